Context: an optimization exercise on an open-source flow, tuned for small area, a short achievable clock period and few clock cycles per item. The choices shown serve that exercise and are no tape-out recipe.
In this exercise RTL edits were held to simulation tests only and were not proved equivalent to the original.
The runs stand in the order in which they began. Some may have run side by side, so a run need not build on the results above it, and the first need not be the original design.
Some runs may be left out. An edit can pass the tests and still lose a function that they never use.

**design/flow/constraint.sdc**
```tcl
create_clock -name core_clock -period 11.0 [get_ports {clk}]
set_input_delay 2.2000 -clock core_clock [delete_from_list [all_inputs] [get_ports {clk}]]
set_output_delay 2.2000 -clock core_clock [all_outputs]
set_load 0.01 [all_outputs]
```
**design/flow/run.sh**
```bash
#!/bin/bash
# synth_recipe.tcl (not shown) runs the flow's synth.tcl, then flattens the netlist and writes it again
# the make line also repeats each setting of config.mk as NAME=value (left out here)
make -C /OpenROAD-flow-scripts/flow DESIGN_CONFIG=/design/flow/config.mk WORK_HOME=/design/flow/orfs CLKGATE_MAP_FILE= SYNTH_SCRIPT=/design/flow/synth_recipe.tcl finish
```
**design/flow/design.v**
```verilog
package ypdt_pkg;
  localparam int ANGLE_W = 17;
  localparam int SPEED_W = 16;
  localparam int DT_W    = 20;
  localparam int GAIN_W  = 24;
  localparam int LIMIT_W = 30;
  localparam int DRIVE_W = 16;
  localparam int DATA_W  = 32;
  localparam int ADDR_W  = 4;
  localparam int WRAP_W  = ANGLE_W + 1;     
  localparam int ERR_W   = 16;              
  localparam int INTEG_W = 32;              
  localparam int ACC_W   = 38;              
  localparam int DT_FRAC = 16;              
  localparam int QUO_W   = ERR_W + DT_FRAC;
  localparam int CNT_W   = $clog2(QUO_W);
  localparam int DERIV_W = QUO_W + 1;
  localparam int PROD_W  = GAIN_W + DERIV_W;
  localparam int SUM_W   = PROD_W + 1;
  localparam int GAIN_FRAC = 16;
  localparam int STEER_SHIFT = 9;
  localparam logic signed [WRAP_W-1:0]  HALF_TURN  = 23040;
  localparam logic signed [WRAP_W-1:0]  FULL_TURN  = 46080;
  localparam logic signed [WRAP_W-1:0]  ERROR_IDLE = 640;
  localparam logic signed [SUM_W-1:0]   STEER_MAX  = 9830;
  localparam logic signed [SPEED_W:0]   DRIVE_MAX  = 16384;
  localparam logic signed [SPEED_W-1:0] SPEED_IDLE = 820;
  localparam logic signed [GAIN_W-1:0]  GAIN_P_RST = 52429;
  localparam logic signed [GAIN_W-1:0]  GAIN_I_RST = 3277;
  localparam logic signed [GAIN_W-1:0]  GAIN_D_RST = 13107;
  localparam logic [LIMIT_W-1:0]        LIMIT_RST  = 2516582;
  typedef enum logic [1:0] {
    REG_GAIN_P,
    REG_GAIN_I,
    REG_GAIN_D,
    REG_LIMIT
  } reg_idx_t;
  typedef struct packed {
    logic              start;
    logic              neg;
    logic [QUO_W-1:0]  dividend;
    logic [DT_W-1:0]   divisor;
  } div_req_t;
  typedef struct packed {
    logic                      done;
    logic signed [DERIV_W-1:0] quotient;
  } div_rsp_t;
endpackage
import ypdt_pkg::*;
module ypdt_divider (
  input  logic               clk,
  input  logic               rst_n,
  input  ypdt_pkg::div_req_t req,
  output ypdt_pkg::div_rsp_t rsp
);
  logic              busy_r;
  logic              done_r;
  logic              neg_r;
  logic [CNT_W-1:0]  cnt_r;
  logic [QUO_W-1:0]  quo_r;
  logic [DT_W-1:0]   rem_r;
  logic [DT_W-1:0]   dsor_r;
  logic [DT_W+1:0]   trial;
  logic              fits;
  logic signed [DERIV_W-1:0] quo_ext;
  assign trial   = {1'b0, rem_r, quo_r[QUO_W-1]} - {2'b00, dsor_r};
  assign fits    = ~trial[DT_W+1];
  assign quo_ext = $signed({1'b0, quo_r});
  assign rsp.done     = done_r;
  assign rsp.quotient = neg_r ? -quo_ext : quo_ext;
  always_ff @(posedge clk) begin
    if (!rst_n) begin
      busy_r <= 1'b0;
      done_r <= 1'b0;
      cnt_r  <= '0;
    end else if (req.start) begin
      busy_r <= 1'b1;
      done_r <= 1'b0;
      cnt_r  <= CNT_W'(QUO_W - 1);
      neg_r  <= req.neg;
      quo_r  <= req.dividend;
      dsor_r <= req.divisor;
      rem_r  <= '0;
    end else if (busy_r) begin
      rem_r <= fits ? trial[DT_W-1:0] : {rem_r[DT_W-2:0], quo_r[QUO_W-1]};
      quo_r <= {quo_r[QUO_W-2:0], fits};
      cnt_r <= cnt_r - 1'b1;
      if (cnt_r == '0) begin
        busy_r <= 1'b0;
        done_r <= 1'b1;
      end
    end
  end
endmodule
import ypdt_pkg::*;
module yaw_pid_differential_thrust (
  input  logic                                     clk,
  input  logic                                     rst_n,
  input  logic                                     in_valid,
  output logic                                     in_stall,
  input  logic signed [ypdt_pkg::ANGLE_W-1:0]      in_heading_now,
  input  logic signed [ypdt_pkg::ANGLE_W-1:0]      in_heading_goal,
  input  logic signed [ypdt_pkg::SPEED_W-1:0]      in_forward_speed,
  input  logic        [ypdt_pkg::DT_W-1:0]         in_time_step,
  output logic                                     out_valid,
  input  logic                                     out_stall,
  output logic signed [ypdt_pkg::DRIVE_W-1:0]      out_left_drive,
  output logic signed [ypdt_pkg::DRIVE_W-1:0]      out_right_drive,
  input  logic                                     psel,
  input  logic                                     penable,
  input  logic                                     pwrite,
  input  logic        [ypdt_pkg::ADDR_W-1:0]       paddr,
  input  logic        [ypdt_pkg::DATA_W-1:0]       pwdata,
  output logic        [ypdt_pkg::DATA_W-1:0]       prdata,
  output logic                                     pready
);
  typedef enum logic [3:0] {
    S_IDLE,
    S_WRAP,
    S_MUL_INT,
    S_ACC_INT,
    S_MUL_KI,
    S_ACC_KI,
    S_WAIT_DIV,
    S_MUL_KD,
    S_ACC_KD,
    S_OUT
  } state_t;
  state_t state_r;
  logic signed [GAIN_W-1:0]  gain_p_r, gain_i_r, gain_d_r;
  logic        [LIMIT_W-1:0] limit_r;
  logic signed [INTEG_W-1:0] integ_r;
  logic signed [ERR_W-1:0]   prev_err_r;
  logic signed [WRAP_W-1:0]  err_r;
  logic signed [SPEED_W-1:0] speed_r;
  logic        [DT_W-1:0]    dt_r;
  logic                      zero_r;
  logic signed [PROD_W-1:0]  mul_p_r;
  logic signed [SUM_W-1:0]   sum_r;
  logic                      out_valid_r;
  logic signed [DRIVE_W-1:0] out_left_r, out_right_r;
  logic     cfg_wr;
  logic [1:0] cfg_idx;
  assign pready  = 1'b1;
  assign cfg_wr  = psel & penable & pwrite;
  assign cfg_idx = paddr[ADDR_W-1:2];
  always_comb begin
    unique case (cfg_idx)
      REG_GAIN_P: prdata = DATA_W'(gain_p_r);
      REG_GAIN_I: prdata = DATA_W'(gain_i_r);
      REG_GAIN_D: prdata = DATA_W'(gain_d_r);
      REG_LIMIT:  prdata = DATA_W'(limit_r);
      default:    prdata = '0;
    endcase
  end
  logic signed [GAIN_W-1:0]  mul_a;
  logic signed [DERIV_W-1:0] mul_b;
  logic signed [PROD_W-1:0]  mul_full;
  ypdt_pkg::div_rsp_t                div_rsp;
  always_comb begin
    unique case (state_r)
      S_MUL_INT: begin
        mul_a = GAIN_W'(err_r);
        mul_b = $signed(DERIV_W'(dt_r));
      end
      S_ACC_INT: begin
        mul_a = gain_p_r;
        mul_b = DERIV_W'(err_r);
      end
      S_MUL_KI: begin
        mul_a = gain_i_r;
        mul_b = DERIV_W'(integ_r);
      end
      default: begin
        mul_a = gain_d_r;
        mul_b = div_rsp.quotient;
      end
    endcase
  end
  assign mul_full = mul_a * mul_b;
  logic signed [ACC_W-1:0]   integ_acc, lim_pos, lim_neg, integ_clamped;
  assign integ_acc = ACC_W'(integ_r) + mul_p_r[ACC_W-1:0];
  assign lim_pos   = $signed(ACC_W'(limit_r));
  assign lim_neg   = -lim_pos;
  always_comb begin
    priority if (integ_acc > lim_pos) integ_clamped = lim_pos;
    else if (integ_acc < lim_neg)     integ_clamped = lim_neg;
    else                              integ_clamped = integ_acc;
  end
  logic signed [ERR_W:0] err_diff;
  logic        [ERR_W:0] diff_mag;
  ypdt_pkg::div_req_t    div_req;
  assign err_diff = (ERR_W+1)'(err_r) - (ERR_W+1)'(prev_err_r);
  assign diff_mag = err_diff[ERR_W] ? -err_diff : err_diff;
  assign div_req.start    = (state_r == S_ACC_INT);
  assign div_req.neg      = err_diff[ERR_W];
  assign div_req.dividend = {diff_mag[ERR_W-1:0], {DT_FRAC{1'b0}}};
  assign div_req.divisor  = dt_r;
  ypdt_divider u_divider (
    .clk   (clk),
    .rst_n (rst_n),
    .req   (div_req),
    .rsp   (div_rsp)
  );
  logic signed [PROD_W-1:0] ki_bias;
  logic signed [PROD_W-1:0] ki_term;
  assign ki_bias = mul_p_r + (mul_p_r[PROD_W-1] ? PROD_W'((1 << GAIN_FRAC) - 1) : '0);
  assign ki_term = ki_bias >>> GAIN_FRAC;
  logic signed [SUM_W-1:0]   sum_bias, steer_raw, steer_cl;
  logic signed [SPEED_W-1:0] steer;
  logic signed [SPEED_W:0]   left_sum, right_sum, left_cl, right_cl;
  logic                      dead_zone;
  assign sum_bias  = sum_r + (sum_r[SUM_W-1] ? SUM_W'((1 << STEER_SHIFT) - 1) : '0);
  assign steer_raw = sum_bias >>> STEER_SHIFT;
  always_comb begin
    priority if (steer_raw > STEER_MAX) steer_cl = STEER_MAX;
    else if (steer_raw < -STEER_MAX)    steer_cl = -STEER_MAX;
    else                                steer_cl = steer_raw;
  end
  assign steer     = SPEED_W'(steer_cl);
  assign left_sum  = (SPEED_W+1)'(speed_r) + (SPEED_W+1)'(steer);
  assign right_sum = (SPEED_W+1)'(speed_r) - (SPEED_W+1)'(steer);
  always_comb begin
    priority if (left_sum > DRIVE_MAX) left_cl = DRIVE_MAX;
    else if (left_sum < -DRIVE_MAX)    left_cl = -DRIVE_MAX;
    else                               left_cl = left_sum;
    priority if (right_sum > DRIVE_MAX) right_cl = DRIVE_MAX;
    else if (right_sum < -DRIVE_MAX)    right_cl = -DRIVE_MAX;
    else                                right_cl = right_sum;
  end
  assign dead_zone = (speed_r < SPEED_IDLE) && (err_r < ERROR_IDLE) && (err_r > -ERROR_IDLE);
  assign in_stall        = (state_r != S_IDLE);
  assign out_valid       = out_valid_r;
  assign out_left_drive  = out_left_r;
  assign out_right_drive = out_right_r;
  always_ff @(posedge clk) begin
    if (!rst_n) begin
      state_r     <= S_IDLE;
      out_valid_r <= 1'b0;
      gain_p_r    <= GAIN_P_RST;
      gain_i_r    <= GAIN_I_RST;
      gain_d_r    <= GAIN_D_RST;
      limit_r     <= LIMIT_RST;
      integ_r     <= '0;
      prev_err_r  <= '0;
      zero_r      <= 1'b0;
    end else begin
      if (out_valid_r && !out_stall) begin
        out_valid_r <= 1'b0;
      end
      unique case (state_r)
        S_IDLE: begin
          if (in_valid) begin
            err_r   <= WRAP_W'(in_heading_goal) - WRAP_W'(in_heading_now);
            speed_r <= in_forward_speed;
            dt_r    <= in_time_step;
            zero_r  <= (in_time_step == '0);
            state_r <= (in_time_step == '0) ? S_OUT : S_WRAP;
          end
        end
        S_WRAP: begin
          priority if (err_r > HALF_TURN) begin
            err_r <= err_r - FULL_TURN;
          end else if (err_r < -HALF_TURN) begin
            err_r <= err_r + FULL_TURN;
          end else begin
            state_r <= S_MUL_INT;
          end
        end
        S_MUL_INT: begin
          mul_p_r <= mul_full;
          state_r <= S_ACC_INT;
        end
        S_ACC_INT: begin
          integ_r    <= INTEG_W'(integ_clamped);
          prev_err_r <= ERR_W'(err_r);
          mul_p_r    <= mul_full;
          state_r    <= S_MUL_KI;
        end
        S_MUL_KI: begin
          sum_r   <= SUM_W'(mul_p_r);
          mul_p_r <= mul_full;
          state_r <= S_ACC_KI;
        end
        S_ACC_KI: begin
          sum_r   <= sum_r + SUM_W'(ki_term);
          state_r <= S_WAIT_DIV;
        end
        S_WAIT_DIV: begin
          if (div_rsp.done) begin
            state_r <= S_MUL_KD;
          end
        end
        S_MUL_KD: begin
          mul_p_r <= mul_full;
          state_r <= S_ACC_KD;
        end
        S_ACC_KD: begin
          sum_r   <= sum_r + SUM_W'(mul_p_r);
          state_r <= S_OUT;
        end
        S_OUT: begin
          if (!out_valid_r || !out_stall) begin
            out_valid_r <= 1'b1;
            if (zero_r || dead_zone) begin
              out_left_r  <= '0;
              out_right_r <= '0;
            end else begin
              out_left_r  <= DRIVE_W'(left_cl);
              out_right_r <= DRIVE_W'(right_cl);
            end
            state_r <= S_IDLE;
          end
        end
        default: state_r <= S_IDLE;
      endcase
      if (cfg_wr) begin
        unique case (cfg_idx)
          REG_GAIN_P: begin
            gain_p_r <= pwdata[GAIN_W-1:0];
            integ_r  <= '0;
          end
          REG_GAIN_I: begin
            gain_i_r <= pwdata[GAIN_W-1:0];
            integ_r  <= '0;
          end
          REG_GAIN_D: begin
            gain_d_r <= pwdata[GAIN_W-1:0];
            integ_r  <= '0;
          end
          REG_LIMIT: limit_r <= pwdata[LIMIT_W-1:0];
          default: ;
        endcase
      end
    end
  end
endmodule
```
**design/flow/config.mk**
```make
export PLATFORM = sky130hd
export DESIGN_NAME = yaw_pid_differential_thrust
export DESIGN_NICKNAME = yaw_pid_differential_thrust
export VERILOG_FILES = /design/flow/design.v
export SDC_FILE = /design/flow/constraint.sdc
export NUM_CORES = 4
export LEC_CHECK = 0
export CAP_MARGIN = 20
export CORE_MARGIN = 2
export CORE_UTILIZATION = 40
export SLEW_MARGIN = 20
```
==> results of run 1 <==
## how the worst max path moves through the flow
stage                            endpoint  cells after the start
floorplan           mul_p_r[56]$_DFFE_PP_                     32
global placement    mul_p_r[53]$_DFFE_PP_                     34
detailed placement  mul_p_r[53]$_DFFE_PP_                     34
CTS                 mul_p_r[53]$_DFFE_PP_                     34
global route        mul_p_r[55]$_DFFE_PP_                     33
finish              mul_p_r[55]$_DFFE_PP_                     34
## metrics by stage
| step | utilization [%] | instance area, um^2 | setup slack, ns |
|---|---|---|---|
| 5_1_grt | 44.3 | 68000 | 0.0556 |
| 3_3_place_gp | 43.1 | 66100 | 0.622 |
| 3_5_place_dp | 43.1 | 66100 | 0.644 |
| 6_report | 44.3 | 68000 | 0.534 |
| 2_1_floorplan | - | 61600 | 1.66 |
| 4_1_cts | 44.3 | 68000 | 0.610 |
## placed cells by master (no fill, tap or decap), types with 55 or more instances in the layout
cell                n
a21boi_0          111
a21o_1            127
a21oi_1           242
buf_4             166
clkdlybuf4s50_1   171
dfxtp_1           163
edfxtp_1          274
fa_1              813
ha_1              433
inv_1            1070
mux2i_1            69
nand2_1          1065
nand3_1           148
nand4_1            64
nor2_1            673
nor3_1             85
o21a_1             55
o21ai_0           248
xnor2_1           213
xor2_1            124
## sequential cells by signal (all words and copies together), names as in the netlist, 18 cells and up
register / flops
limit_r: 30
sum_r: 58
u_divider.rem_r: 20
gain_d_r: 24
u_divider.quo_r: 32
integ_r: 32
mul_p_r: 57
gain_p_r: 24
u_divider.dsor_r: 20
dt_r: 20
gain_i_r: 24
err_r: 18
## final cells by class
cell class | instances | area (um^2) | area share [%]
Timing Repair Buffer | 342 | 3010 | 4.43
Clock inverter | 44 | 546 | 0.802
Multi-Input combinational cell | 5315 | 45000 | 66.2
Clock buffer | 54 | 1350 | 1.99
Sequential cell | 437 | 11500 | 16.9
Tap cell | 2044 | 2560 | 3.76
Inverter | 1077 | 4040 | 5.94
## metal layers
layer / global-route usage, % / share of wire (%)
met4: 11.0 / 4.8
met5: 0 / 0.013
met3: 5.13 / 8.6
met1: 34.9 / 41
met2: 42.5 / 45
## critical path: cells and delay by family, from the launching register on
kind            cells  cell delay [ns]
xor+xnor            2             0.35
compound gates      9             2.35
flops               1             0.43
simple gates       11             2.86
fa+ha+maj           8             4.02
buf+inv             4             0.24
## logic make-up after synthesis
family          count (synthesis)  share of synthesized area (%)
other cells                     1                        0.00608
fa+ha+maj                    1246                           35.2
simple gates                 2427                           17.4
buf+inv                      1398                           8.59
flops                         437                           18.6
compound gates               1208                           13.3
xor+xnor                      337                           4.79
mux                            96                           2.03
==> flow_summary.toml, run 1 <==
[outcome]
status = "finished clean"

[floorplan]
design.die.area_um2 = 157000
die_w_um = 397
core-area_um2 = 154000
fp-row-count = 144
start_util_pct = 40.2
die-height_um = 397
pin_count = 180

[detailed_routing]
vias = 51855
drtIter0Drc = 4862
post-route-drc-count = 0
antenna_left = 0
wl_per_cell_um = 22.4
wl_mm = 209
drtPass1Iterations = 8
viasPerCell = 5.57

[yosys]
synth_flop_cell = "edfxtp_1"
synth.most_common_cell = "inv_1"
postSynthCellCount = 7150
async_reset_ff_share_pct = 0
synth_area_leaders = "fa_1 26%, edfxtp_1 13%, ha_1 8.8%"
ys_seq_area_share_pct = 18.6
syn-num-nets = 8509
ys_warn_count = 2
synth_top_area_share_pct = 26.4
yosysUniqueCellTypes = 98
ys_ff_latch = 437
synth_top_cell_by_area = "fa_1"
synth_common_cells = "1070 x inv_1, 1065 x nand2_1, 813 x fa_1"
syn-mean-instance-area_um2 = 8.62
syn-cell-area_um2 = 61600
synth_edf_count = 274

[timing]
holdWs_ns = 0.463
worst_pin_slew_ns = 1.21
rsz0062_at_grt = "false"
finalSetupTns_ns = 0
min_period_ns = 10.47
final-setup-viol-count = 0
relSlewSlack_pct = 19.0
fin_crit_sh_pct = 95.1
clock_skew_ns = 0.0338
finalMaxSlewViolations = 0
fmax_mhz = 95.6
hold_viol = 0

[global_route]
grt_pass1_vias = 52232
antenna_found_initial = 5
grt_usage_pct = 26.5
grt_pass1_wl_mm = 318
grt_max_degree = 80
overflow = 0

[setup_path]
worstRegToRegCells = 34
r2r-start = "u_divider.quo_r[4]$_SDFFCE_PN0P_"
slowest_delay_ns = 0.61
crit_path_end_kind = "register"
cpMostUsedCell = "fa_1"
arrival_ns = 10.87
slowest_stage = "fa_1"
cp_max_fo = 5
critPathKind = "register to register"
setup.worst_path.start_class = "register"
r2r_slack_ns = 0.53
required_ns = 11.40
crit_start = "u_divider.quo_r[4]$_SDFFCE_PN0P_"
rr_endpoint = "mul_p_r[55]$_DFFE_PP_"

[place]
gp_congestion = 0.955
dp_hpwl_mm = 167
io_buffers = 174
place_inst = 9214

[hold_path]
min_path_type = "register to register"
hp-start = "dt_r[1]$_DFFE_PP_"
hold_depth = 0
hold_end = "u_divider.dsor_r[1]$_DFFE_PP_"

[layout]
n_antenna_cell = 0
layout-drive-gt1-share_pct = 5.41
nets = 8584
finalNonFillerCells = 9313
area_growth_pct = 10.3
num-fill-cells = 15111

[clock_tree]
cts.path.max_buffers = 3
hold_buffers = 0
cts_made_buffers = 52
clock_latency_ns = 0.66
clock-sinks = 437
cts_tree = "built"
root_buffer = "clkbuf_16"
path_clk_slew_ns = 0.08
post-cts-setup-buffer-count = 0
htreeDepth = 2
ctsResizeCount = 0

[flow_run]
maxCapViolations = 0
Testbench counts, summed over its fixed seeds: cycles 48,852, items 1,200.
Power of run 1 is not shown: default switching activity piles up to over one toggle a cycle in this logic, so the estimate is an artifact.
--- run 2: outline of the changes from run 1 ---
design/flow/design.v: 337 -> 4975 lines; modules unchanged: 1
  yaw_pid_differential_thrust: edited, 242 -> 4880 lines, shown in part
==> module yaw_pid_differential_thrust, changes in run 2, first 57 of 5072 lines <==
@@ -20,222 +20,4860 @@
   output logic                                     pready
 );
-  typedef enum logic [3:0] {
-    S_IDLE,
-    S_WRAP,
-    S_MUL_INT,
-    S_ACC_INT,
-    S_MUL_KI,
-    S_ACC_KI,
-    S_WAIT_DIV,
-    S_MUL_KD,
-    S_ACC_KD,
-    S_OUT
-  } state_t;
-  state_t state_r;
-  logic signed [GAIN_W-1:0]  gain_p_r, gain_i_r, gain_d_r;
-  logic        [LIMIT_W-1:0] limit_r;
-  logic signed [INTEG_W-1:0] integ_r;
-  logic signed [ERR_W-1:0]   prev_err_r;
-  logic signed [WRAP_W-1:0]  err_r;
-  logic signed [SPEED_W-1:0] speed_r;
-  logic        [DT_W-1:0]    dt_r;
-  logic                      zero_r;
-  logic signed [PROD_W-1:0]  mul_p_r;
-  logic signed [SUM_W-1:0]   sum_r;
-  logic                      out_valid_r;
-  logic signed [DRIVE_W-1:0] out_left_r, out_right_r;
-  logic     cfg_wr;
-  logic [1:0] cfg_idx;
-  assign pready  = 1'b1;
-  assign cfg_wr  = psel & penable & pwrite;
-  assign cfg_idx = paddr[ADDR_W-1:2];
-  always_comb begin
-    unique case (cfg_idx)
-      REG_GAIN_P: prdata = DATA_W'(gain_p_r);
-      REG_GAIN_I: prdata = DATA_W'(gain_i_r);
-      REG_GAIN_D: prdata = DATA_W'(gain_d_r);
-      REG_LIMIT:  prdata = DATA_W'(limit_r);
-      default:    prdata = '0;
+  logic signed [23:0] gain_p_r, gain_i_r, gain_d_r;
+  logic        [29:0] limit_r;
+  logic signed [31:0] integ_r;
+  logic signed [15:0] prev_err_r;
+  logic cfg_wr;
+  logic [31:0] rd_mux;
+  assign pready = 1'b1;
+  assign cfg_wr = psel & penable & pwrite;
+  always_comb begin
+    case (paddr[3:2])
+      2'd0: rd_mux = {{8{gain_p_r[23]}}, gain_p_r};
+      2'd1: rd_mux = {{8{gain_i_r[23]}}, gain_i_r};
+      2'd2: rd_mux = {{8{gain_d_r[23]}}, gain_d_r};
+      default: rd_mux = {2'b00, limit_r};
     endcase
   end
-  logic signed [GAIN_W-1:0]  mul_a;
--- a/design/flow/config.mk
+++ b/design/flow/config.mk
@@ -8,4 +8,6 @@
 export CAP_MARGIN = 20
 export CORE_MARGIN = 2
-export CORE_UTILIZATION = 40
+export CORE_UTILIZATION = 30
+export PLACE_DENSITY = 0.5
+export SETUP_SLACK_MARGIN = 5
 export SLEW_MARGIN = 20
==> run 2 against run 1 <==
Effect of this change:
- still clean
- synthesized cell count grew to 3.4 times the previous value
- via count grew to 3.1 times the previous value
- sequential share of layout area increased by 10 points
- routed wire length grew to 2.8 times the previous value
- global-route usage fell by 8.8 points
- clock skew rose by 0.058 ns
- sequential cell count up 2368
- clock-buffer cell count is 376 higher
- non-clock buffer count up 159
==> flow_summary.toml, run 2 <==
[outcome]
status = "finished clean"

[yosys]
postSynthCellCount = 24073
ys_warn_count = 1
synth_edf_count = 64
syn-cell-area_um2 = 191000
syn-num-nets = 26479
synthSimpleGateAreaFrac_pct = 14.8
synth.most_common_cell = "dfxtp_1"
synthXorXnorAreaFrac_pct = 3.94
synth_common_cells = "2741 x dfxtp_1, 2647 x nand2_1, 2546 x nor2_1"
synth_compound_area_share_pct = 22.4
yosysUniqueCellTypes = 105
async_reset_ff_share_pct = 0
synth_area_leaders = "dfxtp_1 29%, fa_1 11%, ha_1 8.2%"
synth_comb_area_leader = "compound AO/OA/AOI/OAI gates"
synth_flop_cell = "dfxtp_1"
ys_seq_area_share_pct = 29.7
muxShareOfSynthArea_pct = 1.44
synth_top_area_share_pct = 28.7
ys_ff_latch = 2805
syn-mean-instance-area_um2 = 7.93
synth-adder-area-share_pct = 20.2
synth_top_cell_by_area = "dfxtp_1"

[setup_path]
critPathKind = "register to register"
required_ns = 11.75
rr_endpoint = "s1_r[36]$_DFF_P_"
r2r-start = "gain_d_r[3]$_SDFFE_PN0P_"
cp_max_fo = 13
arrival_ns = 6.51
worstRegToRegCells = 17
setup.worst_path.start_class = "register"
crit_path_end_kind = "register"
r2r_slack_ns = 5.25

[timing]
rsz0062_at_grt = "false"
relSlewSlack_pct = 23.4
min_period_ns = 5.75
worst_pin_slew_ns = 1.15
clock_skew_ns = 0.0923
finalMaxSlewViolations = 0
holdWs_ns = 0.291
fin_crit_sh_pct = 52.3
finalSetupTns_ns = 0
hold_viol = 0
final-setup-viol-count = 0
fmax_mhz = 174

[global_route]
grt_usage_pct = 17.6
overflow = 0
grt_max_degree = 113
use_met2_pct = 28.8
antenna_found_initial = 23
gr-usage-met3_pct = 2.07
use_met1_pct = 24.5
grt_pass1_vias = 152951
grt_pass1_wl_mm = 909
top_usage_layer = "met2"

[clock_tree]
cts_made_buffers = 314
cts_tree = "built"
hold_buffers = 0
clock_latency_ns = 0.98
clock-sinks = 2805
path_clk_slew_ns = 0.07
root_buffer = "clkbuf_16"
htreeDepth = 5
cts.path.max_buffers = 4

[detailed_routing]
wl_per_cell_um = 18.5
viasPerCell = 5.12
post-route-drc-count = 0
drtIter0Drc = 12717
wl_mm = 589
drtPass1Iterations = 6
antenna_left = 0
vias = 162477

[layout]
fin_util_pct = 33.1
area_growth_pct = 10.3
most-common-layout-cells = "2645 x nand2_1, 2626 x dfxtp_1, 2532 x nor2_1"
finalNonFillerCells = 31759
final_common_cell = "nand2_1"
nets = 25488
top_regs = "saf1: 56 flops, sbf1: 56 flops, ka_r: 55 flops"
layout-drive-gt1-share_pct = 5.24

[floorplan]
fp-row-count = 293
core-area_um2 = 635000
design.die.area_um2 = 643000
start_util_pct = 30.0
die_w_um = 802
die-height_um = 802
pin_count = 180

[flow_run]
maxCapViolations = 0

[hold_path]
hold_depth = 0
hold_end = "dzd15$_DFF_P_"
min_path_type = "register to register"
hp-start = "dzd14$_DFF_P_"

[place]
place_inst = 31170
io_buffers = 174
gp_congestion = 0.872
dp_hpwl_mm = 434
-- run 2: cell types whose count changed after synthesis, sizes merged, moves of 299 or more --
cell | previous run | this run
a21oi | 246 | 2474
buf | 41 | 340
clkbuf | 280 | 1468
dfxtp | 163 | 2741
ha | 433 | 1253
inv | 1077 | 1988
nand2 | 1065 | 2648
nor2 | 677 | 2546
o211ai | 38 | 556
o21ai | 258 | 2185
o22ai | 5 | 332
xnor2 | 213 | 539
-- run 2: stage by stage --
step                instance area, um^2  setup slack [ns]
floorplan                        191000              5.27
detailed placement               199000              5.09
CTS                              210000              5.07
global route                     211000              5.02
finish                           211000              5.25
global placement                 199000              5.10
-- run 2: area by class of cell --
class                   count  area, um^2
well taps                8407       10500
flip-flops and latches   2805       57100
repair buffers            501        4220
inverters                2005        7540
clock inverters           145        2140
diodes                     11        27.5
clock buffers             430        8990
fillers                 66353      425000
multi-input cells       17455      120000
-- run 2: logic make-up after synthesis --
logic type                 count (synthesis)
AOI/OAI and AO/OA                       7193
and+or+nand+nor                         6664
buffers and inverters                   3813
DFF                                     2805
adders and majority gates               2503
xor gates and xnor gates                 859
muxes                                    235
other                                      1
-- run 2: repair_timing --
| item | 4_1_cts | 5_1_grt |
|---|---|---|
| endpoints found under the setup margin | 0 | 22 |
| setup buffers | 0 | 2 |
| gates resized for setup | 0 | 6 |
-- run 2: metal layers --
metal	part of all wire, %	up-vias
li1	-	79952
met1	46	77616
met5	0.0024	-
met3	5.3	724
met2	45	4183
met4	2.9	2
-- run 2: how the worst max path moves through the flow --
stage	startpoint	to	slack [ns]	cells after the start
after global placement	gain_d_r[7]$_SDFFE_PN0P_	s1_r[35]$_DFF_P_	5.10	14
final	gain_d_r[3]$_SDFFE_PN0P_	s1_r[36]$_DFF_P_	5.25	17
after detailed placement	Dd10[2]$_DFF_P_	Rd11[6]$_DFF_P_	5.09	15
after global routing	gain_d_r[3]$_SDFFE_PN0P_	s1_r[36]$_DFF_P_	5.02	17
after floorplan	out_stall	sd_r[0]$_DFFE_PP_	5.27	2
after CTS	gain_d_r[1]$_SDFFE_PN1P_	s1_r[35]$_DFF_P_	5.07	18
-- run 2: worst max-delay path: stages, from the launching register on --
cell	delay [ns]
dfxtp_4	0.52
clkinvlp_4	0.53
fa_1	0.68
fa_1	0.50
inv_1	0.04
ha_1	0.32
a21o_1	0.17
a21oi_1	0.23
nand2b_1	0.16
a211oi_1	0.07
o21ai_0	0.31
a31oi_1	0.24
a21oi_1	0.32
o211ai_1	0.19
a31oi_1	0.42
nand2b_1	0.16
nand2_1	0.09
xor2_1	0.56
Testbench counts for the RTL of run 2, summed over its fixed seeds: cycles 1,376, items 1,200.
Power of run 2 is not shown: the default activity estimate is doubtful for this run.
## Run 3: large edit since run 2, in outline
design/flow/design.v: 4975 -> 4127 lines; modules unchanged: 1
  yaw_pid_differential_thrust: edited, 4880 -> 4032 lines, shown in part
==> module yaw_pid_differential_thrust, changes in run 3, first 53 of 7073 lines <==
@@ -25,4 +25,10 @@
   logic signed [15:0] prev_err_r;
   logic cfg_wr;
+  logic signed [25:0] k3p_r, k3i_r, k3d_r;
+  always_ff @(posedge clk) begin
+    k3p_r <= 26'(gain_p_r) + {gain_p_r[23], gain_p_r, 1'b0};
+    k3i_r <= 26'(gain_i_r) + {gain_i_r[23], gain_i_r, 1'b0};
+    k3d_r <= 26'(gain_d_r) + {gain_d_r[23], gain_d_r, 1'b0};
+  end
   logic [31:0] rd_mux;
   assign pready = 1'b1;
@@ -47,18 +53,5 @@
   assign out_left_drive  = od_r[31:16];
   assign out_right_drive = od_r[15:0];
-  logic        v0, p0, h0;
-  logic signed [16:0] hn0, hg0;
-  logic signed [15:0] sp0;
-  logic        [19:0] dt0;
-  always_ff @(posedge clk) begin
-    if (!rst_n) v0 <= 1'b0;
-    else        v0 <= (in_valid & ~stall_r) | recirc;
-    p0  <= recirc;
-    h0  <= recirc & eff_front;
-    hn0 <= recirc ? 17'sd0 : in_heading_now;
-    hg0 <= recirc ? {arr_d[31], arr_d[31:16]} : in_heading_goal;
-    sp0 <= recirc ? arr_d[15:0] : in_forward_speed;
-    dt0 <= recirc ? 20'd0 : in_time_step;
-  end
+  wire signed [17:0] in_df = 18'(in_heading_goal) - 18'(in_heading_now);
   logic v1;
   logic  p1;
@@ -69,11 +62,11 @@
   logic [19:0] dt1;
   always_ff @(posedge clk) begin
-    if (!rst_n) v1 <= 1'b0; else v1 <= v0;
-    p1 <= p0;
-    h1 <= h0;
-    z1 <= (dt0 == 20'd0);
-    df1 <= 18'(hg0) - 18'(hn0);
-    sp1 <= sp0;
-    dt1 <= dt0;
+    if (!rst_n) v1 <= 1'b0; else v1 <= (in_valid & ~stall_r) | recirc;
+    p1 <= recirc;
+    h1 <= recirc & eff_front;
+    z1 <= recirc | (in_time_step == 20'd0);
+    df1 <= recirc ? {{2{arr_d[31]}}, arr_d[31:16]} : in_df;
+    sp1 <= recirc ? arr_d[15:0] : in_forward_speed;
+    dt1 <= recirc ? 20'd0 : in_time_step;
   end
   logic signed [15:0] ew;
@@ -798,4 +791,54 @@
   wire qh_191 = g_187;
   wire ql_192 = g_189 | (g_185 & ~g_187);
removed: design/flow/run.sh
==> design/flow/flow/run.sh (new file) <==
#!/bin/bash
# The standard layout (standard.sh runs the standard synthesis and the
# ORFS steps unchanged), with the timing repair after placement, CTS and
# global routing asked to leave this much setup slack at the design's clock
# period, so that it sizes up the slow paths of this deeply pipelined design.
set -euo pipefail
bash standard.sh SETUP_SLACK_MARGIN=6.5 finish > standard_flow.log 2>&1
==> design/flow/standard.sh (new file) <==
#!/bin/bash
# synth_recipe.tcl (not shown) runs the flow's synth.tcl, then flattens the netlist and writes it again
# the make line also repeats each setting of config.mk as NAME=value (left out here)
make -C /OpenROAD-flow-scripts/flow DESIGN_CONFIG=/design/flow/config.mk WORK_HOME=/design/flow/orfs CLKGATE_MAP_FILE= SYNTH_SCRIPT=/design/flow/synth_recipe.tcl "${@:-finish}"
--- a/design/flow/config.mk
+++ b/design/flow/config.mk
@@ -9,5 +9,5 @@
 export CORE_MARGIN = 2
 export CORE_UTILIZATION = 30
+export CTS_CLUSTER_SIZE = 20
 export PLACE_DENSITY = 0.5
-export SETUP_SLACK_MARGIN = 5
 export SLEW_MARGIN = 20
==> run 3 against run 2 <==
Effect of this change:
- first-iteration DRC count is 17% lower
- clock-buffer cell count is 26 higher
- sequential share of layout area is 3.5 points higher
- sequential cell count is 140 higher
- still clean on timing, DRC and antenna
- cell count is 18% lower
- clock skew is 0.024 ns lower
- core utilization is 1.2 points higher
- setup slack better by 1.3 ns
- maximum frequency is 29% higher
- non-clock buffer count is 120 higher
==> flow_summary.toml, run 3 <==
[outcome]
status = "finished clean"

[setup_path]
cpMostUsedCell = "or4_1"
worstPathCellList = "inv_2 -> fa_2 -> a21o_1 -> a21oi_2 -> o21bai_2 -> a21oi_2 -> xnor2_2 -> or4_1 -> or4_1 -> or4_1 -> or3_1 -> a211o_1 -> a21oi_4 -> buf_12 -> buf_6 -> a22o_4 -> mux2_1"
arrival_ns = 5.31
critical_path.top_delay_family = "simple AND/OR/NAND/NOR gates"
slowest_delay_ns = 0.51
crit_path_end_kind = "register"
required_ns = 11.84
cp.buffers_inverters = 3
setup.worst_path.start_class = "register"
slowest_stage = "or4_1"
cp_max_fo = 7
critPathKind = "register to register"

[clock_tree]
hold_buffers = 0
cts_tree = "built"
htreeDepth = 5
clock-sinks = 2945
root_buffer = "clkbuf_16"
path_clk_slew_ns = 0.06
clock_latency_ns = 0.99
cts.path.max_buffers = 4
cts_made_buffers = 324

[yosys]
syn-mean-instance-area_um2 = 9.28
synth.most_common_cell = "dfxtp_1"
synth_top_cell_by_area = "dfxtp_1"
synth_edf_count = 64
synth_flop_cell = "dfxtp_1"
synth_common_cells = "2881 x dfxtp_1, 1844 x inv_1, 1400 x ha_1"
yosysUniqueCellTypes = 91
postSynthCellCount = 18459
ys_seq_area_share_pct = 34.8
ys_ff_latch = 2945
ys_warn_count = 1
syn-num-nets = 20721
synth_top_area_share_pct = 33.7
syn-cell-area_um2 = 171000
async_reset_ff_share_pct = 0
synth_area_leaders = "dfxtp_1 34%, ha_1 10%, fa_1 8.8%"

[timing]
relSlewSlack_pct = 17.8
finalSetupTns_ns = 0
finalMaxSlewViolations = 0
hold_viol = 0
min_period_ns = 4.46
final-setup-viol-count = 0
fmax_mhz = 224
rsz0062_at_grt = "true"
clock_skew_ns = 0.0684
worst_pin_slew_ns = 1.22
holdWs_ns = 0.303
setup_ws_ns = 6.54
fin_crit_sh_pct = 40.6

[global_route]
grt_pass1_vias = 132216
grt_usage_pct = 17.7
grt_max_degree = 93
grt_pass1_wl_mm = 807
overflow = 0
antenna_found_initial = 23

[flow_run]
maxCapViolations = 0

[detailed_routing]
post-route-drc-count = 0
antenna_left = 0
wl_mm = 535
drtIter0Drc = 10550
wl_per_cell_um = 20.5
vias = 134153
drtPass1Iterations = 7
viasPerCell = 5.14

[hold_path]
min_path_type = "register to register"

[floorplan]
die-height_um = 760
core-area_um2 = 569000
start_util_pct = 30.1
design.die.area_um2 = 577000
die_w_um = 760
fp-row-count = 277
pin_count = 180

[place]
dp_hpwl_mm = 390
dp_slack_ns = 5.34
io_buffers = 174
gp_congestion = 0.908

[layout]
nets = 20564
layout-drive-gt1-share_pct = 8.06
largest-register = "saf1"
top_regs = "saf1: 57 flops, ka_r: 56 flops, sbf1: 56 flops"
final_common_cell = "dfxtp_1"
area_growth_pct = 13.9
most-common-layout-cells = "2814 x dfxtp_1, 1827 x inv_1, 1379 x ha_1"
largest_register_ff_count = 57
## run 3: changes by cell type in the layout (fill, tap and decap cells not counted), moves of 528 or more
cell / before / now
o21ai_0: 2167 / 841
nor2_1: 2532 / 941
a22o_1: 11 / 589
a21oi_1: 2472 / 1104
xnor2_1: 538 / 1066
nand2_1: 2645 / 1147
## run 3: final timing paths
kind / start / to / slack [ns] / cells after the start
worst min-delay path: spd12[5]$_DFF_P_ / spd13[5]$_DFF_P_ / 0.30 / 0
worst max-delay path: stf2[1]$_SDFF_PP1_ / od_r[7]$_DFFE_PP_ / 6.54 / 17
worst max register to register: stf2[1]$_SDFF_PP1_ / od_r[7]$_DFFE_PP_ / 6.54 / 17
worst min register to register: spd12[5]$_DFF_P_ / spd13[5]$_DFF_P_ / 0.30 / 0
## run 3: layout make-up
type / instances / area (um^2)
well taps: 7533 / 9430
multi-input cells: 12556 / 102000
clock inverters: 125 / 1720
diodes: 9 / 22.5
flip-flops and latches: 2945 / 59700
inverters: 1854 / 7000
repair buffers: 621 / 5610
clock buffers: 456 / 9460
fillers: 58053 / 374000
## run 3: metrics by stage
stage | cell area, um^2 | std cells | utilization (%)
final | 195000 | 26099 | 34.3
after global routing | 195000 | 26091 | 34.3
after detailed placement | 181000 | 25392 | 31.8
after global placement | 181000 | 25392 | 31.8
after floorplan | 171000 | 18459 | -
after CTS | 193000 | 26019 | 34.0
## run 3: routing by layer
metal	part of all wire, %	vias to the layer above	routed length (um)	track usage (%)
met5	0.0071	-	38	0
met4	4.0	6	21500	6.43
met3	6.5	962	34700	2.67
met2	45	4415	241000	29.0
met1	44	64816	237000	23.7
li1	-	63954	-	-
## run 3: worst register-to-register path: stages (launching register included)
cell	delay, ns
dfxtp_4	0.45
inv_2	0.10
fa_2	0.37
a21o_1	0.18
a21oi_2	0.16
o21bai_2	0.08
a21oi_2	0.17
xnor2_2	0.08
or4_1	0.51
or4_1	0.41
or4_1	0.47
or3_1	0.32
a211o_1	0.29
a21oi_4	0.20
buf_12	0.17
buf_6	0.10
a22o_4	0.14
mux2_1	0.13
## run 3: cell families after synthesis
family          share of synthesized area, %
compound gates                          20.1
xor+xnor                                8.09
fa+ha+maj                               19.1
buf+inv                                 6.52
flops                                   34.8
mux                                     1.80
other cells                          0.00219
simple gates                            9.66
## run 3: repair_timing
item | in CTS | in global routing
cloned | 7 | 8
hold endpoints to repair | 0 | 0
gates resized for setup | 157 | 246
endpoints found under the setup margin | 249 | 343
pin swaps | 35 | 88
setup buffers | 39 | 63
Testbench counts for the RTL of run 3, summed over its fixed seeds: cycles 1,368, items 1,200.
Power of run 3 is not shown: default switching activity piles up to over one toggle a cycle in this logic, so the estimate is an artifact.
--- run 4: outline of the changes from run 3 ---
design/flow/design.v: 4127 -> 4151 lines; modules unchanged: 1
  yaw_pid_differential_thrust: edited, 4032 -> 4056 lines, shown in part
==> module yaw_pid_differential_thrust, changes in run 4, first 22 of 1893 lines <==
@@ -1361,170 +1361,174 @@
   wire [37:0] mi_a = {1'b1, 1'b1, hc_736, fc_734, fc_732, fc_730, fc_728, fc_726, fc_724, fc_722, fc_720, fc_718, fc_716, fc_714, fc_712, fc_710, fc_708, fc_706, fc_704, fc_702, fc_700, fc_698, fc_696, fc_694, fc_692, fc_690, fc_688, fc_686, fc_684, fc_682, fc_680, fc_678, fc_676, hc_674, hc_672, hs_671, pp_247, pp_246};
   wire [37:0] mi_b = {1'b0, 1'b0, ~pp_442, hs_735, fs_733, fs_731, fs_729, fs_727, fs_725, fs_723, fs_721, fs_719, fs_717, fs_715, fs_713, fs_711, fs_709, fs_707, fs_705, fs_703, fs_701, fs_699, fs_697, fs_695, fs_693, fs_691, fs_689, fs_687, fs_685, fs_683, fs_681, fs_679, fs_677, fs_675, hs_673, bn_270, 1'b0, bn_245};
-  logic [37:0] pa_r, pb_r, p_r;
+  wire hs_737 = pa_r[0] ^ pb_r[0];
+  wire hc_738 = pa_r[0] & pb_r[0];
+  wire fs_739 = pa_r[1] ^ pb_r[1] ^ ~limit_r[1];
+  wire fc_740 = (pa_r[1] & pb_r[1]) | (~limit_r[1] & (pa_r[1] ^ pb_r[1]));
+  wire fs_741 = pa_r[2] ^ pb_r[2] ^ ~limit_r[2];
+  wire fc_742 = (pa_r[2] & pb_r[2]) | (~limit_r[2] & (pa_r[2] ^ pb_r[2]));
+  wire fs_743 = pa_r[3] ^ pb_r[3] ^ ~limit_r[3];
+  wire fc_744 = (pa_r[3] & pb_r[3]) | (~limit_r[3] & (pa_r[3] ^ pb_r[3]));
+  wire fs_745 = pa_r[4] ^ pb_r[4] ^ ~limit_r[4];
+  wire fc_746 = (pa_r[4] & pb_r[4]) | (~limit_r[4] & (pa_r[4] ^ pb_r[4]));
+  wire fs_747 = pa_r[5] ^ pb_r[5] ^ ~limit_r[5];
+  wire fc_748 = (pa_r[5] & pb_r[5]) | (~limit_r[5] & (pa_r[5] ^ pb_r[5]));
+  wire fs_749 = pa_r[6] ^ pb_r[6] ^ ~limit_r[6];
+  wire fc_750 = (pa_r[6] & pb_r[6]) | (~limit_r[6] & (pa_r[6] ^ pb_r[6]));
+  wire fs_751 = pa_r[7] ^ pb_r[7] ^ ~limit_r[7];
+  wire fc_752 = (pa_r[7] & pb_r[7]) | (~limit_r[7] & (pa_r[7] ^ pb_r[7]));
+  wire fs_753 = pa_r[8] ^ pb_r[8] ^ ~limit_r[8];
+  wire fc_754 = (pa_r[8] & pb_r[8]) | (~limit_r[8] & (pa_r[8] ^ pb_r[8]));
--- a/design/flow/flow/run.sh
+++ b/design/flow/flow/run.sh
@@ -5,3 +5,3 @@
 # period, so that it sizes up the slow paths of this deeply pipelined design.
 set -euo pipefail
-bash standard.sh SETUP_SLACK_MARGIN=6.5 finish > standard_flow.log 2>&1
+bash standard.sh SETUP_SLACK_MARGIN=7 finish > standard_flow.log 2>&1
--- a/design/flow/config.mk
+++ b/design/flow/config.mk
@@ -9,5 +9,4 @@
 export CORE_MARGIN = 2
 export CORE_UTILIZATION = 30
-export CTS_CLUSTER_SIZE = 20
 export PLACE_DENSITY = 0.5
 export SLEW_MARGIN = 20
==> run 4 against run 3 <==
Effect of this change:
- the layout now fails its checks (max-capacitance violations, max-slew violations)
- routed wire length is 6.4% higher
- hold slack worse by 0.034 ns
- sequential share of layout area is 0.36 points lower
- clock-buffer cell count is 7 higher
- critical path depth is 2 higher
- synthesized area is 3.4% higher
- core utilization is 0.93 points higher
- cell area is 6.3% higher
- synthesized cell count is 2.8% higher
- highest routed layer unchanged
==> flow_summary.toml, run 4 <==
[outcome]
status = "finished with violations"
so.violations = "max-capacitance violations, max-slew violations"

[yosys]
synth_top_cell_by_area = "dfxtp_1"
postSynthCellCount = 18980
synth.most_common_cell = "dfxtp_1"
syn-mean-instance-area_um2 = 9.33
async_reset_ff_share_pct = 0
ys_seq_area_share_pct = 35.2
synth_edf_count = 64
ys_ff_latch = 3083
syn-cell-area_um2 = 177000
synth_top_area_share_pct = 34.1
yosysUniqueCellTypes = 111
synth_common_cells = "3019 x dfxtp_1, 1876 x inv_1, 1481 x ha_1"
syn-num-nets = 21330
ys_warn_count = 1
synth_area_leaders = "dfxtp_1 34%, ha_1 10%, fa_1 8.5%"
synth_flop_cell = "dfxtp_1"

[layout]
top_regs = "saf1: 57 flops, ka_r: 56 flops, sbf1: 56 flops"
largest-register = "saf1"
largest_register_ff_count = 57
most-common-layout-cells = "2860 x dfxtp_1, 1819 x inv_1, 1445 x ha_1"
layout-drive-gt1-share_pct = 11.8
final_common_cell = "dfxtp_1"
final_area_um2 = 207000
area_growth_pct = 17.2
nets = 21381

[hold_path]
hold_depth = 0
hp-start = "qd10[5]$_DFF_P_"
min_path_type = "register to register"
hold_end = "qd11[7]$_DFF_P_"

[timing]
min_period_ns = 4.12
relSlewSlack_pct = -8.58
fin_crit_sh_pct = 37.5
final-setup-viol-count = 0
rsz0062_at_grt = "true"
fmax_mhz = 242
finalMaxSlewViolations = 4
clock_skew_ns = 0.0836
finalSetupTns_ns = 0
hold_viol = 0
worst_pin_slew_ns = 1.61

[floorplan]
pin_count = 180
core-area_um2 = 589000
fp-row-count = 282
die-height_um = 772
design.die.area_um2 = 596000
start_util_pct = 30.1
die_w_um = 772

[detailed_routing]
wl_mm = 569
post-route-drc-count = 0
drtPass1Iterations = 6
vias = 138638
viasPerCell = 5.10
wl_per_cell_um = 20.9
antenna_left = 0
drtIter0Drc = 11572

[global_route]
antenna_found_initial = 32
overflow = 0
grt_pass1_vias = 134103
grt_max_degree = 102
grt_pass1_wl_mm = 839
grt_usage_pct = 18.1

[setup_path]
cp_max_fo = 3
crit_path_end_kind = "register"
rr_endpoint = "plo_r[37]$_DFF_P_"
r2r_slack_ns = 6.88
worstRegToRegCells = 19
setup.worst_path.start_class = "register"
r2r-start = "limit_r[11]$_SDFFE_PN0P_"
critPathKind = "register to register"
required_ns = 11.86
arrival_ns = 4.99

[clock_tree]
hold_buffers = 0
clock_latency_ns = 1.02
path_clk_slew_ns = 0.06
root_buffer = "clkbuf_16"
cts.path.max_buffers = 4
clock-sinks = 3083
cts_tree = "built"
htreeDepth = 5
cts_made_buffers = 336

[flow_run]
maxCapViolations = 1

[place]
io_buffers = 174
gp_congestion = 0.878
dp_hpwl_mm = 403
place_area_um2 = 187000
run 4: cell count changes after synthesis, moves of 39 or more:
cell      delta
a211oi_1    -39
a21o_1      +70
nand2_1     +71
o21ai_1     +57
nor3_1      -40
nand2b_1    +44
ha_1        +81
dfxtp_1    +138
run 4: logic make-up after synthesis:
| group | after synthesis | share of synthesized area [%] |
|---|---|---|
| compound gates | 5163 | 20.2 |
| xor+xnor | 1627 | 8.05 |
| fa+ha+maj | 2255 | 19.1 |
| buf+inv | 3009 | 6.42 |
| flops | 3083 | 35.2 |
| mux | 252 | 1.64 |
| other cells | 1 | 0.00212 |
| simple gates | 3590 | 9.39 |
run 4: cell type report:
cell class / instances / area [um^2]
repair buffers: 810 / 8220
well taps: 7810 / 9770
repair inverters: 1 / 7.51
clock buffers: 463 / 9720
fillers: 59452 / 381000
inverters: 1902 / 7290
diodes: 48 / 120
flip-flops and latches: 3083 / 62700
clock inverters: 151 / 2170
multi-input cells: 12897 / 107000
run 4: critical path, stage by stage, from the launching register on:
cell and delay, ns:
dfxtp_4 0.39, clkinvlp_4 0.16, buf_6 0.15, fa_1 0.48, inv_2 0.05, ha_4 0.16, a21o_1 0.17, a21o_1 0.17
a21o_1 0.17, a21oi_2 0.18, o31ai_4 0.10, nand2_1 0.10, a21boi_2 0.07, nor3_1 0.16, nor2_1 0.10, o41a_1 0.36
a41oi_2 0.32, a21oi_2 0.13, a311o_1 0.36, a31oi_1 0.19
run 4: worst max path at each step:
stage / start / end / slack (ns)
floorplan: in_heading_goal[0] / df1[16]$_DFF_P_ / 6.62
global placement: qd15[2]$_DFF_P_ / sbf1[23]$_DFF_P_ / 5.58
detailed placement: in_heading_now[1] / df1[17]$_DFF_P_ / 5.56
CTS: sbf1[0]$_DFF_P_ / lof2$_DFF_P_ / 6.83
global route: limit_r[11]$_SDFFE_PN0P_ / plo_r[37]$_DFF_P_ / 6.76
finish: limit_r[11]$_SDFFE_PN0P_ / plo_r[37]$_DFF_P_ / 6.88
run 4: timing repair:
item	in CTS	in global routing
setup endpoints to repair	568	416
endpoints found under the hold margin	0	0
resized for setup	783	598
setup buffers	148	155
pin swaps	168	284
cloned	27	21
run 4: metrics by stage:
| step | hold WS [ns] | cells | worst slack [ns] | util, % |
|---|---|---|---|---|
| 2_1_floorplan | 0.310 | 18980 | 6.62 | - |
| 3_3_place_gp | 0.310 | 26152 | 5.58 | 31.7 |
| 3_5_place_dp | 0.312 | 26152 | 5.56 | 31.7 |
| 4_1_cts | 0.263 | 26941 | 6.83 | 34.6 |
| 5_1_grt | 0.279 | 27158 | 6.76 | 35.2 |
| 6_report | 0.269 | 27165 | 6.88 | 35.2 |
run 4: per-layer routing:
metal  global-route usage (%)  wire [um]  vias to the layer above
met5                        0         11                        -
met4                     8.81      32200                        2
met3                     2.46      34900                     1058
met2                     29.8     262000                     4543
met1                     23.2     240000                    66836
li1                         -          -                    66199
Testbench counts for the RTL of run 4, summed over its fixed seeds: cycles 1,376, items 1,200.
Power of run 4 is not shown: the default activity estimate is doubtful for this run.
==> run 5: too many edits to list; what changed since run 4 <==
design/flow/design.v: 4151 -> 4104 lines; modules unchanged: 1
  yaw_pid_differential_thrust: edited, 4056 -> 4009 lines, shown in part
==> module yaw_pid_differential_thrust, changes in run 5, first 77 of 2210 lines <==
@@ -104,6 +104,4 @@
   end
   logic v3;
-  logic  p3;
-  logic  h3;
   logic  z3;
   logic  dz3;
@@ -116,12 +114,10 @@
   always_ff @(posedge clk) begin
     if (!rst_n) v3 <= 1'b0; else v3 <= v2;
-    p3 <= p2;
-    h3 <= h2;
-    z3 <= z2;
-    dz3 <= (sp2 < 16'sd820) && (e2 < 16'sd640) && (e2 > -16'sd640);
+    z3 <= z2 | p2;
+    dz3 <= p2 | (!z2 && (sp2 < 16'sd820) && (e2 < 16'sd640) && (e2 > -16'sd640));
     e3 <= e2;
     sp3 <= sp2;
     D3 <= dt2;
-    ng3 <= dpos[16];
+    ng3 <= p2 ? h2 : dpos[16];
     mg3 <= dpos[16] ? dneg[15:0] : dpos[15:0];
     D33 <= {2'b00, dt2} + {1'b0, dt2, 1'b0};
@@ -164,6 +160,4 @@
   wire ql_24 = g_21 | (g_17 & ~g_19);
   logic vd1;
-  logic  pd1;
-  logic  hd1;
   logic  zd1;
   logic  dzd1;
@@ -178,6 +172,4 @@
   always_ff @(posedge clk) begin
     if (!rst_n) vd1 <= 1'b0; else vd1 <= v3;
-    pd1 <= p3;
-    hd1 <= h3;
     zd1 <= z3;
     dzd1 <= dz3;
@@ -210,6 +202,4 @@
   wire ql_36 = g_33 | (g_29 & ~g_31);
   logic vd2;
-  logic  pd2;
-  logic  hd2;
   logic  zd2;
   logic  dzd2;
@@ -224,6 +214,4 @@
   always_ff @(posedge clk) begin
     if (!rst_n) vd2 <= 1'b0; else vd2 <= vd1;
-    pd2 <= pd1;
-    hd2 <= hd1;
     zd2 <= zd1;
     dzd2 <= dzd1;
@@ -256,6 +244,4 @@
   wire ql_48 = g_45 | (g_41 & ~g_43);
   logic vd3;
-  logic  pd3;
-  logic  hd3;
   logic  zd3;
   logic  dzd3;
@@ -270,6 +256,4 @@
   always_ff @(posedge clk) begin
     if (!rst_n) vd3 <= 1'b0; else vd3 <= vd2;
-    pd3 <= pd2;
-    hd3 <= hd2;
     zd3 <= zd2;
     dzd3 <= dzd2;
@@ -302,6 +286,4 @@
   wire ql_60 = g_57 | (g_53 & ~g_55);
   logic vd4;
-  logic  pd4;
-  logic  hd4;
   logic  zd4;
   logic  dzd4;
@@ -316,6 +298,4 @@
   always_ff @(posedge clk) begin
     if (!rst_n) vd4 <= 1'b0; else vd4 <= vd3;
-    pd4 <= pd3;
-    hd4 <= hd3;
==> run 5 against run 4 <==
Effect of this change:
- the layout fails its checks (antenna violations)
- routed wire length barely moved
- sequential share of layout area decreased by 0.18 points
- clock-buffer cell count down 25
- core utilization shrank 0.58 points
- hold slack gained 0.0069 ns
- maximum frequency down 2.3%
- die area barely moved
==> flow_summary.toml, run 5 <==
[floorplan]
die-height_um = 772
pin_count = 180
design.die.area_um2 = 596000
core-area_um2 = 589000
die_w_um = 772
start_util_pct = 30.1
fp-row-count = 282

[setup_path]
crit_path_end = "df3[0]$_DFF_P_"
rr_endpoint = "df3[0]$_DFF_P_"
r2r_slack_ns = 6.78
arrival_ns = 5.12
setup.worst_path.start_class = "register"
required_ns = 11.89
crit_start = "spf2[0]$_DFF_P_"
r2r-start = "spf2[0]$_DFF_P_"
cp_max_fo = 2
critPathKind = "register to register"
crit_path_end_kind = "register"
worstRegToRegCells = 16

[layout]
nets = 21376
num-fill-cells = 59587
multiInputGateArea_um2 = 107000
layout-drive-gt1-share_pct = 9.86
area_growth_pct = 15.3
seq_area_um2 = 61300
final_common_cell = "dfxtp_1"
most-common-layout-cells = "2817 x dfxtp_1, 1908 x inv_1, 1414 x ha_1"
top_regs = "ka_r: 57 flops, saf1: 57 flops, sbf1: 56 flops"
finalNonFillerCells = 27181

[place]
gp_congestion = 0.892
io_buffers = 174
place_inst = 26312
dp_hpwl_mm = 409

[yosys]
postSynthCellCount = 19164
syn-mean-instance-area_um2 = 9.24
ys_ff_latch = 3017
synth_edf_count = 64
ys_seq_area_share_pct = 34.5
syn-cell-area_um2 = 177000
yosysUniqueCellTypes = 104
syn-num-nets = 21503
synth.most_common_cell = "dfxtp_1"
synth_top_cell_by_area = "dfxtp_1"
ys_warn_count = 1
synth_flop_cell = "dfxtp_1"
synth_common_cells = "2953 x dfxtp_1, 1978 x inv_1, 1431 x ha_1"
async_reset_ff_share_pct = 0
synth_area_leaders = "dfxtp_1 33%, ha_1 10%, fa_1 9.0%"
synth_top_area_share_pct = 33.4

[clock_tree]
clock-sinks = 3017
root_buffer = "clkbuf_16"
clock_latency_ns = 1.00
htreeDepth = 5
hold_buffers = 0
path_clk_slew_ns = 0.06
cts.path.max_buffers = 4
cts_tree = "built"
cts_made_buffers = 327

[timing]
final-setup-viol-count = 0
min_period_ns = 4.22
holdWs_ns = 0.276
hold_viol = 0
finalMaxSlewViolations = 0
finalSetupTns_ns = 0
worst_pin_slew_ns = 1.20
rsz0062_at_grt = "true"
clock_skew_ns = 0.0858
relSlewSlack_pct = 19.6
fmax_mhz = 237
fin_crit_sh_pct = 38.4

[global_route]
grt_max_degree = 95
overflow = 0
antenna_found_initial = 20
grt_pass1_wl_mm = 843
grt_usage_pct = 18.2
grt_pass1_vias = 134141

[outcome]
status = "finished with violations"
so.violations = "antenna violations"

[detailed_routing]
vias = 138236
wl_per_cell_um = 20.9
post-route-drc-count = 0
drtIter0Drc = 11317
viasPerCell = 5.09
antenna_left = 1
wl_mm = 569
drtPass1Iterations = 9

[flow_run]
maxCapViolations = 0

[hold_path]
min_path_type = "register to register"
==> run 5: what timing repair did <==
| item | 4_1_cts | 5_1_grt |
|---|---|---|
| cloned | 14 | 13 |
| setup buffers | 99 | 80 |
| pin swaps | 80 | 162 |
| endpoints found under the setup margin | 426 | 385 |
| gates resized for setup | 530 | 511 |
==> run 5: through the flow <==
| step | utilization, % | cell area [um^2] | setup WS (ns) |
|---|---|---|---|
| global placement | 31.7 | 187000 | 5.24 |
| floorplan | - | 177000 | 6.66 |
| global route | 34.6 | 204000 | 6.65 |
| finish | 34.6 | 204000 | 6.78 |
| CTS | 34.2 | 201000 | 6.68 |
| detailed placement | 31.7 | 187000 | 5.17 |
==> run 5: how the worst min path moves through the flow <==
stage | start | endpoint | slack (ns) | depth (start not counted)
finish | qd12[5]$_DFF_P_ | qd13[7]$_DFF_P_ | 0.28 | 0
global route | qd12[5]$_DFF_P_ | qd13[7]$_DFF_P_ | 0.28 | 0
floorplan | dt1[0]$_SDFF_PP0_ | dt2[0]$_DFF_P_ | 0.31 | 0
global placement | ed10[0]$_DFF_P_ | ed11[0]$_DFF_P_ | 0.31 | 0
CTS | qd12[5]$_DFF_P_ | qd13[7]$_DFF_P_ | 0.26 | 0
detailed placement | ed8[5]$_DFF_P_ | ed9[5]$_DFF_P_ | 0.31 | 0
==> run 5: metal layers <==
metal	track usage (%)	part of all wire [%]	wire length (um)
met1	23.5	43	244000
met2	29.9	46	260000
met3	2.67	6.0	33900
met4	8.23	5.4	30800
met5	0	0.0025	14
==> run 5: cell type report <==
| class | instances | area share (%) |
|---|---|---|
| repair buffers | 670 | 3.35 |
| diodes | 70 | 0.0859 |
| multi-input cells | 13028 | 52.3 |
| inverters | 1991 | 3.71 |
| clock inverters | 155 | 1.16 |
| flip-flops and latches | 3017 | 30.1 |
| well taps | 7810 | 4.79 |
| clock buffers | 438 | 4.56 |
| repair inverters | 2 | 0.00736 |
==> run 5: kinds of logic after synthesis <==
logic type	share of synthesized area, %
AOI/OAI and AO/OA	20.0
and+or+nand+nor	9.87
buffers and inverters	6.66
DFF	34.5
adders and majority gates	19.3
xor gates and xnor gates	7.90
muxes	1.82
other	0.00212
==> run 5: worst max-delay path, stage by stage, from the launching register on <==
cell and delay [ns]:
dfxtp_4 0.35, inv_4 0.06, fa_2 0.21, inv_2 0.04, fa_2 0.33, a21o_1 0.18
a211o_1 0.32, a2111oi_4 0.33, nor2_1 0.09, xnor2_1 0.25, a21oi_2 0.10, or4b_4 0.52
or4_4 0.45, o31ai_4 0.27, nand2_1 0.08, a2111o_1 0.44, o311ai_2 0.11
Testbench counts for the RTL of run 5, summed over its fixed seeds: cycles 1,376, items 1,200.
Power of run 5 is left out: the tool's default activity adds up to more than one toggle a clock period on the data nets, which glitch-free logic cannot reach.
==> run 6, diff against run 5 <==
==> design/flow/flow/run.sh (replaced) <==
#!/bin/bash
# The standard layout (standard.sh runs the standard synthesis and the
# ORFS steps unchanged), with the timing repair after placement, CTS and
# global routing asked to leave this much setup slack at the design's clock
# period, so that it sizes up the slow paths of this deeply pipelined design;
# gate cloning is left out of that repair.
set -euo pipefail
bash standard.sh SETUP_SLACK_MARGIN=6.75 SKIP_GATE_CLONING=1 finish > standard_flow.log 2>&1
==> run 6 against run 5 <==
Effect of this change:
- now clean on timing, DRC and antenna
- cell area down 1.7%
- non-clock buffer count down 146
- via count down 0.74%
- register-to-register slack worse by 0.14 ns
- synthesized cell count unchanged
==> flow_summary.toml, run 6 <==
[global_route]
grt_pass1_wl_mm = 835
overflow = 0
grt_pass1_vias = 133611
grt_usage_pct = 17.9
antenna_found_initial = 37
grt_max_degree = 95

[clock_tree]
clock_latency_ns = 0.99
path_clk_slew_ns = 0.07
htreeDepth = 5
root_buffer = "clkbuf_16"
cts_made_buffers = 332
cts.path.max_buffers = 4
hold_buffers = 0
clock-sinks = 3017
cts_tree = "built"

[yosys]
syn-num-nets = 21503
ys_seq_area_share_pct = 34.5
synth_area_leaders = "dfxtp_1 33%, ha_1 10%, fa_1 9.0%"
synth_common_cells = "2953 x dfxtp_1, 1978 x inv_1, 1431 x ha_1"
synth_top_area_share_pct = 33.4
syn-mean-instance-area_um2 = 9.24
yosysUniqueCellTypes = 104
synth_flop_cell = "dfxtp_1"
syn-cell-area_um2 = 177000
synth_edf_count = 64
synth.most_common_cell = "dfxtp_1"
postSynthCellCount = 19164
ys_warn_count = 1
async_reset_ff_share_pct = 0
synth_top_cell_by_area = "dfxtp_1"
ys_ff_latch = 3017

[place]
dp_hpwl_mm = 409
gp_congestion = 0.883
place_inst = 26313
io_buffers = 174

[floorplan]
design.die.area_um2 = 596000
pin_count = 180
fp-row-count = 282
start_util_pct = 30.1
core-area_um2 = 589000
die_w_um = 772
die-height_um = 772

[layout]
multiInputGateArea_um2 = 105000
nets = 21233
seq_area_um2 = 61200
area_growth_pct = 13.3
layout-drive-gt1-share_pct = 7.60
most-common-layout-cells = "2856 x dfxtp_1, 1964 x inv_1, 1425 x ha_1"
finalNonFillerCells = 27028
top_regs = "ka_r: 57 flops, saf1: 57 flops, sbf1: 56 flops"
num-fill-cells = 60127
final_common_cell = "dfxtp_1"

[hold_path]
min_path_type = "register to register"
hold_depth = 0

[timing]
holdWs_ns = 0.281
min_period_ns = 4.36
worst_pin_slew_ns = 1.21
finalMaxSlewViolations = 0
rsz0062_at_grt = "true"
relSlewSlack_pct = 18.9
final-setup-viol-count = 0
hold_viol = 0
clock_skew_ns = 0.0704
finalSetupTns_ns = 0
fin_crit_sh_pct = 39.6
fmax_mhz = 229

[outcome]
status = "finished clean"

[setup_path]
required_ns = 11.90
cp_max_fo = 3
critPathKind = "register to register"
crit_path_end_kind = "register"
worstRegToRegCells = 16
arrival_ns = 5.26
setup.worst_path.start_class = "register"

[detailed_routing]
wl_per_cell_um = 20.5
antenna_left = 0
post-route-drc-count = 0
vias = 137207
wl_mm = 554
drtIter0Drc = 10827
drtPass1Iterations = 9
viasPerCell = 5.08

[flow_run]
maxCapViolations = 0
[run 6: metrics by stage]
step	area (um^2)	setup WS, ns	util, %
3_5_place_dp	187000	5.16	31.7
6_report	201000	6.64	34.1
4_1_cts	199000	6.62	33.9
2_1_floorplan	177000	6.67	-
5_1_grt	201000	6.50	34.0
3_3_place_gp	187000	5.21	31.7
[run 6: worst paths after layout]
kind / slack [ns] / end / start
setup / recovery: 6.64 / df3[0]$_DFF_P_ / spf2[0]$_DFF_P_
hold reg to reg: 0.28 / qd12[8]$_DFF_P_ / qd11[6]$_DFF_P_
setup reg to reg: 6.64 / df3[0]$_DFF_P_ / spf2[0]$_DFF_P_
hold / removal: 0.28 / qd12[8]$_DFF_P_ / qd11[6]$_DFF_P_
[run 6: what timing repair did]
item | 4_1_cts | 5_1_grt
setup buffers | 29 | 27
resized for setup | 181 | 213
hold endpoints to repair | 0 | 0
endpoints found under the setup margin | 231 | 289
pin swaps | 20 | 34
[run 6: critical path, cell delays in order, from the launching register on]
cell	delay, ns
dfxtp_4	0.36
inv_4	0.06
fa_2	0.20
inv_1	0.05
fa_2	0.36
a21o_1	0.18
a211o_1	0.31
a2111oi_4	0.36
nor2_1	0.09
xnor2_1	0.25
a21oi_1	0.12
or4b_1	0.54
or4_4	0.45
o31ai_4	0.27
nand2_1	0.09
a2111o_1	0.45
o311ai_2	0.11
[run 6: kinds of logic after synthesis]
group	count (synthesis)	synth area share (%)
flip-flops	3017	34.5
AO/OA/AOI/OAI	5133	20.0
AND/OR/NAND/NOR	3762	9.87
XOR/XNOR	1596	7.90
adder cells (fa/ha/maj)	2255	19.3
multiplexers	281	1.82
buffers and inverters	3119	6.66
other	1	0.00212
[run 6: area by class of cell]
type	instances	share of cell area [%]
inverter	1991	3.76
clock buffer	441	4.69
clock inverter	164	1.19
multi-input combinational	13028	52.6
sequential	3017	30.5
tap	7810	4.87
antenna	53	0.0661
timing repair buffer	524	2.34
[run 6: routing by layer]
metal	global-route usage, %	wire (um)
met1	23.3	240000
met2	30.0	258000
met3	2.51	31200
met4	7.22	23900
met5	0	45
Power of run 6 is left out for the same reason.
==> run 7, diff against run 6 <==
==> design/flow/flow/run.sh (replaced) <==
#!/bin/bash
# The standard layout (standard.sh runs the standard synthesis and the
# ORFS steps unchanged), with the timing repair after placement, CTS and
# global routing asked to leave this much setup slack at the design's clock
# period, so that it sizes up the slow paths of this deeply pipelined design.
set -euo pipefail
bash standard.sh SETUP_SLACK_MARGIN=6.5 finish > standard_flow.log 2>&1
==> run 7 against run 6 <==
Effect of this change:
- clock-buffer cell count shrank 8
- maximum frequency is 1.7% lower
- non-clock buffer count fell by 40
- global-route usage increased by 0.082 points
- cell count is 0.14% lower
- sequential share of layout area increased by 0.12 points
- register-to-register slack worse by 0.07 ns
- critical path type unchanged
- largest cell class unchanged
==> flow_summary.toml, run 7 <==
[flow_run]
maxCapViolations = 0

[place]
io_buffers = 174
dp_hpwl_mm = 410
dp_slack_ns = 5.17
gp_congestion = 0.888

[detailed_routing]
post-route-drc-count = 0
wl_mm = 556
antenna_left = 0
viasPerCell = 5.08
drtPass1Iterations = 7
vias = 137079
drtIter0Drc = 10522
wl_per_cell_um = 20.6

[yosys]
synth_common_cells = "2953 x dfxtp_1, 1978 x inv_1, 1431 x ha_1"
ys_ff_latch = 3017
ys_warn_count = 1
synth_top_cell_by_area = "dfxtp_1"
synth_area_leaders = "dfxtp_1 33%, ha_1 10%, fa_1 9.0%"
synth_flop_cell = "dfxtp_1"
synth.most_common_cell = "dfxtp_1"
yosysUniqueCellTypes = 104
postSynthCellCount = 19164
async_reset_ff_share_pct = 0
ys_seq_area_share_pct = 34.5
syn-cell-area_um2 = 177000
synth_top_area_share_pct = 33.4
synth_edf_count = 64
syn-mean-instance-area_um2 = 9.24
syn-num-nets = 21503

[timing]
rsz0062_at_grt = "false"
finalSetupTns_ns = 0
fin_crit_sh_pct = 40.3
setup_ws_ns = 6.56
finalMaxSlewViolations = 0
fmax_mhz = 225
relSlewSlack_pct = 19.5
hold_viol = 0
final-setup-viol-count = 0
clock_skew_ns = 0.0607
holdWs_ns = 0.288
min_period_ns = 4.44
worst_pin_slew_ns = 1.19

[setup_path]
worstRegToRegCells = 12
cpMostUsedCell = "fa_1"
cp_max_fo = 41
critPathKind = "register to register"
slowest_stage = "fa_1"
crit_path_end_kind = "register"
setup.worst_path.start_class = "register"
slowest_delay_ns = 0.54
worstPathCellList = "buf_4 -> o21ai_0 -> nand2_1 -> xor2_1 -> inv_1 -> fa_1 -> inv_1 -> fa_1 -> fa_1 -> fa_1 -> inv_1 -> fa_1"
critical_path.top_delay_family = "adder cells"
r2r_slack_ns = 6.56
cp.buffers_inverters = 4
required_ns = 11.85
crit_cells = 12
rr_endpoint = "sbf1[36]$_DFF_P_"
arrival_ns = 5.28
r2r-start = "gain_d_r[23]$_SDFFE_PN0P_"

[clock_tree]
root_buffer = "clkbuf_16"
cts_made_buffers = 332
clock-sinks = 3017
clock_latency_ns = 1.00
hold_buffers = 0
path_clk_slew_ns = 0.06
cts.path.max_buffers = 4
cts_tree = "built"
htreeDepth = 5

[floorplan]
die_w_um = 772
fp-row-count = 282
design.die.area_um2 = 596000
core-area_um2 = 589000
start_util_pct = 30.1
die-height_um = 772
pin_count = 180

[hold_path]
hold_end = "ed15[7]$_DFF_P_"
min_path_type = "register to register"
hp-start = "ed14[7]$_DFF_P_"
hold_depth = 0

[layout]
final_common_cell = "dfxtp_1"
most-common-layout-cells = "2879 x dfxtp_1, 1970 x inv_1, 1431 x ha_1"
layout-drive-gt1-share_pct = 6.83
fin_util_pct = 33.9
nets = 21194
area_growth_pct = 12.8
top_regs = "ka_r: 57 flops, saf1: 57 flops, sbf1: 56 flops"
num-fill-cells = 60063

[global_route]
grt_max_degree = 95
grt_pass1_vias = 133970
grt_pass1_wl_mm = 839
overflow = 0
antenna_found_initial = 38
grt_usage_pct = 18.0

[outcome]
status = "finished clean"
-- run 7: logic make-up (layout without fill, tap and decap cells) --
| group | after synthesis | count (layout) | share of synthesized area [%] |
|---|---|---|---|
| flip-flops | 3017 | 3017 | 34.5 |
| XOR/XNOR | 1596 | 1596 | 7.90 |
| adder cells (fa/ha/maj) | 2255 | 2255 | 19.3 |
| multiplexers | 281 | 281 | 1.82 |
| AO/OA/AOI/OAI | 5133 | 5133 | 20.0 |
| buffers and inverters | 3119 | 3081 | 6.66 |
| AND/OR/NAND/NOR | 3762 | 3762 | 9.87 |
| other | 1 | 54 | 0.00212 |
-- run 7: repair_timing --
item / in CTS / in global routing
resized for setup: 61 / 107
setup buffers: 7 / 10
pin swaps: 6 / 11
endpoints found under the setup margin: 143 / 198
cloned: 3 / 2
-- run 7: area by class of cell --
type / count / area [um^2] / area share, %
diodes: 53 / 133 / 0.0665
clock buffers: 433 / 9380 / 4.70
clock inverters: 172 / 2620 / 1.31
inverters: 1991 / 7520 / 3.77
multi-input cells: 13028 / 105000 / 52.5
flip-flops and latches: 3017 / 61100 / 30.6
well taps: 7810 / 9770 / 4.90
repair buffers: 484 / 4230 / 2.12
repair inverters: 1 / 5.00 / 0.00251
-- run 7: worst max path at each step --
stage,start,to,slack [ns]
after floorplan,in_heading_goal[0],df1[16]$_DFF_P_,6.49
after global placement,qd15[2]$_DFF_P_,sbf1[22]$_DFF_P_,5.22
after detailed placement,qd15[2]$_DFF_P_,sbf1[22]$_DFF_P_,5.17
after CTS,qd15[1]$_DFF_P_,sbf1[22]$_DFF_P_,6.42
after global routing,in_heading_goal[0],df1[16]$_DFF_P_,6.47
final,gain_d_r[23]$_SDFFE_PN0P_,sbf1[36]$_DFF_P_,6.56
-- run 7: per-layer routing --
layer	GRT usage, %	vias up	part of all wire, %
li1	-	66075	-
met1	23.5	65917	43
met2	29.7	4181	46
met3	2.49	900	5.7
met4	8.09	6	4.6
met5	0	-	0.0072
-- run 7: stage by stage --
step | cell area (um^2) | instances
global placement | 187000 | 26309
finish | 200000 | 26989
detailed placement | 187000 | 26309
global route | 200000 | 26979
CTS | 199000 | 26924
floorplan | 177000 | 19164
Power of run 7 is left out for the same reason.

[what the ideal ports hide]
In the flow no input, the clock included, has a driving cell. The finished layouts below were timed again as built, in two steps. Step 1 sets driving cells, clkbuf_16 on the clock port and buf_2 on the other inputs (assumed; they add their load-dependent delay and slew). Step 2 moves the port delays by t, midway between the first and last clock arrival at a register: inputs arrive t later, outputs are due t later. That takes back most of the time a late clock gives input paths. Slacks: ideal ports / drivers / drivers and shift; pairs: ideal ports / drivers.
run	t (ns)	setup slack, ns	worst hold slack (ns)	latest minus earliest clock arrival (ns)
run 1	0.722	0.534 / 0.534 / 0.534	0.463 / 0.463 / 0.463	0.035 / 0.035
run 2	1.062	5.246 / 5.246 / 5.246	0.291 / 0.291 / 0.291	0.093 / 0.094
run 3	1.073	6.538 / 6.538 / 5.696	0.303 / 0.303 / 0.303	0.082 / 0.082
run 4	1.090	6.875 / 6.875 / 6.064	0.269 / 0.269 / 0.269	0.097 / 0.096
run 5	1.091	6.777 / 6.777 / 6.159	0.276 / 0.276 / 0.276	0.093 / 0.094
run 6	1.075	6.639 / 6.639 / 5.880	0.281 / 0.281 / 0.281	0.091 / 0.091
run 7	1.103	6.564 / 6.564 / 5.660	0.288 / 0.288 / 0.288	0.069 / 0.069
The setup slack of run 7, which loses most, moves by 0.000 ns with the drivers and by -0.904 ns with both steps.
